From an optimization exercise on the open Yosys and OpenROAD flow, aimed at small area, a short achievable clock period and few clock cycles per item; shortcuts taken in it are not production practice. RTL that was checked went through simulation tests only; none was proved equivalent to the original. The runs stand in the order in which they began. Some may have run side by side, so a run need not build on the results above it, and the first need not be the original design. Some runs may be left out. An edit can pass the tests and still lose a function that they never use. The RTL of runs 7 to 12 was laid out without a check of its function. The clock cells of runs 9 to 12 come from the design's own scripts or RTL, not from TritonCTS. No driver is modelled on the clock port, so clock power and skew are understated where the tree is cut down; a real chip needs a root buffer or a tree. Power is estimated from default activity; no workload was simulated.

$ cat design.v
`timescale 1ns/100ps
package dma_pkg;
   localparam int ADDR_W = 16;
   localparam int LEN_W  = 12;
   localparam int DESC_W = 2 * ADDR_W + LEN_W;
   typedef enum logic [2:0] {
      RD_IDLE,
      RD_ADDR,
      RD_DATA,
      RD_WAIT_WR,
      RD_ERROR
   } rd_state_t;
   typedef enum logic [1:0] {
      WR_IDLE,
      WR_BUS,
      WR_DONE
   } wr_state_t;
   typedef enum logic {
      OWN_RD,
      OWN_WR
   } bus_owner_t;
endpackage
`timescale 1ns/100ps
module sync_fifo #(
   parameter int WIDTH = 32,
   parameter int DEPTH = 16
)(
   input  logic                         clk,
   input  logic                         reset_n,
   input  logic                         push,
   input  logic [WIDTH-1:0]             push_data,
   input  logic                         pop,
   output logic [WIDTH-1:0]             pop_data,
   output logic                         empty,
   output logic                         full,
   output logic [$clog2(DEPTH+1)-1:0]   count
);
   localparam int PTR_W = (DEPTH > 1) ? $clog2(DEPTH) : 1;
   logic [WIDTH-1:0] mem [DEPTH];
   logic [PTR_W-1:0] wr_ptr;
   logic [PTR_W-1:0] rd_ptr;
   logic             do_push;
   logic             do_pop;
   function automatic logic [PTR_W-1:0] next_ptr(input logic [PTR_W-1:0] p);
      next_ptr = (p == PTR_W'(DEPTH - 1)) ? '0 : p + 1'b1;
   endfunction
   assign do_push  = push && !full;
   assign do_pop   = pop && !empty;
   assign empty    = (count == '0);
   assign full     = (count == DEPTH);
   assign pop_data = mem[rd_ptr];
   always_ff @(posedge clk) begin
      if (do_push) mem[wr_ptr] <= push_data;
   end
   always_ff @(posedge clk) begin
      if (!reset_n) begin
         wr_ptr <= '0;
         rd_ptr <= '0;
         count  <= '0;
      end else begin
         if (do_push) wr_ptr <= next_ptr(wr_ptr);
         if (do_pop)  rd_ptr <= next_ptr(rd_ptr);
         case ({do_push, do_pop})
            2'b10:   count <= count + 1'b1;
            2'b01:   count <= count - 1'b1;
            default: count <= count;
         endcase
      end
   end
endmodule
`timescale 1ns/100ps
import dma_pkg::*;
module wb_arbiter
#(
   parameter int DATA_W = 32
)(
   input  logic              clk,
   input  logic              reset_n,
   input  logic              rd_cyc,
   input  logic              rd_stb,
   input  logic [ADDR_W-1:0] rd_adr,
   output logic [DATA_W-1:0] rd_dat_r,
   output logic              rd_ack,
   output logic              rd_err,
   input  logic              wr_cyc,
   input  logic              wr_stb,
   input  logic              wr_we,
   input  logic [ADDR_W-1:0] wr_adr,
   input  logic [DATA_W-1:0] wr_dat_w,
   output logic              wr_ack,
   output logic              m_cyc,
   output logic              m_stb,
   output logic              m_we,
   output logic [ADDR_W-1:0] m_adr,
   output logic [DATA_W-1:0] m_dat_w,
   input  logic [DATA_W-1:0] m_dat_r,
   input  logic              m_ack,
   input  logic              m_err
);
   dma_pkg::bus_owner_t owner;
   dma_pkg::bus_owner_t last_owner;
   logic       held;
   logic       last_cyc;
   assign last_cyc = (last_owner == OWN_RD) ? rd_cyc : wr_cyc;
   always_comb begin
      owner = last_owner;
      if (!(held && last_cyc)) begin
         if (last_owner == OWN_WR) owner = rd_cyc ? OWN_RD : (wr_cyc ? OWN_WR : last_owner);
         else                      owner = wr_cyc ? OWN_WR : (rd_cyc ? OWN_RD : last_owner);
      end
   end
   always_ff @(posedge clk) begin
      if (!reset_n) begin
         last_owner <= OWN_WR;
         held       <= 1'b0;
      end else begin
         if (m_cyc) last_owner <= owner;
         held <= m_cyc;
      end
   end
   assign m_cyc   = (owner == OWN_RD) ? rd_cyc : wr_cyc;
   assign m_stb   = (owner == OWN_RD) ? rd_stb : wr_stb;
   assign m_we    = (owner == OWN_WR) && wr_we;
   assign m_adr   = (owner == OWN_RD) ? rd_adr : wr_adr;
   assign m_dat_w = (owner == OWN_WR) ? wr_dat_w : '0;
   assign rd_dat_r = m_dat_r;
   assign rd_ack   = (owner == OWN_RD) && rd_cyc && m_ack;
   assign rd_err   = (owner == OWN_RD) && rd_cyc && m_err;
   assign wr_ack   = (owner == OWN_WR) && wr_cyc && m_ack;
endmodule
`timescale 1ns/100ps
import dma_pkg::*;
module dma_read_fsm
#(
   parameter int DATA_W     = 32,
   parameter int BURST_LEN  = 8,
   parameter int FIFO_DEPTH = 16
)(
   input  logic                           clk,
   input  logic                           reset_n,
   input  logic                           desc_valid,
   input  logic [ADDR_W-1:0]              desc_src,
   input  logic [LEN_W-1:0]               desc_len,
   input  logic                           wr_done,
   output logic                           desc_pop,
   output logic                           fifo_wr_en,
   output logic [DATA_W-1:0]              fifo_wr_data,
   input  logic [$clog2(FIFO_DEPTH+1)-1:0] fifo_count,
   output logic                           rd_cyc,
   output logic                           rd_stb,
   output logic [ADDR_W-1:0]              rd_adr,
   input  logic [DATA_W-1:0]              rd_dat_r,
   input  logic                           rd_ack,
   input  logic                           rd_err,
   output dma_pkg::rd_state_t                      state,
   output logic                           busy,
   output logic                           error,
   output logic [15:0]                    descriptor_count
);
   localparam int BST_W = $clog2(BURST_LEN + 1);
   dma_pkg::rd_state_t         next;
   logic [ADDR_W-1:0] src_addr;
   logic [LEN_W-1:0]  words_left;
   logic [BST_W-1:0]  burst_left;
   logic [LEN_W-1:0]  free_words;
   logic [LEN_W-1:0]  burst_size;
   logic              last_beat;
   assign free_words = LEN_W'(FIFO_DEPTH) - LEN_W'(fifo_count);
   assign last_beat  = rd_ack && (burst_left == BST_W'(1));
   always_comb begin
      burst_size = LEN_W'(BURST_LEN);
      if (words_left < burst_size) burst_size = words_left;
      if (free_words < burst_size) burst_size = free_words;
   end
   always_ff @(posedge clk) begin
      if (!reset_n) state <= RD_IDLE;
      else          state <= next;
   end
   always_comb begin
      next = state;
      unique case (state)
         RD_IDLE:    if (desc_valid) next = RD_ADDR;
         RD_ADDR:    if (free_words != '0) next = RD_DATA;
         RD_DATA: begin
            if (rd_err)
               next = RD_ERROR;
            else if (last_beat)
               next = (words_left == LEN_W'(1)) ? RD_WAIT_WR : RD_ADDR;
         end
         RD_WAIT_WR: if (wr_done) next = RD_IDLE;
         RD_ERROR:   next = RD_ERROR;
         default:    next = RD_IDLE;
      endcase
   end
   always_ff @(posedge clk) begin
      if (state == RD_IDLE && desc_valid) begin
         src_addr   <= desc_src;
         words_left <= desc_len;
      end
      if (state == RD_ADDR) burst_left <= BST_W'(burst_size);
      if (state == RD_DATA && rd_ack) begin
         src_addr   <= src_addr + 1'b1;
         words_left <= words_left - 1'b1;
         burst_left <= burst_left - 1'b1;
      end
   end
   always_ff @(posedge clk) begin
      if (!reset_n)      descriptor_count <= '0;
      else if (desc_pop) descriptor_count <= descriptor_count + 1'b1;
   end
   assign rd_cyc       = (state == RD_DATA);
   assign rd_stb       = rd_cyc;
   assign rd_adr       = src_addr;
   assign fifo_wr_en   = rd_cyc && rd_ack;
   assign fifo_wr_data = rd_dat_r;
   assign desc_pop     = (state == RD_WAIT_WR) && wr_done;
   assign busy         = (state != RD_IDLE);
   assign error        = (state == RD_ERROR);
endmodule
`timescale 1ns/100ps
import dma_pkg::*;
module dma_write_fsm
#(
   parameter int DATA_W = 32
)(
   input  logic              clk,
   input  logic              reset_n,
   input  logic              desc_valid,
   input  logic [ADDR_W-1:0] desc_dst,
   input  logic [LEN_W-1:0]  desc_len,
   output logic              fifo_rd_en,
   input  logic [DATA_W-1:0] fifo_rd_data,
   input  logic              fifo_empty,
   output logic              wr_cyc,
   output logic              wr_stb,
   output logic              wr_we,
   output logic [ADDR_W-1:0] wr_adr,
   output logic [DATA_W-1:0] wr_dat_w,
   input  logic              wr_ack,
   output logic              wr_done
);
   dma_pkg::wr_state_t         state;
   dma_pkg::wr_state_t         next;
   logic [ADDR_W-1:0] dst_addr;
   logic [LEN_W-1:0]  words_left;
   always_ff @(posedge clk) begin
      if (!reset_n) state <= WR_IDLE;
      else          state <= next;
   end
   always_comb begin
      next = state;
      unique case (state)
         WR_IDLE: if (desc_valid) next = WR_BUS;
         WR_BUS:  if (wr_ack && words_left == LEN_W'(1)) next = WR_DONE;
         WR_DONE: next = WR_IDLE;
         default: next = WR_IDLE;
      endcase
   end
   always_ff @(posedge clk) begin
      if (state == WR_IDLE && desc_valid) begin
         dst_addr   <= desc_dst;
         words_left <= desc_len;
      end
      if (fifo_rd_en) begin
         dst_addr   <= dst_addr + 1'b1;
         words_left <= words_left - 1'b1;
      end
   end
   assign wr_cyc     = (state == WR_BUS) && !fifo_empty;
   assign wr_stb     = wr_cyc;
   assign wr_we      = wr_stb;
   assign wr_adr     = dst_addr;
   assign wr_dat_w   = fifo_rd_data;
   assign fifo_rd_en = wr_cyc && wr_ack;
   assign wr_done    = (state == WR_DONE);
endmodule
`timescale 1ns/100ps
import dma_pkg::*;
module dma_top
#(
   parameter int DATA_W     = 32,
   parameter int BURST_LEN  = 8,
   parameter int FIFO_DEPTH = 16,
   parameter int DESC_DEPTH = 4
)(
   input  logic              clk,
   input  logic              reset_n,
   input  logic              desc_push,
   input  logic [ADDR_W-1:0] desc_src,
   input  logic [ADDR_W-1:0] desc_dst,
   input  logic [LEN_W-1:0]  desc_len,
   output logic              desc_full,
   output logic              m_cyc,
   output logic              m_stb,
   output logic              m_we,
   output logic [ADDR_W-1:0] m_adr,
   output logic [DATA_W-1:0] m_dat_w,
   input  logic [DATA_W-1:0] m_dat_r,
   input  logic              m_ack,
   input  logic              m_err,
   output logic              busy,
   output logic              error,
   output logic [15:0]       descriptor_count,
   output logic [2:0]        rd_state
);
   logic [DESC_W-1:0] desc_in, desc_head;
   logic              desc_empty, desc_valid, desc_pop;
   logic [ADDR_W-1:0] head_src, head_dst;
   logic [LEN_W-1:0]  head_len;
   logic                            fifo_wr_en, fifo_rd_en, fifo_empty;
   logic [DATA_W-1:0]               fifo_wr_data, fifo_rd_data;
   logic [$clog2(FIFO_DEPTH+1)-1:0] fifo_count;
   logic              rd_cyc, rd_stb, rd_ack, rd_err;
   logic [ADDR_W-1:0] rd_adr, wr_adr;
   logic [DATA_W-1:0] rd_dat_r, wr_dat_w;
   logic              wr_cyc, wr_stb, wr_we, wr_ack, wr_done;
   assign desc_in = {desc_src, desc_dst, desc_len};
   assign {head_src, head_dst, head_len} = desc_head;
   assign desc_valid = !desc_empty;
   sync_fifo #(.WIDTH(DESC_W), .DEPTH(DESC_DEPTH)) desc_fifo_i (
      .clk(clk), .reset_n(reset_n),
      .push(desc_push), .push_data(desc_in),
      .pop(desc_pop), .pop_data(desc_head),
      .empty(desc_empty), .full(desc_full), .count()
   );
   sync_fifo #(.WIDTH(DATA_W), .DEPTH(FIFO_DEPTH)) data_fifo_i (
      .clk(clk), .reset_n(reset_n),
      .push(fifo_wr_en), .push_data(fifo_wr_data),
      .pop(fifo_rd_en), .pop_data(fifo_rd_data),
      .empty(fifo_empty), .full(), .count(fifo_count)
   );
   dma_read_fsm #(.DATA_W(DATA_W), .BURST_LEN(BURST_LEN), .FIFO_DEPTH(FIFO_DEPTH)) read_fsm_i (
      .clk(clk), .reset_n(reset_n),
      .desc_valid(desc_valid), .desc_src(head_src), .desc_len(head_len),
      .wr_done(wr_done), .desc_pop(desc_pop),
      .fifo_wr_en(fifo_wr_en), .fifo_wr_data(fifo_wr_data), .fifo_count(fifo_count),
      .rd_cyc(rd_cyc), .rd_stb(rd_stb), .rd_adr(rd_adr),
      .rd_dat_r(rd_dat_r), .rd_ack(rd_ack), .rd_err(rd_err),
      .state(rd_state), .busy(busy), .error(error),
      .descriptor_count(descriptor_count)
   );
   dma_write_fsm #(.DATA_W(DATA_W)) write_fsm_i (
      .clk(clk), .reset_n(reset_n),
      .desc_valid(desc_valid), .desc_dst(head_dst), .desc_len(head_len),
      .fifo_rd_en(fifo_rd_en), .fifo_rd_data(fifo_rd_data), .fifo_empty(fifo_empty),
      .wr_cyc(wr_cyc), .wr_stb(wr_stb), .wr_we(wr_we), .wr_adr(wr_adr),
      .wr_dat_w(wr_dat_w), .wr_ack(wr_ack), .wr_done(wr_done)
   );
   wb_arbiter #(.DATA_W(DATA_W)) arbiter_i (
      .clk(clk), .reset_n(reset_n),
      .rd_cyc(rd_cyc), .rd_stb(rd_stb), .rd_adr(rd_adr),
      .rd_dat_r(rd_dat_r), .rd_ack(rd_ack), .rd_err(rd_err),
      .wr_cyc(wr_cyc), .wr_stb(wr_stb), .wr_we(wr_we), .wr_adr(wr_adr),
      .wr_dat_w(wr_dat_w), .wr_ack(wr_ack),
      .m_cyc(m_cyc), .m_stb(m_stb), .m_we(m_we), .m_adr(m_adr), .m_dat_w(m_dat_w),
      .m_dat_r(m_dat_r), .m_ack(m_ack), .m_err(m_err)
   );
endmodule
$ cat run.sh
#!/bin/bash
# synth_recipe.tcl (not shown) runs the flow's synth.tcl, then flattens the netlist and writes it again
# the make line also repeats each setting of config.mk as NAME=value (left out here)
make -C /OpenROAD-flow-scripts/flow DESIGN_CONFIG=/design/flow/config.mk WORK_HOME=/design/flow/orfs CLKGATE_MAP_FILE= SYNTH_SCRIPT=/design/flow/synth_recipe.tcl finish
$ cat config.mk
export PLATFORM = sky130hd
export DESIGN_NAME = dma_top
export DESIGN_NICKNAME = dma_top
export VERILOG_FILES = /design/flow/design.v
export SDC_FILE = /design/flow/constraint.sdc
export NUM_CORES = 4
export LEC_CHECK = 0
export CAP_MARGIN = 20
export CORE_MARGIN = 2
export CORE_UTILIZATION = 40
export SLEW_MARGIN = 20
$ cat constraint.sdc
create_clock -name core_clock -period 6.0 [get_ports {clk}]
set_input_delay 1.2000 -clock core_clock [delete_from_list [all_inputs] [get_ports {clk}]]
set_output_delay 1.2000 -clock core_clock [all_outputs]
set_load 0.01 [all_outputs]
==> results of run 1 <==
[layout make-up]
cell class              count  area [sq um]
repair buffers            189          1850
diodes                      2          5.00
inverters                  26          97.6
fillers                  6658         42100
well taps                1060          1330
flip-flops and latches    797         23500
clock inverters            58           654
clock buffers              97          2150
multi-input cells         824          8730
[metrics by stage]
| stage | util [%] | cells |
|---|---|---|
| final | 47.6 | 3053 |
| after global routing | 47.6 | 3052 |
| after CTS | 47.6 | 3051 |
| after detailed placement | 44.1 | 2896 |
| after global placement | 44.1 | 2896 |
| after floorplan | - | 1722 |
[critical path, stage by stage (launching register included)]
cell             delay [ns]
dfxtp_1                0.38
inv_1                  0.11
ha_1                   0.18
nor3b_1                0.36
ha_1                   0.36
nor3b_1                0.10
o21ai_1                0.25
o31a_2                 0.79
buf_4                  0.33
nor2b_1                0.07
clkdlybuf4s50_1        0.47
[metal layers]
metal / share of wire, % / global-route usage [%] / vias to the layer above / routed length (um)
met5: 0.11 / 0 / - / 80
met4: 2.5 / 5.28 / 12 / 1750
met3: 4.7 / 3.23 / 109 / 3340
met2: 50 / 28.8 / 358 / 35400
met1: 43 / 23.0 / 8580 / 30300
li1: - / - / 7274 / -
[cells in the mapped netlist, types with 21 or more instances]
master / instances / share of area, %
nand3_1: 21 / 0.32
inv_1: 26 / 0.30
nor2_1: 46 / 0.53
mux4_2: 204 / 14
nor2b_1: 49 / 0.95
clkbuf_1: 46 / 0.53
xnor2_1: 41 / 1.1
and2_1: 25 / 0.48
ha_1: 38 / 1.5
dfxtp_1: 49 / 3.0
xor2_1: 28 / 0.76
edfxtp_1: 748 / 69
buf_2: 22 / 0.34
o21ai_0: 73 / 1.1
nand2_1: 121 / 1.4
[path summary, 6_finish.rpt]
kind / from / to / slack (ns) / cells after the start
setup reg to reg: data_fifo_i.count[0] / data_fifo_i.mem[4][21] / 1.71 / 10
setup / recovery: data_fifo_i.count[0] / m_dat_w[5] / 0.73 / 10
hold reg to reg: data_fifo_i.count[4] / data_fifo_i.count[4] / 0.49 / 2
hold / removal: data_fifo_i.count[4] / data_fifo_i.count[4] / 0.49 / 2
[state kept, by name, summed over array words and instances, names as in the netlist, named ones only]
name / count
data_fifo_i.mem: 512
desc_fifo_i.mem: 176
read_fsm_i.descriptor_count: 16
read_fsm_i.src_addr: 16
write_fsm_i.dst_addr: 16
read_fsm_i.words_left: 12
write_fsm_i.words_left: 12
data_fifo_i.count: 5
data_fifo_i.rd_ptr: 4
data_fifo_i.wr_ptr: 4
read_fsm_i.burst_left: 4
desc_fifo_i.count: 3
read_fsm_i.state: 3
desc_fifo_i.rd_ptr: 2
desc_fifo_i.wr_ptr: 2
write_fsm_i.state: 2
arbiter_i.held: 1
arbiter_i.last_owner: 1
[power groups by stage]
stage                     logic, mW  clock network [mW]  registers [mW]
after CTS                     0.759                5.34            6.33
after global routing          0.817                5.54            6.34
after global placement        0.742                   0            6.44
after floorplan               0.379                   0            6.43
final                         0.745                5.21            6.33
after detailed placement      0.754                   0            6.45
[cell families after synthesis]
| logic type | after synthesis | share of synthesized area [%] |
|---|---|---|
| AOI/OAI and AO/OA | 129 | 2.43 |
| xor gates and xnor gates | 69 | 1.86 |
| adders and majority gates | 39 | 1.53 |
| buffers and inverters | 101 | 1.27 |
| DFF | 797 | 72.3 |
| muxes | 228 | 15.0 |
| other | 1 | 0.0116 |
| and+or+nand+nor | 351 | 5.60 |
==> reports/qor.yml, run 1 <==
dp_hpwl_um: 41400
fp.dieArea_sq_um: 83300
ys.flop_type: "edfxtp_1"
setup_ws_ns: 0.729
avgSynthCellArea_sq_um: 18.9
gr-usage-all-layers_pct: 17.2
peakVddDrop_mv: 0.235
cap_violations: 0
coreArea_sq_um: 80400
min_period_ns: 5.27
tns_ns: 0
wl_per_cell_um: 23.2
placedInstanceArea_sq_um: 35500
hold_buffers: 0
clk_pin_slew_ns: 0.06
drc: 0
status: "finished clean"
antenna_left: 0
antenna_found_initial: 9
powerDensity_nw_per_um2: 321
finalHoldViolCount: 0
seqPwrFrac_pct: 51.5
p_sw_mw: 2.70
root_buffer: "clkbuf_16"
swShare_pct: 22.0
grt_max_degree: 81
grt_pass1_wl_um: 107000
numCtsBuffers: 84
required_ns: 4.80
cts_buffer_depth: 3
worstSetupEndpointType: "primary output"
io_pins: 154
viasPerCell: 5.35
p_total_mw: 12.3
slew_violations: 0
pre_cts_ws_ns: 1.37
synth_area_sq_um: 32400
rsz0062_at_grt: "false"
dieHeight_um: 289
cts_setup_buffers: 0
crit_arrival_ns: 4.07
drt_iter0_markers: 1347
ys_types: 62
power_frac_clock_pct: 42.4
vias: 16300
cts_tree: "done"
drive_above_1_share_pct: 21.3
wl_um: 70800
std_cell_rows: 104
synth_edf_count: 748
min_period_over_period_pct: 87.9
power_frac_comb_pct: 6.1
layout_common_cells: "edfxtp_1 (748), mux4_2 (204), clkdlybuf4s50_1 (152)"
io_buffers: 153
p_leak_nw: 12.0
clock_sinks: 797
netlist_instances: 1715
final_area_sq_um: 38300
area_growth_pct: 18.1
hold_path_class: "register to register"
worst-setup-path-type: "register to primary output"
internal_power_mw: 9.59
finalNetCount: 2042
worst_pin_slew_ns: 1.04
insertion_delay_ns: 0.65
cts-resized-gates: 0
yosysWarningCount: 5
max_freq_mhz: 190
globalRouteOverflowTotal: 0
initial_core_util_pct: 40.3
layout_commonest_cell: "edfxtp_1"
die-width_um: 289
worstPathMaxFanout: 25
first_pass_iters: 6
synthArstFlopShare_pct: 0
clock_skew_ns: 0.0493
synth_seq_area_share_pct: 72.3
grt_pass1_vias: 17300
gp_congestion: 0.773
synth-seq-cells: 797
max-slew-margin-rel_pct: 30.2
htree_levels: 3
finalSetupViolCount: 0
cp-start-kind: "register"
whs_ns: 0.486
Testbench counts, summed over its fixed seeds: cycles 134,987, words 23,295.
==> inputs of run 2 (changes only) <==
==> design.v (replaced) <==
`timescale 1ns/100ps
package dma_pkg;
   localparam int ADDR_W = 16;
   localparam int LEN_W  = 12;
   localparam int DESC_W = 2 * ADDR_W + LEN_W;
   typedef enum logic [2:0] {
      RD_IDLE,
      RD_ADDR,
      RD_DATA,
      RD_WAIT_WR,
      RD_ERROR
   } rd_state_t;
   typedef enum logic [1:0] {
      WR_IDLE,
      WR_BUS,
      WR_DONE
   } wr_state_t;
   typedef enum logic {
      OWN_RD,
      OWN_WR
   } bus_owner_t;
endpackage
`timescale 1ns/100ps
`timescale 1ns/100ps
`timescale 1ns/100ps
`timescale 1ns/100ps
`timescale 1ns/100ps
import dma_pkg::*;
module dma_top
#(
   parameter int DATA_W = 32
)(
   input  logic              clk,
   input  logic              reset_n,
   input  logic              desc_push,
   input  logic [ADDR_W-1:0] desc_src,
   input  logic [ADDR_W-1:0] desc_dst,
   input  logic [LEN_W-1:0]  desc_len,
   output logic              desc_full,
   output logic              m_cyc,
   output logic              m_stb,
   output logic              m_we,
   output logic [ADDR_W-1:0] m_adr,
   output logic [DATA_W-1:0] m_dat_w,
   input  logic [DATA_W-1:0] m_dat_r,
   input  logic              m_ack,
   input  logic              m_err,
   output logic              busy,
   output logic              error,
   output logic [15:0]       descriptor_count,
   output logic [2:0]        rd_state
);
   logic              run;         
   logic              we;          
   logic              err;         
   logic              busy_q;      
   logic [ADDR_W-1:0] adr;         
   logic [ADDR_W-1:0] nxt;         
   logic [LEN_W-1:0]  left;        
   logic [DATA_W-1:0] data;        
   logic [15:0]       count;
   logic idle, accept, ack, last;
   assign idle   = !run && !err;
   assign accept = idle && desc_push;
   assign ack    = run && m_ack;
   assign last   = (left == LEN_W'(1));
   always_ff @(posedge clk) begin
      if (!reset_n) begin
         run    <= 1'b0;
         err    <= 1'b0;
         busy_q <= 1'b0;
         count  <= '0;
      end else begin
         if (accept) begin
            run    <= 1'b1;
            busy_q <= 1'b1;
         end
         if (run && !we && m_err) begin
            run <= 1'b0;
            err <= 1'b1;
         end
         if (ack && we && last) begin
            run    <= 1'b0;
            busy_q <= 1'b0;
            count  <= count + 1'b1;
         end
      end
   end
   always_ff @(posedge clk) begin
      if (idle) begin
         we   <= 1'b0;
         adr  <= desc_src;
         nxt  <= desc_dst;
         left <= desc_len;
      end else if (ack) begin
         we  <= !we;
         adr <= nxt;
         nxt <= adr + 1'b1;
         if (we) left <= left - 1'b1;
      end
   end
   always_ff @(posedge clk) begin
      if (!we) data <= m_dat_r;
   end
   assign desc_full        = busy_q;
   assign busy             = busy_q;
   assign error            = err;
   assign rd_state         = {err, 1'b0, run};
   assign m_cyc            = run;
   assign m_stb            = run;
   assign m_we             = we;
   assign m_adr            = adr;
   assign m_dat_w          = data;
   assign descriptor_count = count;
endmodule
==> reports/qor.yml, run 2 <==
reg2regPathDepth: 6  # -4
cap_violations: 0  # unchanged
required_ns: 4.80  # about the same
layout_commonest_cell: "clkdlybuf4s50_1"
worst-setup-path-type: "register to primary output"
gp_congestion: 0.756  # -2.2%
synth.mux.area_fraction_pct: 0.236  # -15 points
die-width_um: 107  # -63%
io_buffers: 152  # -0.65%
ys_types: 39  # -37%
antenna_found_initial: 0  # -9
peakVddDrop_mv: 0.157  # -33%
drive_above_1_share_pct: 4.87  # -16 points
area_growth_pct: 43.3
placedInstanceArea_sq_um: 5880  # -83%
wl_um: 10300  # -86%
drt_iter0_markers: 221  # -84%
gr-usage-all-layers_pct: 18.3  # +1.1 points
max_freq_mhz: 363  # +91%
yosys-top-cells-area: "edfxtp_1 (54%), dfxtp_1 (9.4%), nand2_1 (8.1%), o21ai_0 (3.5%), xnor2_1 (3.1%)"
finalNetCount: 614  # -70%
hold_path.startpoint: "count[15]"
dp_hpwl_um: 7470  # -82%
hold_buffers: 0  # unchanged
synth_largest_area_cell: "edfxtp_1"
cts_buffer_depth: 2  # -1
std_cell_rows: 37  # -64%
viasPerCell: 5.07  # -5.2%
slew_violations: 0  # unchanged
synthTopCellsByCount: "nand2_1 (91), edfxtp_1 (76), o21ai_0 (30)"
finalSetupViolCount: 0  # unchanged
clk_pin_slew_ns: 0.09  # +0.03 ns
tns_ns: 0  # unchanged
synth_comb_area_leader: "simple AND/OR/NAND/NOR gates"
synth-seq-cells: 96  # -88%
min_period_ns: 2.75  # -2.52 ns
path_cells: "clkdlybuf4s50_1"
io_pins: 154  # unchanged
grt_pass1_vias: 3242  # -81%
min_period_over_period_pct: 45.9  # -42 points
cts_tree: "done"
clock_sinks: 96  # -88%
p_leak_nw: 2.21  # -82%
grt_pass1_wl_um: 16400  # -85%
synth_xor_area_share_pct: 5.17  # +3.3 points
drc: 0  # unchanged
status: "finished clean"
cts_setup_buffers: 0  # unchanged
vias: 3397  # -79%
n_antenna_cell: 0  # -2
crit-reg2reg-launch: "left[1]"
synth_fa_ha_area_share_pct: 1.18  # -0.35 points
synth_most_common_cell: "nand2_1"
avgSynthCellArea_sq_um: 11.2  # -41%
synth_compound_area_share_pct: 7.76  # +5.3 points
reg2reg_to: "count[11]"
insertion_delay_ns: 0.35  # -0.30 ns
cp-start-kind: "register"
cts-resized-gates: 0  # unchanged
layout_common_cells: "clkdlybuf4s50_1 (152), nand2_1 (91), edfxtp_1 (76)"
critPathTopFamily: "buffers and inverters"
synth_area_sq_um: 4240  # -87%
grt_max_degree: 59  # -27%
synthSimpleGateAreaFrac_pct: 19.5  # +14 points
synth_seq_area_share_pct: 63.3  # -9.0 points
yosysWarningCount: 1  # -4
worstSetupEndpointType: "primary output"
worst_pin_slew_ns: 0.710  # -0.335 ns
cpPeakStageDelay_ns: 0.63  # -0.16 ns
final_area_sq_um: 6070  # -84%
root_buffer: "clkbuf_8"
worstPathMaxFanout: 12  # -52%
cpMaxStageDelayCell: "clkdlybuf4s50_1"
max-slew-margin-rel_pct: 52.2  # +22 points
wl_per_cell_um: 15.3  # -34%
top_register: "data"
synth_edf_count: 76  # -90%
dieHeight_um: 107  # -63%
powerDensity_nw_per_um2: 271  # -16%
whs_endpoint: "count[15]"
hold_path_class: "register to register"
first_pass_iters: 4  # -2
fp.dieArea_sq_um: 11400  # -86%
antenna_left: 0  # unchanged
htree_levels: 3  # unchanged
clock_skew_ns: 0.0148  # -0.0345 ns
largest_register_ffs: 32  # -94%
globalRouteOverflowTotal: 0  # unchanged
n_fill_cell: 890  # -87%
whs_ns: 0.498  # +0.0116 ns
netlist_instances: 380  # -78%
netlist.area_leader.share_pct: 53.9  # -15 points
ff2ff_setup_slack_ns: 3.82  # +2.11 ns
initial_core_util_pct: 41.0  # +0.74 points
finalHoldViolCount: 0  # unchanged
ys.flop_type: "edfxtp_1"
rsz0062_at_grt: "false"
coreArea_sq_um: 10300  # -87%
whs_path_depth: 2  # unchanged
numCtsBuffers: 9  # -89%
cp.buffers_inverters: 1  # -2
multi_input_area_sq_um: 1440  # -83%
crit_arrival_ns: 1.55  # -2.52 ns
regArea_sq_um: 2680  # -89%
synthArstFlopShare_pct: 0  # unchanged
[run 2: changes by cell type after synthesis, sizes merged, moves of 18 or more]
| cell | delta |
|---|---|
| ha | -34 |
| xor2 | -18 |
| nand2 | -30 |
| edfxtp | -672 |
| o21ai | -45 |
| clkbuf | -35 |
| inv | -19 |
| nor2 | -27 |
| dfxtp | -29 |
| mux4 | -204 |
| and2 | -24 |
| xnor2 | -26 |
| buf | -22 |
| nor2b | -48 |
[run 2: worst max path at each step]
stage,from,end,slack [ns],cells after the start
after global placement,m_ack,count[13],2.98,5
after floorplan,m_ack,left[0],3.44,2
after CTS,run,m_cyc,3.23,1
final,run,m_cyc,3.25,1
after global routing,run,m_cyc,3.15,1
after detailed placement,m_ack,count[13],2.90,5
[run 2: kinds of logic (layout without fill, tap and decap cells)]
logic type | count (synthesis) | count (layout)
adders and majority gates | 4 | 4
DFF | 96 | 96
other | 1 | 1
muxes | 1 | 1
AOI/OAI and AO/OA | 60 | 60
buffers and inverters | 26 | 180
and+or+nand+nor | 167 | 167
xor gates and xnor gates | 25 | 25
[run 2: where the power goes]
part	leakage (nW)	internal [mW]	switching, mW
logic	1.16	0.178	0.147
registers	0.948	0.825	0.0695
clock network	0.101	0.196	0.229
total	2.21	1.20	0.446
[run 2: layout make-up]
| class | instances | area share [%] |
|---|---|---|
| repair buffers | 156 | 25.6 |
| multi-input cells | 258 | 23.8 |
| clock inverters | 6 | 1.09 |
| well taps | 136 | 2.80 |
| flip-flops and latches | 96 | 44.2 |
| clock buffers | 10 | 2.10 |
| inverters | 8 | 0.495 |
[run 2: per-layer routing]
layer / GRT usage (%) / share of wire (%)
met1: 26.6 / 46
met2: 28.0 / 44
met3: 4.01 / 8.1
met4: 4.73 / 1.0
met5: 0 / 0
[run 2: metrics by stage]
stage / instances / worst slack, ns / power [mW] / util, %
after floorplan: 380 / 3.44 / 1.05 / -
after global placement: 654 / 2.98 / 1.24 / 56.9
after detailed placement: 654 / 2.90 / 1.24 / 56.9
after CTS: 670 / 3.23 / 1.66 / 58.8
after global routing: 670 / 3.15 / 1.73 / 58.8
final: 670 / 3.25 / 1.64 / 58.8
Testbench counts for the RTL of run 2, summed over its fixed seeds: cycles 134,319, words 23,295.
==> inputs of run 3 (changes only) <==
--- a/config.mk
+++ b/config.mk
@@ -8,4 +8,5 @@
 export CAP_MARGIN = 20
 export CORE_MARGIN = 2
 export CORE_UTILIZATION = 40
+export SETUP_SLACK_MARGIN = 4.2
 export SLEW_MARGIN = 20
==> reports/qor.yml, run 3 <==
cap_violations: 0  # unchanged
cp.buffers_inverters: 1  # unchanged
min_period_over_period_pct: 36.9  # -9.0 points
peakVddDrop_mv: 0.114  # -27%
ys.flop_type: "edfxtp_1"
layout_common_cells: "nand2_1 (88), clkdlybuf4s50_1 (78), edfxtp_1 (76)"
synthTopCellsByCount: "nand2_1 (91), edfxtp_1 (76), o21ai_0 (30)"
whs_ns: 0.517  # +0.0192 ns
largest_register_ffs: 32  # unchanged
required_ns: 4.80  # about the same
stdcell_count: 738  # +10%
synth_area_sq_um: 4240  # unchanged
insertion_delay_ns: 0.36  # about the same
whs_endpoint: "count[15]"
synth_seq_area_share_pct: 63.3  # unchanged
root_buffer: "clkbuf_8"
whs_path_depth: 2  # unchanged
pre_cts_ws_ns: 2.90  # +0.00330 ns
drive_above_1_share_pct: 36.5  # +32 points
cts_tree: "done"
synth_most_common_cell: "nand2_1"
gp_congestion: 0.726  # -4.0%
min_period_ns: 2.21  # -0.541 ns
place_inst: 652  # -0.31%
max-slew-margin-rel_pct: 66.2  # +14 points
finalHoldViolCount: 0  # unchanged
setup_ws_ns: 3.79  # +0.541 ns
tns_ns: 0  # unchanged
critPathTopFamily: "flip-flops"
worst_pin_slew_ns: 0.502  # -0.208 ns
netlist_instances: 380  # unchanged
n_antenna_cell: 0  # unchanged
worst-setup-path-type: "register to primary output"
gr-usage-all-layers_pct: 20.5  # +2.2 points
synth_edf_count: 76  # unchanged
hold_path_class: "register to register"
top_register: "data"
wl_um: 12000  # +17%
placedInstanceArea_sq_um: 5920  # +0.77%
multi_input_area_sq_um: 1700  # +18%
final_area_sq_um: 6760  # +11%
io_buffers: 152  # unchanged
p_total_mw: 1.72  # +4.3%
dieHeight_um: 107  # unchanged
slew_violations: 0  # unchanged
n_fill_cell: 848  # -4.7%
io_pins: 154  # unchanged
antenna_left: 0  # unchanged
cpPeakStageDelay_ns: 0.47  # -0.16 ns
grt_pass1_wl_um: 18000  # +9.8%
worstSetupEndpointType: "primary output"
first_pass_iters: 4  # unchanged
avgSynthCellArea_sq_um: 11.2  # unchanged
netlist.area_leader.share_pct: 53.9  # unchanged
antenna_found_initial: 0  # unchanged
area_growth_pct: 59.5
reg2regPathDepth: 8  # +2
cp-start-kind: "register"
fp.dieArea_sq_um: 11400  # unchanged
status: "finished clean"
wl_per_cell_um: 16.3  # +6.4%
fin_util_pct: 65.5  # +6.6 points
hold_path.startpoint: "count[15]"
clock_sinks: 96  # unchanged
drc: 0  # unchanged
cpMaxStageDelayCell: "edfxtp_1"
finalNetCount: 682  # +11%
reg2reg_to: "count[9]"
max_freq_mhz: 452  # +24%
cts_buffer_depth: 2  # unchanged
finalSetupViolCount: 0  # unchanged
drt_iter0_markers: 180  # -19%
die-width_um: 107  # unchanged
yosys-top-cells-area: "edfxtp_1 (54%), dfxtp_1 (9.4%), nand2_1 (8.1%), o21ai_0 (3.5%), xnor2_1 (3.1%)"
globalRouteOverflowTotal: 0  # unchanged
grt_max_degree: 44  # -25%
dp_hpwl_um: 7320  # -2.0%
regArea_sq_um: 2740  # +2.1%
layout_commonest_cell: "nand2_1"
viasPerCell: 4.97  # -2.0%
vias: 3667  # +7.9%
p_leak_nw: 2.70  # +22%
clock_skew_ns: 0.00659  # -0.00824 ns
htree_levels: 3  # unchanged
numCtsBuffers: 9  # unchanged
synth-seq-cells: 96  # unchanged
ys_types: 39  # unchanged
crit-reg2reg-launch: "left[1]"
synthArstFlopShare_pct: 0  # unchanged
crit_arrival_ns: 1.01  # -0.54 ns
powerDensity_nw_per_um2: 254  # -6.3%
clk_pin_slew_ns: 0.10  # about the same
grt_pass1_vias: 3530  # +8.9%
worstPathMaxFanout: 4  # -8
rsz0062_at_grt: "true"
initial_core_util_pct: 41.0  # unchanged
synth_largest_area_cell: "edfxtp_1"
path_cells: "buf_2"
std_cell_rows: 37  # unchanged
yosysWarningCount: 1  # unchanged
coreArea_sq_um: 10300  # unchanged
ff2ff_setup_slack_ns: 3.93  # +0.11 ns
==> run 3: cell counts after synthesis <==
No cell type changed its count.
==> run 3: cell type report <==
cell class	instances	share of cell area, %
timing repair inverter	1	0.0741
clock buffer	9	1.83
tap	136	2.52
timing repair buffer	221	28.3
inverter	8	0.518
multi-input combinational	260	25.2
clock inverter	7	1.07
sequential	96	40.5
==> run 3: worst max path at each step <==
stage,from,end,slack (ns),cells past startpoint
3_5_place_dp,m_ack,count[13],2.90,5
6_report,adr[2],m_adr[2],3.79,1
4_1_cts,adr[2],m_adr[2],3.75,1
5_1_grt,adr[2],m_adr[2],3.74,1
2_1_floorplan,m_ack,count[11],3.84,4
3_3_place_gp,m_ack,count[9],2.94,5
==> run 3: cells by family after synthesis <==
family,count (synthesis),synth area share (%)
XOR/XNOR,25,5.17
AO/OA/AOI/OAI,60,7.77
buffers and inverters,26,2.80
flip-flops,96,63.3
other,1,0.0885
multiplexers,1,0.236
adder cells (fa/ha/maj),4,1.18
AND/OR/NAND/NOR,167,19.5
==> run 3: worst reg2reg max path, cell delays in order (launching register included) <==
cell      delay [ns]
edfxtp_1        0.43
inv_1           0.11
ha_1            0.14
nor4b_4         0.20
buf_6           0.17
nand4_4         0.15
buf_6           0.16
o31ai_1         0.45
a21oi_2         0.12
==> run 3: repair_timing <==
item                                    4_1_cts  5_1_grt
hold buffers                                  0        0
endpoints found under the setup margin      160       99
cloned                                        2        1
resized for setup                           364       38
setup buffers                                48       19
pin swaps                                     9        7
==> run 3: report_power, final <==
group | internal [mW] | switching, mW | total (mW)
Sequential | 0.819 | 0.0481 | 0.867
Combinational | 0.211 | 0.207 | 0.417
Clock | 0.192 | 0.238 | 0.430
==> run 3: routing by layer <==
metal	share of wire [%]	global-route usage (%)	up-vias
met5	0	0	-
met4	2.4	7.88	0
met3	5.8	3.83	21
met2	49	34.5	134
met1	42	26.4	1717
li1	-	-	1795
==> inputs of run 4 (changes only) <==
--- a/config.mk
+++ b/config.mk
@@ -8,5 +8,5 @@
 export CAP_MARGIN = 20
 export CORE_MARGIN = 2
 export CORE_UTILIZATION = 40
-export SETUP_SLACK_MARGIN = 4.2
+export SETUP_SLACK_MARGIN = 3.8
 export SLEW_MARGIN = 20
==> reports/qor.yml, run 4 <==
io_pins: 154  # unchanged
reg2regPathDepth: 6  # -2
gp_congestion: 0.729  # +0.40%
min_period_ns: 2.16  # -0.0518 ns
synth-seq-cells: 96  # unchanged
io_buffers: 152  # unchanged
dp_hpwl_um: 6980  # -4.7%
drc: 0  # unchanged
die-width_um: 107  # unchanged
finalSetupViolCount: 0  # unchanged
synth_area_sq_um: 4240  # unchanged
synth_seq_area_share_pct: 63.3  # unchanged
worstSetupEndpointType: "primary output"
required_ns: 4.80  # about the same
synth_largest_area_cell: "edfxtp_1"
std_cell_rows: 37  # unchanged
max-slew-margin-rel_pct: 51.2  # -15 points
synthTopCellsByCount: "nand2_1 (91), edfxtp_1 (76), o21ai_0 (30)"
synth_most_common_cell: "nand2_1"
dieHeight_um: 107  # unchanged
top_register: "data"
cp-start-kind: "register"
antenna_left: 0  # unchanged
drt_iter0_markers: 147  # -18%
clk_pin_slew_ns: 0.08  # -0.02 ns
n_fill_cell: 886  # +4.5%
worst_pin_slew_ns: 0.725  # +0.223 ns
p_leak_nw: 2.39  # -12%
min_period_over_period_pct: 36.0  # -0.86 points
clock_skew_ns: 0.0152  # +0.00860 ns
insertion_delay_ns: 0.36  # about the same
cts_buffer_depth: 2  # unchanged
synth_edf_count: 76  # unchanged
max_freq_mhz: 463  # +2.4%
ff2ff_setup_slack_ns: 3.95  # +0.02 ns
powerDensity_nw_per_um2: 264  # +3.8%
layout_commonest_cell: "nand2_1"
cp.buffers_inverters: 1  # unchanged
grt_pass1_wl_um: 16300  # -9.8%
critPathTopFamily: "flip-flops"
status: "finished clean"
slew_violations: 0  # unchanged
largest_register_ffs: 32  # unchanged
gr-usage-all-layers_pct: 18.2  # -2.4 points
viasPerCell: 4.93  # -0.85%
peakVddDrop_mv: 0.170  # +50%
netlist_instances: 380  # unchanged
htree_levels: 3  # unchanged
coreArea_sq_um: 10300  # unchanged
crit-reg2reg-launch: "adr[0]"
first_pass_iters: 4  # unchanged
clock_sinks: 96  # unchanged
cpPeakStageDelay_ns: 0.38  # -0.09 ns
whs_endpoint: "busy_q"
hold_buffers: 0  # unchanged
finalNetCount: 641  # -6.0%
cpMaxStageDelayCell: "dfxtp_4"
fp.dieArea_sq_um: 11400  # unchanged
p_total_mw: 1.62  # -5.8%
n_antenna_cell: 0  # unchanged
cap_violations: 0  # unchanged
grt_max_degree: 60  # +36%
synthArstFlopShare_pct: 0  # unchanged
root_buffer: "clkbuf_8"
ys_types: 39  # unchanged
numCtsBuffers: 9  # unchanged
rsz0062_at_grt: "true"
fin_util_pct: 59.4  # -6.1 points
reg2reg_to: "nxt[14]"
hold_path_class: "register to register"
avgSynthCellArea_sq_um: 11.2  # unchanged
yosysWarningCount: 1  # unchanged
globalRouteOverflowTotal: 0  # unchanged
finalHoldViolCount: 0  # unchanged
worstPathMaxFanout: 6  # +2
worst-setup-path-type: "register to primary output"
layout_common_cells: "nand2_1 (90), clkdlybuf4s50_1 (79), edfxtp_1 (76)"
ys.flop_type: "edfxtp_1"
vias: 3434  # -6.4%
area_growth_pct: 44.6
whs_path_depth: 2  # unchanged
netlist.area_leader.share_pct: 53.9  # unchanged
cts_tree: "done"
path_cells: "clkdlybuf4s15_1"
hold_path.startpoint: "busy_q"
initial_core_util_pct: 41.0  # unchanged
wl_per_cell_um: 14.6  # -10%
grt_pass1_vias: 3334  # -5.6%
drive_above_1_share_pct: 23.9  # -13 points
wl_um: 10200  # -15%
crit_arrival_ns: 0.96  # -0.05 ns
tns_ns: 0  # unchanged
antenna_found_initial: 0  # unchanged
yosys-top-cells-area: "edfxtp_1 (54%), dfxtp_1 (9.4%), nand2_1 (8.1%), o21ai_0 (3.5%), xnor2_1 (3.1%)"
==> run 4: cell count changes in the layout (fill, tap and decap cells not counted), moves of 11 or more <==
cell             previous run  this run
clkdlybuf4s15_1             0        13
buf_4                      58        30
buf_2                      48        20
buf_6                      31         0
clkbuf_2                    0        29
clkdlybuf4s15_2             0        11
==> run 4: metrics by stage <==
step / std cells / instance area (sq um) / setup slack [ns] / hold WS (ns)
2_1_floorplan: 380 / 4250 / 3.80 / 0.491
3_3_place_gp: 652 / 5870 / 2.97 / 0.486
3_5_place_dp: 652 / 5870 / 2.91 / 0.490
4_1_cts: 691 / 6250 / 3.79 / 0.497
5_1_grt: 697 / 6130 / 3.80 / 0.518
6_report: 697 / 6130 / 3.84 / 0.490
==> run 4: area by class of cell <==
cell class                 instances  area [sq um]  share of cell area, %
tap                              136           170                   2.78
inverter                           8          33.8                  0.551
multi-input combinational        259          1490                   24.4
clock inverter                     3          42.5                  0.694
clock buffer                      13           139                   2.27
sequential                        96          2740                   44.6
timing repair buffer             182          1520                   24.7
==> run 4: what timing repair did <==
item                       4_1_cts  5_1_grt
setup endpoints to repair      134       84
setup buffers                   22        6
resized for setup              221       43
hold endpoints to repair         0        0
cloned                           1        0
==> run 4: report_power, final <==
| group | switching, mW | internal (mW) | total (mW) |
|---|---|---|---|
| Combinational | 0.178 | 0.165 | 0.343 |
| Clock | 0.212 | 0.193 | 0.405 |
| Sequential | 0.0470 | 0.820 | 0.867 |
==> run 4: cells by family (layout without fill, tap and decap cells) <==
family	after synthesis	count (layout)	synth area share [%]
AND/OR/NAND/NOR	167	168	19.5
flip-flops	96	96	63.3
AO/OA/AOI/OAI	60	60	7.77
buffers and inverters	26	206	2.80
XOR/XNOR	25	25	5.17
adder cells (fa/ha/maj)	4	4	1.18
other	1	1	0.0885
multiplexers	1	1	0.236
==> run 4: how the worst max path moves through the flow <==
stage	from	cells past startpoint	slack [ns]	endpoint
4_1_cts	run	1	3.79	m_cyc
2_1_floorplan	m_ack	5	3.80	count[4]
6_report	count[4]	1	3.84	descriptor_count[4]
3_3_place_gp	m_ack	5	2.97	count[15]
3_5_place_dp	m_ack	5	2.91	count[13]
5_1_grt	run	1	3.80	rd_state[0]
==> run 4: per-layer routing <==
layer  GRT usage (%)  vias up  part of all wire, %
li1                -     1717                    -
met1            25.9     1603                   47
met2            27.5      104                   45
met3            3.71       10                  6.2
met4            6.68        0                  1.2
met5               0        -                    0
==> inputs of run 5 (changes only) <==
==> flow/run.sh (new file) <==
#!/bin/bash
# The standard layout, with every port buffered by a plain buf_2 instead of the
# buffer cell buffer_ports picks by default.
set -euo pipefail
export BUFFER_PORTS_ARGS="-buffer_cell sky130_fd_sc_hd__buf_2"
bash standard.sh > standard.log 2>&1
==> standard.sh (new file) <==
#!/bin/bash
# synth_recipe.tcl (not shown) runs the flow's synth.tcl, then flattens the netlist and writes it again
# the make line also repeats each setting of config.mk as NAME=value (left out here)
make -C /OpenROAD-flow-scripts/flow DESIGN_CONFIG=/design/flow/config.mk WORK_HOME=/design/flow/orfs CLKGATE_MAP_FILE= SYNTH_SCRIPT=/design/flow/synth_recipe.tcl "${@:-finish}"
removed: run.sh
==> reports/qor.yml, run 5 <==
status: "finished clean"
ys.flop_type: "edfxtp_1"
min_period_over_period_pct: 35.8  # -0.20 points
io_pins: 154  # unchanged
netlist_instances: 380  # unchanged
placedInstanceArea_sq_um: 5110  # -13%
initial_core_util_pct: 41.0  # unchanged
clock_skew_ns: 0.00582  # -0.00936 ns
antenna_left: 0  # unchanged
powerDensity_nw_per_um2: 287  # +8.7%
yosysWarningCount: 1  # unchanged
synth_edf_count: 76  # unchanged
grt_max_degree: 46  # -23%
tns_ns: 0  # unchanged
synth_most_common_cell: "nand2_1"
power_frac_comb_pct: 19.1  # -2.2 points
netlist.area_leader.share_pct: 53.9  # unchanged
worstPathMaxFanout: 4  # -2
p_total_mw: 1.56  # -3.2%
first_pass_iters: 4  # unchanged
power_frac_clock_pct: 25.1  # about the same
synth-seq-cells: 96  # unchanged
p_sw_mw: 0.424  # -3.1%
synth_fa_ha_area_share_pct: 1.18  # unchanged
gp_congestion: 0.756  # +3.7%
finalSetupViolCount: 0  # unchanged
final_area_sq_um: 5460  # -11%
clock_sinks: 96  # unchanged
worstSetupEndpointType: "primary output"
io_buffers: 152  # unchanged
required_ns: 4.80  # about the same
largest_register_ffs: 32  # unchanged
drive_above_1_share_pct: 36.4  # +12 points
finalHoldViolCount: 0  # unchanged
hold_path_class: "register to register"
avgSynthCellArea_sq_um: 11.2  # unchanged
synth_comb_area_leader: "simple AND/OR/NAND/NOR gates"
synth.mux.area_fraction_pct: 0.236  # unchanged
globalRouteOverflowTotal: 0  # unchanged
numCtsBuffers: 9  # unchanged
synth_largest_area_cell: "edfxtp_1"
top_register: "data"
antenna_found_initial: 0  # unchanged
insertion_delay_ns: 0.35  # about the same
wl_per_cell_um: 13.4  # -8.3%
synth_compound_area_share_pct: 7.76  # unchanged
cp-start-kind: "register"
wl_um: 9200  # -9.8%
seqPwrFrac_pct: 55.8  # +2.1 points
die-width_um: 107  # unchanged
min_period_ns: 2.15  # -0.0119 ns
synthArstFlopShare_pct: 0  # unchanged
clk_pin_slew_ns: 0.08  # about the same
cts_buffer_depth: 2  # unchanged
synth_xor_area_share_pct: 5.17  # unchanged
p_leak_nw: 2.34  # -1.9%
synth_area_sq_um: 4240  # unchanged
viasPerCell: 4.83  # -2.1%
internal_power_mw: 1.14  # -3.3%
slew_violations: 0  # unchanged
swShare_pct: 27.1  # about the same
worst-setup-path-type: "register to primary output"
layout_commonest_cell: "buf_2"
area_growth_pct: 28.8
drc: 0  # unchanged
ys_types: 39  # unchanged
vias: 3310  # -3.6%
layout_common_cells: "buf_2 (152), nand2_1 (90), edfxtp_1 (76)"
dieHeight_um: 107  # unchanged
setup_ws_ns: 3.85  # +0.0119 ns
n_antenna_cell: 0  # unchanged
grt_pass1_vias: 2984  # -10%
synthSimpleGateAreaFrac_pct: 19.5  # unchanged
dp_hpwl_um: 6530  # -6.5%
synthTopCellsByCount: "nand2_1 (91), edfxtp_1 (76), o21ai_0 (30)"
finalNetCount: 630  # -1.7%
max-slew-margin-rel_pct: 52.0  # +0.79 points
crit_arrival_ns: 0.95  # about the same
fp.dieArea_sq_um: 11400  # unchanged
max_freq_mhz: 465  # +0.55%
std_cell_rows: 37  # unchanged
drt_iter0_markers: 139  # -5.4%
peakVddDrop_mv: 0.103  # -39%
n_fill_cell: 959  # +8.2%
cpPeakStageDelay_ns: 0.44  # +0.06 ns
critPathTopFamily: "flip-flops"
cp.buffers_inverters: 1  # unchanged
path_cells: "buf_2"
htree_levels: 3  # unchanged
cap_violations: 0  # unchanged
grt_pass1_wl_um: 14300  # -12%
root_buffer: "clkbuf_8"
coreArea_sq_um: 10300  # unchanged
cts_tree: "done"
pre_cts_ws_ns: 3.35  # +0.438 ns
rsz0062_at_grt: "true"
cpMaxStageDelayCell: "edfxtp_1"
gr-usage-all-layers_pct: 16.0  # -2.1 points
yosys-top-cells-area: "edfxtp_1 (54%), dfxtp_1 (9.4%), nand2_1 (8.1%), o21ai_0 (3.5%), xnor2_1 (3.1%)"
synth_seq_area_share_pct: 63.3  # unchanged
worst_pin_slew_ns: 0.714  # -0.0118 ns
[run 5: cell counts after synthesis]
No cell type changed its count.
[run 5: power groups by stage]
stage,clock [mW],combinational (mW),sequential [mW]
2_1_floorplan,0,0.136,0.915
3_3_place_gp,0,0.252,0.903
3_5_place_dp,0,0.257,0.906
4_1_cts,0.407,0.298,0.875
5_1_grt,0.435,0.337,0.883
6_report,0.392,0.299,0.872
[run 5: final cells by class]
type | count | area [sq um] | area share, %
clock buffer | 16 | 180 | 3.30
inverter | 8 | 30.0 | 0.550
multi-input combinational | 258 | 1470 | 27.0
sequential | 96 | 2690 | 49.4
tap | 136 | 170 | 3.12
timing repair buffer | 172 | 911 | 16.7
[run 5: logic make-up (layout without fill, tap and decap cells)]
logic type | Yosys count | in the layout
AO/OA/AOI/OAI | 60 | 60
XOR/XNOR | 25 | 25
adder cells (fa/ha/maj) | 4 | 4
buffers and inverters | 26 | 196
flip-flops | 96 | 96
multiplexers | 1 | 1
other | 1 | 1
AND/OR/NAND/NOR | 167 | 167
[run 5: path summary, 6_finish.rpt]
kind                              start  endpoint  slack (ns)  depth (start not counted)
worst min-delay path             busy_q    busy_q        0.50                          2
worst max register to register  left[1]  count[3]        3.98                          7
worst min register to register   busy_q    busy_q        0.50                          2
worst max-delay path             adr[1]  m_adr[1]        3.85                          1
[run 5: metrics by stage]
stage / utilization [%] / cells / hold WS (ns)
2_1_floorplan: - / 380 / 0.491
3_3_place_gp: 49.5 / 652 / 0.480
3_5_place_dp: 49.5 / 652 / 0.481
4_1_cts: 52.2 / 680 / 0.506
5_1_grt: 52.9 / 686 / 0.527
6_report: 52.9 / 686 / 0.500
[run 5: timing repair]
action,4_1_cts,5_1_grt
setup buffers,12,6
hold buffers,0,0
cloned,0,0
setup endpoints to repair,54,50
gates resized for setup,4,7
[run 5: layer usage]
layer | GRT usage, % | vias up | share of wire (%)
met2 | 25.7 | 103 | 47
met4 | 6.68 | 0 | 0.95
met5 | 0 | - | 0
met1 | 21.6 | 1507 | 46
met3 | 2.80 | 8 | 5.8
li1 | - | 1692 | -
==> inputs of run 6 (changes only) <==
==> run.sh (new file) <==
#!/bin/bash
# synth_recipe.tcl (not shown) runs the flow's synth.tcl, then flattens the netlist and writes it again
# the make line also repeats each setting of config.mk as NAME=value (left out here)
make -C /OpenROAD-flow-scripts/flow DESIGN_CONFIG=/design/flow/config.mk WORK_HOME=/design/flow/orfs CLKGATE_MAP_FILE= SYNTH_SCRIPT=/design/flow/synth_recipe.tcl finish
--- a/config.mk
+++ b/config.mk
@@ -7,6 +7,6 @@
 export LEC_CHECK = 0
 export CAP_MARGIN = 20
 export CORE_MARGIN = 2
-export CORE_UTILIZATION = 40
+export CORE_UTILIZATION = 70
 export SETUP_SLACK_MARGIN = 3.8
 export SLEW_MARGIN = 20
removed: flow/run.sh
removed: standard.sh
==> reports/qor.yml, run 6 <==
ys_types: 39  # unchanged
yosys-top-cells-area: "edfxtp_1 (54%), dfxtp_1 (9.4%), nand2_1 (8.1%), o21ai_0 (3.5%), xnor2_1 (3.1%)"
die-width_um: 81.8  # -23%
ys.flop_type: "edfxtp_1"
synth-seq-cells: 96  # unchanged
synthTopCellsByCount: "nand2_1 (91), edfxtp_1 (76), o21ai_0 (30)"
netlist_instances: 380  # unchanged
yosysWarningCount: 1  # unchanged
synth_area_sq_um: 4240  # unchanged
synth_seq_area_share_pct: 63.3  # unchanged
io_pins: 154  # unchanged
synthArstFlopShare_pct: 0  # unchanged
status: "stopped before the end"
io_buffers: 152  # unchanged
dieHeight_um: 81.8  # -23%
netlist.area_leader.share_pct: 53.9  # unchanged
toolErrorMsg: "[ERROR GPL-0301] Utilization 102.672 % exceeds 100%."
std_cell_rows: 28  # -24%
stop_stage: "global placement"
synth_largest_area_cell: "edfxtp_1"
initial_core_util_pct: 72.0  # +31 points
avgSynthCellArea_sq_um: 11.2  # unchanged
synth_edf_count: 76  # unchanged
synth_most_common_cell: "nand2_1"
## run 6: cell counts after synthesis
Identical to the previous run, type by type.
## run 6: cell families after synthesis
| kind of cell | count (synthesis) | synth area share (%) |
|---|---|---|
| and+or+nand+nor | 167 | 19.5 |
| DFF | 96 | 63.3 |
| AOI/OAI and AO/OA | 60 | 7.77 |
| buffers and inverters | 26 | 2.80 |
| xor gates and xnor gates | 25 | 5.17 |
| adders and majority gates | 4 | 1.18 |
| other | 1 | 0.0885 |
| muxes | 1 | 0.236 |
==> inputs of run 7 (changes only) <==
--- a/design.v
+++ b/design.v
@@ -53,59 +53,67 @@
    logic              run;         
    logic              we;          
    logic              err;         
+   logic              done;        
+   logic              act;         
    logic              busy_q;      
+   logic              full_q;      
    logic [ADDR_W-1:0] adr;         
    logic [ADDR_W-1:0] nxt;         
    logic [LEN_W-1:0]  left;        
    logic [DATA_W-1:0] data;        
    logic [15:0]       count;
-   logic idle, accept, ack, last;
+   logic idle, accept, ack, fin, fail;
+   logic run_n, err_n;
    assign idle   = !run && !err;
    assign accept = idle && desc_push;
    assign ack    = run && m_ack;
-   assign last   = (left == LEN_W'(1));
+   assign fin    = ack && we && (left == LEN_W'(1));
+   assign fail   = run && !we && m_err;
+   assign run_n  = accept || (run && !fin && !fail);
+   assign err_n  = err || fail;
    always_ff @(posedge clk) begin
       if (!reset_n) begin
          run    <= 1'b0;
          err    <= 1'b0;
+         done   <= 1'b0;
+         act    <= 1'b0;
          busy_q <= 1'b0;
-         count  <= '0;
+         full_q <= 1'b0;
       end else begin
-         if (accept) begin
-            run    <= 1'b1;
-            busy_q <= 1'b1;
-         end
-         if (run && !we && m_err) begin
-            run <= 1'b0;
-            err <= 1'b1;
-         end
-         if (ack && we && last) begin
-            run    <= 1'b0;
-            busy_q <= 1'b0;
-            count  <= count + 1'b1;
-         end
+         run    <= run_n;
+         err    <= err_n;
+         done   <= fin;
+         act    <= (run_n || fin) && !err_n;
+         busy_q <= run_n || fin || err_n;
+         full_q <= run_n || err_n;
       end
    end
    always_ff @(posedge clk) begin
-      if (idle) begin
+      if (!reset_n) count <= '0;
+      else          count <= count + {15'd0, done};
+   end
+   always_ff @(posedge clk) begin
+      if (!run) begin
          we   <= 1'b0;
          adr  <= desc_src;
          nxt  <= desc_dst;
-         left <= desc_len;
       end else if (ack) begin
          we  <= !we;
          adr <= nxt;
          nxt <= adr + 1'b1;
-         if (we) left <= left - 1'b1;
       end
+   end
+   always_ff @(posedge clk) begin
+      if (!run) left <= desc_len;
+      else      left <= left - {11'd0, ack && we};
    end
    always_ff @(posedge clk) begin
       if (!we) data <= m_dat_r;
    end
-   assign desc_full        = busy_q;
+   assign desc_full        = full_q;
    assign busy             = busy_q;
    assign error            = err;
-   assign rd_state         = {err, 1'b0, run};
+   assign rd_state         = {err, 1'b0, act};
    assign m_cyc            = run;
    assign m_stb            = run;
    assign m_we             = we;
==> flow/run.sh (new file) <==
#!/bin/bash
# The standard layout, with every port buffered by a plain buf_1 instead of the
# buffer cell buffer_ports picks by default.
set -euo pipefail
export BUFFER_PORTS_ARGS="-buffer_cell sky130_fd_sc_hd__buf_1"
bash standard.sh > standard.log 2>&1
==> standard.sh (new file) <==
#!/bin/bash
# synth_recipe.tcl (not shown) runs the flow's synth.tcl, then flattens the netlist and writes it again
# the make line also repeats each setting of config.mk as NAME=value (left out here)
make -C /OpenROAD-flow-scripts/flow DESIGN_CONFIG=/design/flow/config.mk WORK_HOME=/design/flow/orfs CLKGATE_MAP_FILE= SYNTH_SCRIPT=/design/flow/synth_recipe.tcl "${@:-finish}"
--- a/config.mk
+++ b/config.mk
@@ -7,6 +7,6 @@
 export LEC_CHECK = 0
 export CAP_MARGIN = 20
 export CORE_MARGIN = 2
-export CORE_UTILIZATION = 70
+export CORE_UTILIZATION = 40
 export SETUP_SLACK_MARGIN = 3.8
 export SLEW_MARGIN = 20
removed: run.sh
==> reports/qor.yml, run 7 <==
worstSetupEndpointType: "register"
hold_path.startpoint: "left[4]"
status: "finished clean"
wl_per_cell_um: 13.8
stdcell_count: 643
synthTopCellsByCount: "edfxtp_1 (64), nor2_1 (46), dfxtp_1 (35)"
crit_arrival_ns: 2.62
setup.worst_path.end: "left[10]"
ff2ff_setup_slack_ns: 4.03
antenna_left: 0
hold_path_class: "register to register"
whs_path_depth: 2
finalNetCount: 588
p_sw_mw: 0.382
avgSynthCellArea_sq_um: 12.4  # +11%
power_frac_comb_pct: 15.0
synth-seq-cells: 99  # +3.1%
crit_start: "m_ack"
swShare_pct: 26.7
clock_skew_ns: 0.0120
dp_hpwl_um: 6030
wl_um: 8890
peakVddDrop_mv: 0.135
p_leak_nw: 1.85
n_antenna_cell: 0
hold_buffers: 0
std_cell_rows: 37  # +32%
die-width_um: 106  # +29%
min_period_over_period_pct: 39.6
gp_congestion: 0.734
worstPathMaxFanout: 4
yosys-top-cells-area: "edfxtp_1 (47%), dfxtp_1 (17%), mux2_2 (4.6%), xnor2_1 (4.2%), nor2_1 (4.2%)"
synth_largest_area_cell: "edfxtp_1"
viasPerCell: 4.72
globalRouteOverflowTotal: 0
coreArea_sq_um: 10200
drive_above_1_share_pct: 15.0
slew_violations: 0
ys.flop_type: "edfxtp_1"
powerDensity_nw_per_um2: 273
reg2regPathDepth: 8
yosysWarningCount: 1  # unchanged
netlist.area_leader.share_pct: 46.5  # -7.3 points
first_pass_iters: 4
finalHoldViolCount: 0
worst-setup-path-type: "primary input to register"
root_buffer: "clkbuf_8"
min_period_ns: 2.37
fp.dieArea_sq_um: 11200
drt_iter0_markers: 112
layout_common_cells: "buf_1 (149), edfxtp_1 (64), nor2_1 (46)"
ys_types: 35  # -10%
numCtsBuffers: 9
finalSetupViolCount: 0
required_ns: 6.24
fin_util_pct: 51.5
seqPwrFrac_pct: 57.7
cap_violations: 0
largest_register_ffs: 32
cts_tree: "done"
rsz0062_at_grt: "true"
top_register: "data"
netlist_instances: 333  # -12%
htree_levels: 3
gr-usage-all-layers_pct: 16.1
internal_power_mw: 1.05
grt_pass1_vias: 2971
power_frac_clock_pct: 27.3
drc: 0
area_growth_pct: 26.9
layout_commonest_cell: "buf_1"
synth_seq_area_share_pct: 63.5  # +0.18 points
max_freq_mhz: 421
grt_max_degree: 38
tns_ns: 0
reg2reg_to: "left[10]"
clk_pin_slew_ns: 0.09
clock_sinks: 99
synth_most_common_cell: "edfxtp_1"
cts_buffer_depth: 2
max-slew-margin-rel_pct: 44.1
vias: 3034
synth_area_sq_um: 4130  # -2.5%
place_inst: 607
n_fill_cell: 984
dieHeight_um: 106  # +29%
io_buffers: 152  # unchanged
worst_pin_slew_ns: 0.839
insertion_delay_ns: 0.36
grt_pass1_wl_um: 14100
io_pins: 154  # unchanged
antenna_found_initial: 0
synthArstFlopShare_pct: 0  # unchanged
initial_core_util_pct: 40.6  # -31 points
cp-start-kind: "primary input"
synth_edf_count: 64  # -16%
crit-reg2reg-launch: "run"
==> run 7: area by class of cell <==
| type | instances | area, sq um | share of cell area [%] |
|---|---|---|---|
| flip-flops and latches | 99 | 2640 | 50.3 |
| multi-input cells | 208 | 1420 | 27.1 |
| repair buffers | 173 | 801 | 15.3 |
| well taps | 136 | 170 | 3.25 |
| clock buffers | 10 | 128 | 2.43 |
| clock inverters | 6 | 50.0 | 0.954 |
| inverters | 11 | 41.3 | 0.787 |
==> run 7: per-layer routing <==
metal | global-route usage (%) | share of wire [%] | routed length, um
met1 | 20.6 | 45 | 3960
met2 | 27.6 | 50 | 4440
met3 | 2.41 | 3.9 | 349
met4 | 6.11 | 1.5 | 135
met5 | 0 | 0 | 0
==> run 7: power groups by stage <==
stage / Sequential (mW) / Clock, mW / Combinational [mW]
floorplan: 0.863 / 0 / 0.0924
global placement: 0.851 / 0 / 0.167
detailed placement: 0.853 / 0 / 0.170
CTS: 0.827 / 0.402 / 0.211
global route: 0.832 / 0.427 / 0.238
finish: 0.825 / 0.390 / 0.214
==> run 7: repair_timing <==
action,4_1_cts,5_1_grt
pin swaps,6,4
setup endpoints to repair,18,13
gates resized for setup,8,7
setup buffers,15,3
cloned,2,0
==> run 7: per-stage QoR <==
step,power (mW),hold slack [ns],area (sq um),setup WS (ns)
finish,1.43,0.517,5240,3.63
global route,1.50,0.555,5240,3.55
CTS,1.44,0.519,5210,3.60
detailed placement,1.02,0.493,4830,3.07
global placement,1.02,0.486,4830,3.11
floorplan,0.955,0.463,4180,3.36
==> run 7: worst min-delay path by stage <==
stage | slack, ns | end
finish | 0.52 | left[4]
global route | 0.55 | left[4]
CTS | 0.52 | left[4]
detailed placement | 0.49 | left[4]
global placement | 0.49 | left[4]
floorplan | 0.46 | left[4]
==> run 7: logic make-up after synthesis <==
| logic type | Yosys count | synth area share [%] |
|---|---|---|
| compound gates | 30 | 3.88 |
| xor+xnor | 37 | 7.84 |
| fa+ha+maj | 5 | 1.51 |
| buf+inv | 26 | 3.24 |
| flops | 99 | 63.5 |
| mux | 20 | 5.36 |
| other cells | 1 | 0.0908 |
| simple gates | 115 | 14.6 |
==> run 7: critical path, stage by stage <==
cell	delay, ns
buf_6	0.07
and3_4	0.18
ha_4	0.13
ha_4	0.12
or4b_4	0.50
nor3b_2	0.20
xnor2_1	0.13
a21oi_1	0.08
==> inputs of run 8 (changes only) <==
--- a/config.mk
+++ b/config.mk
@@ -7,6 +7,6 @@
 export LEC_CHECK = 0
 export CAP_MARGIN = 20
 export CORE_MARGIN = 2
-export CORE_UTILIZATION = 40
+export CORE_UTILIZATION = 60
 export SETUP_SLACK_MARGIN = 3.8
 export SLEW_MARGIN = 20
==> reports/qor.yml, run 8 <==
status: "finished clean"
powerDensity_nw_per_um2: 285  # +4.6%
required_ns: 6.24  # about the same
synth_seq_area_share_pct: 63.5  # unchanged
p_total_mw: 1.49  # +4.0%
gp_congestion: 0.788  # +7.4%
largest_register_ffs: 32  # unchanged
grt_max_degree: 60  # +58%
wl_met3_um: 564  # +62%
worstPathMaxFanout: 4  # unchanged
drt-met1-wl_um: 3580  # -9.6%
regArea_sq_um: 2640  # unchanged
numCtsBuffers: 9  # unchanged
whs_ns: 0.513  # -0.00406 ns
power_frac_clock_pct: 30.6  # +3.3 points
dp_hpwl_um: 5740  # -4.7%
coreArea_sq_um: 6720  # -34%
top_layer: "met4"
layout_commonest_cell: "buf_1"
drt_iter0_markers: 147  # +31%
wl_met2_um: 4130  # -7.1%
clk_pin_slew_ns: 0.10  # about the same
internal_power_mw: 1.09  # +4.2%
io_buffers: 152  # unchanged
area_growth_pct: 26.2
p_leak_nw: 1.88  # +1.8%
multi_input_area_sq_um: 1430  # +1.1%
antenna_found_initial: 0  # unchanged
power_frac_comb_pct: 13.8  # -1.2 points
top_register: "data"
peakVddDrop_mv: 0.163  # +21%
fp.dieArea_sq_um: 7570  # -32%
swShare_pct: 26.6  # -0.16 points
max_freq_mhz: 417  # -0.96%
synth_most_common_cell: "edfxtp_1"
clock_sinks: 99  # unchanged
viasPerCell: 5.17  # +9.6%
first_pass_iters: 4  # unchanged
worst_pin_slew_ns: 0.798  # -0.0405 ns
min_period_over_period_pct: 39.9  # +0.38 points
max-slew-margin-rel_pct: 46.8  # +2.7 points
finalSetupViolCount: 0  # unchanged
slew_violations: 0  # unchanged
synth_edf_count: 64  # unchanged
finalNetCount: 592  # +0.68%
place_inst: 551  # -9.2%
initial_core_util_pct: 61.5  # +21 points
grt_pass1_vias: 2781  # -6.4%
tns_ns: 0  # unchanged
yosys-top-cells-area: "edfxtp_1 (47%), dfxtp_1 (17%), mux2_2 (4.6%), xnor2_1 (4.2%), nor2_1 (4.2%)"
hold_path_class: "register to register"
htree_levels: 3  # unchanged
synth_area_sq_um: 4130  # unchanged
wl_um: 8440  # -5.0%
std_cell_rows: 30  # -19%
ys_types: 35  # unchanged
yosysWarningCount: 1  # unchanged
netlist.area_leader.share_pct: 46.5  # unchanged
n_antenna_cell: 0  # unchanged
grt_pass1_wl_um: 12800  # -9.2%
globalRouteOverflowTotal: 0  # unchanged
cts_buffer_depth: 2  # unchanged
worstSetupEndpointType: "register"
seqPwrFrac_pct: 55.6  # -2.1 points
synthTopCellsByCount: "edfxtp_1 (64), nor2_1 (46), dfxtp_1 (35)"
ys.flop_type: "edfxtp_1"
min_period_ns: 2.40  # +0.0229 ns
synth_largest_area_cell: "edfxtp_1"
rsz0062_at_grt: "true"
dieHeight_um: 87.0  # -18%
avgSynthCellArea_sq_um: 12.4  # unchanged
vias: 3055  # +0.69%
synthArstFlopShare_pct: 0  # unchanged
clock_skew_ns: 0.00824  # -0.00374 ns
wl_per_cell_um: 14.3  # +3.4%
finalHoldViolCount: 0  # unchanged
p_sw_mw: 0.395  # +3.4%
cp-start-kind: "primary input"
die-width_um: 87.0  # -18%
n_fill_cell: 457  # -54%
synth-seq-cells: 99  # unchanged
drc: 0  # unchanged
fin_util_pct: 77.6  # +26 points
io_pins: 154  # unchanged
stdcell_count: 591  # -8.1%
layout_common_cells: "buf_1 (151), edfxtp_1 (64), nor2_1 (45)"
antenna_left: 0  # unchanged
crit_arrival_ns: 2.63  # about the same
worst-setup-path-type: "primary input to register"
cap_violations: 0  # unchanged
gr-usage-all-layers_pct: 22.1  # +6.0 points
cts_tree: "done"
insertion_delay_ns: 0.37  # about the same
netlist_instances: 333  # unchanged
root_buffer: "clkbuf_8"
drive_above_1_share_pct: 15.7  # +0.67 points
run 8: final timing paths:
kind              cells after the start     from  slack (ns)       end
setup / recovery                      8    m_ack        3.60  left[10]
hold / removal                        2  left[4]        0.51   left[4]
setup reg to reg                      2      run        4.04   adr[14]
hold reg to reg                       2  left[4]        0.51   left[4]
run 8: cells by family after synthesis:
| family | after synthesis | share of synthesized area [%] |
|---|---|---|
| AOI/OAI and AO/OA | 30 | 3.88 |
| xor gates and xnor gates | 37 | 7.84 |
| adders and majority gates | 5 | 1.51 |
| buffers and inverters | 26 | 3.24 |
| DFF | 99 | 63.5 |
| muxes | 20 | 5.36 |
| other | 1 | 0.0908 |
| and+or+nand+nor | 115 | 14.6 |
run 8: per-layer routing:
metal / up-vias / GRT usage, %
li1: 1525 / -
met1: 1412 / 28.5
met2: 102 / 36.4
met3: 16 / 4.83
met4: 0 / 8.66
met5: - / 0
run 8: stage by stage:
step / instance area [sq um] / worst slack (ns)
2_1_floorplan: 4180 / 3.36
3_3_place_gp: 4760 / 3.14
3_5_place_dp: 4760 / 3.11
4_1_cts: 5110 / 3.60
5_1_grt: 5210 / 3.57
6_report: 5210 / 3.60
run 8: critical path: stages:
cell,delay (ns)
buf_6,0.07
and3_4,0.19
ha_4,0.14
ha_4,0.12
or4b_4,0.50
nor3b_2,0.21
xnor2_1,0.13
a21oi_1,0.07
run 8: cell type report:
class                      count  area share, %
clock inverter                 7           1.73
tap                           80           1.92
multi-input combinational    208           27.5
clock buffer                   9           2.38
inverter                      11          0.792
sequential                    99           50.5
timing repair buffer         177           15.1
run 8: power groups by stage:
stage	sequential, mW	clock (mW)	combinational [mW]
CTS	0.830	0.461	0.190
finish	0.826	0.455	0.205
floorplan	0.863	0	0.0924
global placement	0.853	0	0.161
global route	0.835	0.490	0.226
detailed placement	0.856	0	0.163
run 8: repair_timing:
action,CTS,global route
setup buffers,15,8
pin swaps,5,3
setup endpoints to repair,18,46
hold buffers,0,0
gates resized for setup,6,8
==> inputs of run 9 (changes only) <==
--- a/design.v
+++ b/design.v
@@ -53,7 +53,7 @@
    logic              run;         
    logic              we;          
    logic              err;         
-   logic              done;        
+   logic              wack;        
    logic              act;         
    logic              busy_q;      
    logic              full_q;      
@@ -62,42 +62,38 @@
    logic [LEN_W-1:0]  left;        
    logic [DATA_W-1:0] data;        
    logic [15:0]       count;
-   logic idle, accept, ack, fin, fail;
-   logic run_n, err_n;
-   assign idle   = !run && !err;
-   assign accept = idle && desc_push;
-   assign ack    = run && m_ack;
-   assign fin    = ack && we && (left == LEN_W'(1));
-   assign fail   = run && !we && m_err;
-   assign run_n  = accept || (run && !fin && !fail);
-   assign err_n  = err || fail;
+   logic accept, last, fin, fail;
+   assign accept = !run && !err && desc_push;
+   assign last   = (left == LEN_W'(1));
+   assign fin    = m_ack && run && we && last;
+   assign fail   = m_err && run && !we;
    always_ff @(posedge clk) begin
       if (!reset_n) begin
          run    <= 1'b0;
          err    <= 1'b0;
-         done   <= 1'b0;
+         wack   <= 1'b0;
          act    <= 1'b0;
          busy_q <= 1'b0;
          full_q <= 1'b0;
       end else begin
-         run    <= run_n;
-         err    <= err_n;
-         done   <= fin;
-         act    <= (run_n || fin) && !err_n;
-         busy_q <= run_n || fin || err_n;
-         full_q <= run_n || err_n;
+         run    <= accept || (run && !fin && !fail);
+         err    <= err || fail;
+         wack   <= m_ack && run && we;
+         act    <= accept || (run && !fail);
+         busy_q <= accept || run || err;
+         full_q <= accept || err || (run && !fin);
       end
    end
    always_ff @(posedge clk) begin
       if (!reset_n) count <= '0;
-      else          count <= count + {15'd0, done};
+      else          count <= count + {15'd0, wack && last};
    end
    always_ff @(posedge clk) begin
       if (!run) begin
-         we   <= 1'b0;
-         adr  <= desc_src;
-         nxt  <= desc_dst;
-      end else if (ack) begin
+         we  <= 1'b0;
+         adr <= desc_src;
+         nxt <= desc_dst;
+      end else if (m_ack) begin
          we  <= !we;
          adr <= nxt;
          nxt <= adr + 1'b1;
@@ -105,7 +101,7 @@
    end
    always_ff @(posedge clk) begin
       if (!run) left <= desc_len;
-      else      left <= left - {11'd0, ack && we};
+      else      left <= left - {11'd0, wack};
    end
    always_ff @(posedge clk) begin
       if (!we) data <= m_dat_r;
==> flow/run.sh (replaced) <==
#!/bin/bash
# The standard layout with two changes:
#  - every port is buffered by a plain buf_1 instead of the buffer cell
#    buffer_ports picks by default;
#  - the clock tree is one level: the clock port drives four clkbuf_16, each
#    driving the flip-flops of one placement cluster (flow/cts.tcl, which
#    otherwise follows ORFS's cts.tcl).
# Each step's output goes to a log file of its own in this folder.
set -euo pipefail
here=$(pwd)
export BUFFER_PORTS_ARGS="-buffer_cell sky130_fd_sc_hd__buf_1"
bash standard.sh synth floorplan place > standard_place.log 2>&1
RUN_SCRIPT=$here/flow/cts.tcl RUN_LOG_NAME_STEM=4_1_cts bash standard.sh run > cts.log 2>&1
bash standard.sh > standard_finish.log 2>&1
==> flow/cts.tcl (new file) <==
# ORFS's cts.tcl with clock_tree_synthesis replaced by a one-level tree:
# the clock port drives NBUF clkbuf_16 buffers, each placed at the centre of
# a k-means cluster of flip-flop clock pins and driving that cluster.
utl::set_metrics_stage "cts__{}"
source $::env(SCRIPTS_DIR)/load.tcl
erase_non_stage_variables cts
load_design 3_place.odb 3_place.sdc

set nbuf 4
set bufcell sky130_fd_sc_hd__clkbuf_16

set_dont_use $::env(DONT_USE_CELLS)

set block [ord::get_db_block]
set clk_net [$block findNet [get_name [get_ports clk]]]
set sinks [$clk_net getITerms]
set pts {}
foreach it $sinks {
  set bb [[$it getInst] getBBox]
  lappend pts [list [expr {([$bb xMin] + [$bb xMax]) / 2.0}] [expr {([$bb yMin] + [$bb yMax]) / 2.0}]]
}
set n [llength $pts]
set cx 0.0
set cy 0.0
foreach p $pts {
  set cx [expr {$cx + [lindex $p 0]}]
  set cy [expr {$cy + [lindex $p 1]}]
}
set cx [expr {$cx / $n}]
set cy [expr {$cy / $n}]
set cents {}
for {set k 0} {$k < $nbuf} {incr k} {
  set a [expr {2 * 3.14159265 * $k / $nbuf + 0.3}]
  lappend cents [list [expr {$cx + 20000 * cos($a)}] [expr {$cy + 20000 * sin($a)}]]
}
for {set iter 0} {$iter < 30} {incr iter} {
  set asg {}
  foreach p $pts {
    set best 0
    set bd 1e30
    for {set k 0} {$k < $nbuf} {incr k} {
      set c [lindex $cents $k]
      set d [expr {abs([lindex $p 0] - [lindex $c 0]) + abs([lindex $p 1] - [lindex $c 1])}]
      if {$d < $bd} {
        set bd $d
        set best $k
      }
    }
    lappend asg $best
  }
  set nc {}
  for {set k 0} {$k < $nbuf} {incr k} {
    set sx 0.0
    set sy 0.0
    set m 0
    foreach p $pts a $asg {
      if {$a == $k} {
        set sx [expr {$sx + [lindex $p 0]}]
        set sy [expr {$sy + [lindex $p 1]}]
        incr m
      }
    }
    if {$m > 0} {
      lappend nc [list [expr {$sx / $m}] [expr {$sy / $m}]]
    } else {
      lappend nc [lindex $cents $k]
    }
  }
  set cents $nc
}
set master [[ord::get_db] findMaster $bufcell]
for {set k 0} {$k < $nbuf} {incr k} {
  set inst [odb::dbInst_create $block $master "clkbuf_top_$k"]
  set net [odb::dbNet_create $block "clknet_top_$k"]
  $net setSigType CLOCK
  [$inst findITerm A] connect $clk_net
  [$inst findITerm X] connect $net
  set c [lindex $cents $k]
  $inst setLocation [expr {int([lindex $c 0])}] [expr {int([lindex $c 1])}]
  $inst setPlacementStatus PLACED
  set cnt 0
  foreach it $sinks a $asg {
    if {$a == $k} {
      $it disconnect
      $it connect $net
      incr cnt
    }
  }
  puts "clock buffer $k: $cnt sinks"
}
global_connect

utl::push_metrics_stage "cts__{}__pre_repair_timing"
log_cmd estimate_parasitics -placement
utl::pop_metrics_stage

set_placement_padding -global \
  -left $::env(CELL_PAD_IN_SITES_DETAIL_PLACEMENT) \
  -right $::env(CELL_PAD_IN_SITES_DETAIL_PLACEMENT)

detailed_placement
set_propagated_clock [all_clocks]
log_cmd estimate_parasitics -placement
report_clock_skew
report_clock_latency

if { !$::env(SKIP_CTS_REPAIR_TIMING) } {
  repair_timing_helper
  detailed_placement
  check_placement -verbose
}

report_metrics 4 "cts final"

orfs_write_db $::env(RESULTS_DIR)/4_1_cts.odb
orfs_write_sdc $::env(RESULTS_DIR)/4_cts.sdc
--- a/config.mk
+++ b/config.mk
@@ -7,6 +7,6 @@
 export LEC_CHECK = 0
 export CAP_MARGIN = 20
 export CORE_MARGIN = 2
-export CORE_UTILIZATION = 60
+export CORE_UTILIZATION = 40
 export SETUP_SLACK_MARGIN = 3.8
 export SLEW_MARGIN = 20
==> reports/qor.yml, run 9 <==
yosys-top-cells-area: "edfxtp_1 (46%), dfxtp_1 (17%), mux2_2 (4.6%), xnor2_1 (4.0%), xor2_1 (3.3%)"
min_period_ns: 2.11  # -0.289 ns
viasPerCell: 4.77  # -7.7%
globalRouteOverflowTotal: 0  # unchanged
ff2ff_setup_slack_ns: 3.93  # -0.11 ns
finalNetCount: 571  # -3.5%
std_cell_rows: 37  # +23%
worstSetupEndpointType: "primary output"
drt_iter0_markers: 125  # -15%
synthArstFlopShare_pct: 0  # unchanged
ys.flop_type: "edfxtp_1"
antenna_left: 0  # unchanged
fin_util_pct: 50.0  # -28 points
final_area_sq_um: 5120  # -1.8%
layout_commonest_cell: "buf_1"
io_buffers: 152  # unchanged
cpMaxStageDelayCell: "edfxtp_1"
status: "finished clean"
powerDensity_nw_per_um2: 252  # -11%
finalHoldViolCount: 0  # unchanged
crit-reg2reg-launch: "left[7]"
io_pins: 154  # unchanged
hold_path_class: "register to register"
cp_num_cells: 1  # -7
max_freq_mhz: 475  # +14%
required_ns: 4.80  # -1.44 ns
area_growth_pct: 22.0
antenna_found_initial: 0  # unchanged
peakVddDrop_mv: 0.201  # +23%
grt_pass1_wl_um: 13100  # +2.3%
tns_ns: 0  # unchanged
setup.worst_path.end: "m_adr[2]"
synth_edf_count: 64  # unchanged
insertion_delay_ns: 0.16  # -0.21 ns
grt_max_degree: 77  # +28%
dieHeight_um: 106  # +22%
slew_violations: 0  # unchanged
cap_violations: 0  # unchanged
reg2reg_to: "count[6]"
worst-setup-path-type: "register to primary output"
p_leak_nw: 1.83  # -2.9%
fp.dieArea_sq_um: 11300  # +50%
die-width_um: 106  # +22%
initial_core_util_pct: 41.0  # -20 points
crit_arrival_ns: 0.91  # -1.72 ns
netlist.area_leader.share_pct: 45.8  # -0.71 points
netlist_instances: 338  # +1.5%
cp-start-kind: "register"
dp_hpwl_um: 6140  # +6.9%
synth_seq_area_share_pct: 62.5  # -0.97 points
hold_buffers: 0  # unchanged
worst_pin_slew_ns: 0.788  # -0.00989 ns
crit_start: "adr[2]"
reg2regPathDepth: 8  # +6
clk_pin_slew_ns: 0.10  # about the same
finalSetupViolCount: 0  # unchanged
yosysWarningCount: 1  # unchanged
synth_largest_area_cell: "edfxtp_1"
first_pass_iters: 4  # unchanged
ys_types: 39  # +11%
layout_common_cells: "buf_1 (152), edfxtp_1 (64), nor2_1 (34)"
coreArea_sq_um: 10200  # +52%
drive_above_1_share_pct: 9.96  # -5.7 points
wl_per_cell_um: 13.7  # -3.8%
synth_area_sq_um: 4200  # +1.5%
rsz0062_at_grt: "true"
clock_skew_ns: 0.0120  # +0.00372 ns
path_cells: "buf_1"
n_antenna_cell: 0  # unchanged
grt_pass1_vias: 2610  # -6.1%
critPathTopFamily: "flip-flops"
drc: 0  # unchanged
n_fill_cell: 981  # +110%
vias: 2947  # -3.5%
synth-seq-cells: 99  # unchanged
gr-usage-all-layers_pct: 13.9  # -8.2 points
worstPathMaxFanout: 7  # +3
synth_most_common_cell: "edfxtp_1"
top_register: "data"
avgSynthCellArea_sq_um: 12.4  # about the same
min_period_over_period_pct: 35.1  # -4.8 points
cp.buffers_inverters: 1  # unchanged
gp_congestion: 0.733  # -6.9%
cpPeakStageDelay_ns: 0.55  # +0.05 ns
max-slew-margin-rel_pct: 47.5  # +0.66 points
wl_um: 8490  # +0.54%
synthTopCellsByCount: "edfxtp_1 (64), dfxtp_1 (35), nor2_1 (35)"
placedInstanceArea_sq_um: 4870  # +2.3%
largest_register_ffs: 32  # unchanged
run 9: cell types whose count changed in the layout (fill, tap and decap cells not counted), sizes merged, moves of 4 or more:
cell / delta
and2: +8
and4: -4
buf: -22
clkbuf: -5
nor2: -11
nor3: +5
run 9: through the flow:
stage / instances / setup WS [ns] / hold slack, ns / total power, mW
2_1_floorplan: 338 / 3.87 / 0.490 / 0.955
3_3_place_gp: 612 / 3.59 / 0.457 / 1.02
3_5_place_dp: 612 / 3.51 / 0.468 / 1.02
5_1_grt: 618 / 3.79 / 0.504 / 1.36
6_report: 618 / 3.89 / 0.476 / 1.29
run 9: worst register-to-register path: stages (launching register included):
cell and delay, ns:
dfxtp_2 0.37, nor4_4 0.29, nand4_1 0.18, nor2_2 0.14, ha_1 0.20, ha_4 0.17, nand2_4 0.09, or3_1 0.36
a21boi_0 0.19
run 9: what timing repair did:
action                                  in CTS  in global routing
resized for setup                            8                 14
cloned                                       0                  0
endpoints found under the setup margin      42                 11
pin swaps                                    3                  4
setup buffers                                1                  1
run 9: power breakdown:
part	total, mW	leakage, nW	internal (mW)	switching, mW
registers	0.842	0.952	0.795	0.0471
logic	0.165	0.824	0.0716	0.0937
clock network	0.285	0.0493	0.122	0.163
run 9: cell type report:
class / instances / area (sq um) / area share, %
well taps: 136 / 170 / 3.32
multi-input cells: 212 / 1590 / 31.0
flip-flops and latches: 99 / 2630 / 51.3
inverters: 12 / 45.0 / 0.880
repair buffers: 155 / 593 / 11.6
plain buffers: 4 / 100 / 1.96
run 9: logic make-up after synthesis:
logic type      after synthesis  synth area share, %
mux                          21                 5.52
xor+xnor                     35                 7.31
flops                        99                 62.5
compound gates               34                 4.59
fa+ha+maj                     6                 1.79
simple gates                115                 15.3
buf+inv                      27                 2.86
other cells                   1               0.0894
run 9: metal layers:
layer  wire [um]  share of wire (%)  GRT usage [%]
met4          89                1.0           1.30
met3         738                8.7           2.45
met5           0                  0              0
met2        3800                 45           22.9
met1        3860                 45           19.9
run 9: worst min path at each step:
| stage | start | end | depth (start not counted) |
|---|---|---|---|
| 5_1_grt | count[15] | count[15] | 2 |
| 3_5_place_dp | count[15] | count[15] | 2 |
| 6_report | count[15] | count[15] | 2 |
| 3_3_place_gp | count[15] | count[15] | 2 |
| 2_1_floorplan | count[15] | count[15] | 2 |
| 4_1_cts | count[15] | count[15] | 2 |
==> inputs of run 10 (changes only) <==
--- a/design.v
+++ b/design.v
@@ -53,7 +53,9 @@
    logic              run;         
    logic              we;          
    logic              err;         
+   logic              done;        
    logic              wack;        
+   logic              last;        
    logic              act;         
    logic              busy_q;      
    logic              full_q;      
@@ -62,44 +64,50 @@
    logic [LEN_W-1:0]  left;        
    logic [DATA_W-1:0] data;        
    logic [15:0]       count;
-   logic accept, last, fin, fail;
-   assign accept = !run && !err && desc_push;
-   assign last   = (left == LEN_W'(1));
-   assign fin    = m_ack && run && we && last;
-   assign fail   = m_err && run && !we;
+   logic idle, accept, ack, fin, fail;
+   logic run_n, err_n;
+   assign idle   = !run && !err;
+   assign accept = idle && desc_push;
+   assign ack    = run && m_ack;
+   assign fin    = ack && we && last;
+   assign fail   = run && !we && m_err;
+   assign run_n  = accept || (run && !fin && !fail);
+   assign err_n  = err || fail;
    always_ff @(posedge clk) begin
       if (!reset_n) begin
          run    <= 1'b0;
          err    <= 1'b0;
-         wack   <= 1'b0;
+         done   <= 1'b0;
          act    <= 1'b0;
          busy_q <= 1'b0;
          full_q <= 1'b0;
       end else begin
-         run    <= accept || (run && !fin && !fail);
-         err    <= err || fail;
-         wack   <= m_ack && run && we;
-         act    <= accept || (run && !fail);
-         busy_q <= accept || run || err;
-         full_q <= accept || err || (run && !fin);
+         run    <= run_n;
+         err    <= err_n;
+         done   <= fin;
+         act    <= (run_n || fin) && !err_n;
+         busy_q <= run_n || fin || err_n;
+         full_q <= run_n || err_n;
       end
    end
    always_ff @(posedge clk) begin
       if (!reset_n) count <= '0;
-      else          count <= count + {15'd0, wack && last};
+      else          count <= count + {15'd0, done};
    end
    always_ff @(posedge clk) begin
       if (!run) begin
-         we  <= 1'b0;
-         adr <= desc_src;
-         nxt <= desc_dst;
-      end else if (m_ack) begin
+         we   <= 1'b0;
+         adr  <= desc_src;
+         nxt  <= desc_dst;
+      end else if (ack) begin
          we  <= !we;
          adr <= nxt;
          nxt <= adr + 1'b1;
       end
    end
    always_ff @(posedge clk) begin
+      wack <= ack && we;
+      last <= (left == LEN_W'(1));
       if (!run) left <= desc_len;
       else      left <= left - {11'd0, wack};
    end
--- a/config.mk
+++ b/config.mk
@@ -8,5 +8,5 @@
 export CAP_MARGIN = 20
 export CORE_MARGIN = 2
 export CORE_UTILIZATION = 40
-export SETUP_SLACK_MARGIN = 3.8
+export SETUP_SLACK_MARGIN = 4.1
 export SLEW_MARGIN = 20
==> reports/qor.yml, run 10 <==
status: "finished clean"
grt_pass1_wl_um: 13900  # +6.1%
n_antenna_cell: 0  # unchanged
ys_types: 37  # -5.1%
synth_most_common_cell: "edfxtp_1"
std_cell_rows: 37  # unchanged
drt_iter0_markers: 149  # +19%
power_frac_comb_pct: 16.8  # +4.0 points
io_buffers: 152  # unchanged
synth.mux.area_fraction_pct: 5.80  # +0.28 points
drive_above_1_share_pct: 25.5  # +16 points
seqPwrFrac_pct: 62.0  # -3.1 points
n_fill_cell: 955  # -2.7%
critPathTopFamily: "flip-flops"
max_freq_mhz: 512  # +8.0%
fp.dieArea_sq_um: 11200  # -0.71%
p_total_mw: 1.35  # +4.4%
synth_seq_area_share_pct: 63.9  # +1.4 points
path_cells: "clkbuf_2"
finalHoldViolCount: 0  # unchanged
largest_register_ffs: 32  # unchanged
netlist_instances: 336  # -0.59%
cpPeakStageDelay_ns: 0.44  # -0.11 ns
clock_skew_ns: 0.00933  # -0.00263 ns
antenna_found_initial: 0  # unchanged
gp_congestion: 0.796  # +8.6%
die-width_um: 106  # -0.36%
grt_pass1_vias: 2907  # +11%
hold_path_class: "register to register"
swShare_pct: 23.3  # -0.14 points
power_frac_clock_pct: 21.2  # -0.9 points
drc: 0  # unchanged
top_register: "data"
max-slew-margin-rel_pct: 40.9  # -6.6 points
gr-usage-all-layers_pct: 14.9  # +1.1 points
yosys-top-cells-area: "edfxtp_1 (46%), dfxtp_1 (18%), xnor2_1 (5.3%), nor2_1 (4.2%), mux2_2 (2.7%)"
peakVddDrop_mv: 0.188  # -6.4%
synth_fa_ha_area_share_pct: 1.50  # -0.29 points
rsz0062_at_grt: "true"
min_period_over_period_pct: 32.5  # -2.6 points
antenna_left: 0  # unchanged
globalRouteOverflowTotal: 0  # unchanged
powerDensity_nw_per_um2: 250  # -1.1%
synth_edf_count: 64  # unchanged
p_sw_mw: 0.315  # +3.7%
synth_xor_area_share_pct: 7.57  # +0.27 points
synth_compound_area_share_pct: 3.61  # -0.99 points
slew_violations: 0  # unchanged
reg2regPathDepth: 7  # -1
whs_ns: 0.482  # +0.00540 ns
synth_comb_area_leader: "simple AND/OR/NAND/NOR gates"
layout_commonest_cell: "buf_1"
worstSetupEndpointType: "primary output"
io_pins: 154  # unchanged
worst_pin_slew_ns: 0.887  # +0.0984 ns
viasPerCell: 4.73  # -0.76%
ys.flop_type: "edfxtp_1"
multi_input_area_sq_um: 1490  # -6.1%
wl_per_cell_um: 13.6  # -1.1%
initial_core_util_pct: 40.7  # -0.31 points
synth_area_sq_um: 4160  # -0.75%
dp_hpwl_um: 6030  # -1.7%
first_pass_iters: 4  # unchanged
coreArea_sq_um: 10200  # unchanged
synth-seq-cells: 101  # +2.0%
netlist.area_leader.share_pct: 46.2  # +0.34 points
wl_um: 8830  # +4.0%
tns_ns: 0  # unchanged
regArea_sq_um: 2700  # +2.9%
synthArstFlopShare_pct: 0  # unchanged
grt_max_degree: 78  # +1.3%
layout_common_cells: "buf_1 (104), edfxtp_1 (64), nor2_1 (47)"
insertion_delay_ns: 0.16  # about the same
area_growth_pct: 29.8
cp.buffers_inverters: 1  # unchanged
cpMaxStageDelayCell: "edfxtp_1"
dieHeight_um: 106  # -0.36%
finalSetupViolCount: 0  # unchanged
clk_pin_slew_ns: 0.10  # about the same
vias: 3076  # +4.4%
cp_num_cells: 1  # unchanged
worst-setup-path-type: "register to primary output"
internal_power_mw: 1.03  # +4.6%
whs_path_depth: 2  # unchanged
crit_arrival_ns: 0.75  # -0.16 ns
cp-start-kind: "register"
p_leak_nw: 2.06  # +13%
cap_violations: 0  # unchanged
avgSynthCellArea_sq_um: 12.4  # -0.15%
worstPathMaxFanout: 3  # -4
finalNetCount: 602  # +5.4%
synthSimpleGateAreaFrac_pct: 14.3  # -1.0 points
yosysWarningCount: 1  # unchanged
synthTopCellsByCount: "edfxtp_1 (64), nor2_1 (47), dfxtp_1 (37)"
synth_largest_area_cell: "edfxtp_1"
min_period_ns: 1.95  # -0.155 ns
required_ns: 4.80  # about the same
-- run 10: final timing paths --
path	startpoint	endpoint	slack [ns]
min reg2reg	count[15]	count[15]	0.48
max	adr[1]	m_adr[1]	4.05
min	count[15]	count[15]	0.48
max reg2reg	left[0]	left[8]	4.11
-- run 10: cells by family (layout without fill, tap and decap cells) --
logic type | count (synthesis) | after routing
AO/OA/AOI/OAI | 28 | 28
adder cells (fa/ha/maj) | 5 | 5
multiplexers | 22 | 22
buffers and inverters | 24 | 199
AND/OR/NAND/NOR | 119 | 122
flip-flops | 101 | 101
other | 1 | 1
XOR/XNOR | 36 | 36
-- run 10: per-stage QoR --
| step | setup slack, ns | instance area, sq um | util (%) | cells |
|---|---|---|---|---|
| 3_3_place_gp | 3.87 | 4830 | 47.2 | 612 |
| 2_1_floorplan | 4.16 | 4170 | - | 336 |
| 6_report | 4.05 | 5400 | 52.8 | 650 |
| 5_1_grt | 4.01 | 5400 | 52.8 | 650 |
| 3_5_place_dp | 3.84 | 4840 | 47.4 | 613 |
-- run 10: layer usage --
| metal | track usage (%) | wire, um |
|---|---|---|
| met3 | 2.21 | 627 |
| met5 | 0 | 0 |
| met4 | 1.60 | 93 |
| met1 | 20.9 | 4010 |
| met2 | 25.6 | 4090 |
-- run 10: timing repair --
item	CTS	global route
resized for setup	31	58
endpoints found under the setup margin	69	82
setup buffers	20	10
hold buffers	0	0
cloned	3	0
pin swaps	0	8
-- run 10: tightest hold or removal path, stage by stage (launching register included) --
cell     delay [ns]
dfxtp_2        0.33
nand2_1        0.05
mux2i_1        0.06
-- run 10: power by group through the flow --
stage                     Sequential, mW  Clock [mW]  Combinational [mW]
after global routing               0.843       0.318               0.253
after detailed placement           0.866           0               0.167
after floorplan                    0.874           0              0.0912
final                              0.836       0.286               0.227
after CTS                          0.837       0.298               0.212
after global placement             0.864           0               0.163
-- run 10: cell type report --
type / count / area share, %
plain buffers: 4 / 1.85
inverters: 11 / 0.834
repair buffers: 184 / 16.6
flip-flops and latches: 101 / 50.0
multi-input cells: 214 / 27.6
well taps: 136 / 3.15
==> inputs of run 11 (changes only) <==
--- a/config.mk
+++ b/config.mk
@@ -8,5 +8,5 @@
 export CAP_MARGIN = 20
 export CORE_MARGIN = 2
 export CORE_UTILIZATION = 40
-export SETUP_SLACK_MARGIN = 4.1
+export SETUP_SLACK_MARGIN = 3.8
 export SLEW_MARGIN = 20
==> reports/qor.yml, run 11 <==
grt_pass1_wl_um: 13500  # -2.8%
drive_above_1_share_pct: 4.79  # -21 points
seqPwrFrac_pct: 65.2  # +3.2 points
drt_iter0_markers: 146  # -2.0%
reg2regPathDepth: 5  # -2
ff2ff_setup_slack_ns: 4.06  # -0.05 ns
grt_max_degree: 75  # -3.8%
synth_edf_count: 64  # unchanged
p_leak_nw: 1.70  # -18%
final_area_sq_um: 4930  # -8.8%
layout_common_cells: "buf_1 (152), edfxtp_1 (64), nor2_1 (47)"
synth_most_common_cell: "edfxtp_1"
vias: 2910  # -5.4%
internal_power_mw: 0.999  # -3.4%
worst_pin_slew_ns: 0.792  # -0.0943 ns
critPathTopFamily: "flip-flops"
peakVddDrop_mv: 0.140  # -25%
ys_types: 37  # unchanged
clk_pin_slew_ns: 0.10  # about the same
largest_register_ffs: 32  # unchanged
reg2reg_to: "nxt[14]"
power_frac_comb_pct: 12.5  # -4.3 points
required_ns: 4.80  # about the same
std_cell_rows: 37  # unchanged
swShare_pct: 23.4  # +0.035 points
area_growth_pct: 18.4
crit-reg2reg-launch: "adr[0]"
worstSetupEndpointType: "primary output"
fp.dieArea_sq_um: 11200  # unchanged
synth_area_sq_um: 4160  # unchanged
min_period_ns: 2.08  # +0.127 ns
max_freq_mhz: 481  # -6.1%
coreArea_sq_um: 10200  # unchanged
cap_violations: 0  # unchanged
antenna_left: 0  # unchanged
yosysWarningCount: 1  # unchanged
die-width_um: 106  # unchanged
wl_um: 8360  # -5.3%
powerDensity_nw_per_um2: 265  # +6.0%
n_antenna_cell: 0  # unchanged
synth_largest_area_cell: "edfxtp_1"
ys.flop_type: "edfxtp_1"
wl_per_cell_um: 13.6  # about the same
netlist.area_leader.share_pct: 46.2  # unchanged
cp_num_cells: 1  # unchanged
setup_ws_ns: 3.92  # -0.127 ns
crit_arrival_ns: 0.88  # +0.13 ns
insertion_delay_ns: 0.16  # about the same
p_sw_mw: 0.305  # -3.2%
drc: 0  # unchanged
synthTopCellsByCount: "edfxtp_1 (64), nor2_1 (47), dfxtp_1 (37)"
placedInstanceArea_sq_um: 4820  # -0.41%
cp-start-kind: "register"
clock_skew_ns: 0.0126  # +0.00330 ns
first_pass_iters: 4  # unchanged
gp_congestion: 0.790  # -0.77%
globalRouteOverflowTotal: 0  # unchanged
io_buffers: 152  # unchanged
hold_path_class: "register to register"
hold_path.startpoint: "count[15]"
initial_core_util_pct: 40.7  # unchanged
gr-usage-all-layers_pct: 14.3  # -0.64 points
whs_endpoint: "count[15]"
netlist_instances: 336  # unchanged
finalNetCount: 568  # -5.6%
synth-seq-cells: 101  # unchanged
worstPathMaxFanout: 7  # +4
dieHeight_um: 106  # unchanged
synthArstFlopShare_pct: 0  # unchanged
viasPerCell: 4.72  # -0.18%
min_period_over_period_pct: 34.6  # +2.1 points
cpMaxStageDelayCell: "edfxtp_1"
n_fill_cell: 1012  # +6.0%
cts_setup_buffers: 0  # -100%
tns_ns: 0  # unchanged
pre_cts_ws_ns: 3.59  # -0.250 ns
finalSetupViolCount: 0  # unchanged
avgSynthCellArea_sq_um: 12.4  # unchanged
status: "finished clean"
stdcell_count: 616  # -5.2%
power_frac_clock_pct: 22.3  # +1.1 points
worst-setup-path-type: "register to primary output"
p_total_mw: 1.30  # -3.3%
finalHoldViolCount: 0  # unchanged
path_cells: "buf_1"
cp.buffers_inverters: 1  # unchanged
rsz0062_at_grt: "false"
place_inst: 612  # -0.16%
slew_violations: 0  # unchanged
cpPeakStageDelay_ns: 0.53  # +0.09 ns
layout_commonest_cell: "buf_1"
max-slew-margin-rel_pct: 47.2  # +6.3 points
antenna_found_initial: 0  # unchanged
top_register: "data"
dp_hpwl_um: 6000  # -0.50%
synth_seq_area_share_pct: 63.9  # unchanged
io_pins: 154  # unchanged
yosys-top-cells-area: "edfxtp_1 (46%), dfxtp_1 (18%), xnor2_1 (5.3%), nor2_1 (4.2%), mux2_2 (2.7%)"
grt_pass1_vias: 2767  # -4.8%
whs_path_depth: 2  # unchanged
[run 11: logic make-up (layout without fill, tap and decap cells)]
group	after synthesis	after routing	synth area share, %
AOI/OAI and AO/OA	28	28	3.61
and+or+nand+nor	119	119	14.3
muxes	22	22	5.80
buffers and inverters	24	168	3.18
xor gates and xnor gates	36	36	7.57
other	1	1	0.0901
adders and majority gates	5	5	1.50
DFF	101	101	63.9
[run 11: repair_timing]
item	4_1_cts	5_1_grt
endpoints found under the setup margin	32	0
resized for setup	1	0
hold buffers	0	0
[run 11: worst max-delay path by stage]
stage,startpoint,to,slack (ns)
floorplan,m_ack,adr[0],3.95
global placement,m_ack,nxt[6],3.62
detailed placement,m_ack,adr[6],3.59
CTS,adr[2],m_adr[2],3.92
global route,adr[0],nxt[14],3.87
finish,adr[2],m_adr[2],3.92
[run 11: cell type report]
cell class	instances	area [sq um]	area share, %
sequential	101	2660	54.0
multi-input combinational	211	1380	27.9
timing repair buffer	153	578	11.7
tap	136	170	3.45
buffer	4	100	2.03
inverter	11	41.3	0.838
[run 11: metal layers]
| metal | global-route usage, % | routed length (um) |
|---|---|---|
| met1 | 20.9 | 3840 |
| met2 | 23.7 | 3790 |
| met3 | 1.66 | 613 |
| met4 | 1.60 | 108 |
| met5 | 0 | 0 |
[run 11: tightest hold or removal path, delay by kind of cell (launching register included)]
family,cells,cell delay [ns]
flops,1,0.33
mux,1,0.06
simple gates,1,0.05
[run 11: stage by stage]
| stage | hold slack (ns) | util (%) |
|---|---|---|
| 6_report | 0.483 | 48.2 |
| 5_1_grt | 0.500 | 48.2 |
| 3_5_place_dp | 0.465 | 47.2 |
| 3_3_place_gp | 0.456 | 47.2 |
| 2_1_floorplan | 0.444 | - |
[run 11: power by group through the flow]
stage | registers [mW] | clock network [mW] | logic (mW)
floorplan | 0.875 | 0 | 0.0907
global placement | 0.865 | 0 | 0.163
detailed placement | 0.867 | 0 | 0.165
CTS | 0.851 | 0.300 | 0.167
global route | 0.858 | 0.322 | 0.185
finish | 0.850 | 0.291 | 0.163
==> inputs of run 12 (changes only) <==
--- a/design.v
+++ b/design.v
@@ -61,6 +61,7 @@
    logic              full_q;      
    logic [ADDR_W-1:0] adr;         
    logic [ADDR_W-1:0] nxt;         
+   logic              first;       
    logic [LEN_W-1:0]  left;        
    logic [DATA_W-1:0] data;        
    logic [15:0]       count;
@@ -96,13 +97,15 @@
    end
    always_ff @(posedge clk) begin
       if (!run) begin
-         we   <= 1'b0;
-         adr  <= desc_src;
-         nxt  <= desc_dst;
+         we    <= 1'b0;
+         first <= 1'b1;
+         adr   <= desc_src;
+         nxt   <= desc_dst;
       end else if (ack) begin
-         we  <= !we;
-         adr <= nxt;
-         nxt <= adr + 1'b1;
+         we    <= !we;
+         first <= 1'b0;
+         adr   <= nxt + {15'd0, !first};
+         nxt   <= adr;
       end
    end
    always_ff @(posedge clk) begin
==> reports/qor.yml, run 12 <==
first_pass_iters: 4  # unchanged
final_area_sq_um: 5050  # +2.4%
gp_congestion: 0.796  # +0.72%
cp-start-kind: "register"
worstPathMaxFanout: 39  # +32
n_antenna_cell: 0  # unchanged
placedInstanceArea_sq_um: 4900  # +1.5%
synth_area_sq_um: 4210  # +1.2%
p_leak_nw: 1.74  # +2.7%
avgSynthCellArea_sq_um: 12.4  # about the same
drc: 0  # unchanged
slew_violations: 0  # unchanged
ys.flop_type: "edfxtp_1"
worstSetupEndpointType: "primary output"
drive_above_1_share_pct: 5.57  # +0.78 points
io_buffers: 152  # unchanged
rsz0062_at_grt: "false"
powerDensity_nw_per_um2: 261  # -1.3%
synthTopCellsByCount: "edfxtp_1 (64), nor2_1 (45), dfxtp_1 (38)"
hold_path.startpoint: "last"
crit_arrival_ns: 0.93  # +0.05 ns
status: "finished clean"
layout_common_cells: "buf_1 (152), edfxtp_1 (64), nor2_1 (45)"
synthArstFlopShare_pct: 0  # unchanged
wl_per_cell_um: 13.8  # +1.4%
peakVddDrop_mv: 0.191  # +36%
wl_um: 8550  # +2.2%
crit-reg2reg-launch: "first"
dieHeight_um: 107  # +0.58%
coreArea_sq_um: 10300  # +0.45%
clock_skew_ns: 0.00894  # -0.00369 ns
initial_core_util_pct: 41.0  # +0.30 points
ys_types: 41  # +11%
drt_iter0_markers: 88  # -40%
globalRouteOverflowTotal: 0  # unchanged
tns_ns: 0  # unchanged
hold_path_class: "register to register"
viasPerCell: 4.77  # +1.1%
cap_violations: 0  # unchanged
worst_pin_slew_ns: 0.652  # -0.140 ns
dp_hpwl_um: 6100  # +1.7%
cts_setup_buffers: 0  # unchanged
synth_seq_area_share_pct: 63.7  # -0.28 points
netlist.area_leader.share_pct: 45.6  # -0.55 points
finalNetCount: 574  # +1.1%
yosysWarningCount: 1  # unchanged
clk_pin_slew_ns: 0.09  # about the same
crit_start: "run"
vias: 2965  # +1.9%
finalSetupViolCount: 0  # unchanged
top_register: "data"
whs_ns: 0.484  # +0.000393 ns
n_fill_cell: 986  # -2.6%
worst-setup-path-type: "register to primary output"
antenna_left: 0  # unchanged
insertion_delay_ns: 0.16  # about the same
ff2ff_setup_slack_ns: 4.00  # -0.06 ns
fp.dieArea_sq_um: 11400  # +1.2%
finalHoldViolCount: 0  # unchanged
netlist_instances: 340  # +1.2%
reg2regPathDepth: 7  # +2
synth_most_common_cell: "edfxtp_1"
max-slew-margin-rel_pct: 56.5  # +9.3 points
yosys-top-cells-area: "edfxtp_1 (46%), dfxtp_1 (18%), xnor2_1 (4.2%), nor2_1 (4.0%), xor2_1 (3.1%)"
antenna_found_initial: 0  # unchanged
required_ns: 4.80  # about the same
layout_commonest_cell: "buf_1"
min_period_over_period_pct: 35.5  # +0.90 points
gr-usage-all-layers_pct: 14.0  # -0.31 points
grt_pass1_wl_um: 13300  # -1.7%
cpMaxStageDelayCell: "dfxtp_2"
cpPeakStageDelay_ns: 0.38  # -0.15 ns
pre_cts_ws_ns: 3.54  # -0.0545 ns
synth_largest_area_cell: "edfxtp_1"
io_pins: 154  # unchanged
setup.worst_path.end: "m_cyc"
path_cells: "buf_12 > buf_1"
reg2reg_to: "adr[10]"
area_growth_pct: 19.8
grt_max_degree: 40  # -47%
synth-seq-cells: 102  # +0.99%
synth_edf_count: 64  # unchanged
min_period_ns: 2.13  # +0.0541 ns
max_freq_mhz: 469  # -2.5%
std_cell_rows: 37  # unchanged
grt_pass1_vias: 2889  # +4.4%
setup_ws_ns: 3.87  # -0.0541 ns
largest_register_ffs: 32  # unchanged
die-width_um: 107  # +0.58%
[run 12: changes by cell type after synthesis, sizes merged, moves of 2 or more]
cell,change
xnor2,-5
nand4,+4
xor2,+4
nor2,-2
nor3,-2
[run 12: cell families (layout without fill, tap and decap cells)]
group,count (synthesis),count (layout),share of synthesized area (%)
xor gates and xnor gates,35,35,7.27
adders and majority gates,6,6,1.78
and+or+nand+nor,121,121,15.1
muxes,22,22,5.76
DFF,102,102,63.7
buffers and inverters,24,169,2.61
other,1,1,0.0890
AOI/OAI and AO/OA,29,29,3.77
[run 12: repair_timing]
item / CTS / global route
setup endpoints to repair: 34 / 0
hold buffers: 0 / 0
resized for setup: 4 / 0
[run 12: stage by stage]
step                power (mW)  utilization (%)  std cells
finish                    1.32             49.1        621
floorplan                0.968                -        340
global placement          1.03             47.7        616
global route              1.37             49.1        621
detailed placement        1.04             47.7        616
[run 12: final cells by class]
type | instances | area, sq um | share of cell area, %
sequential | 102 | 2680 | 53.2
buffer | 4 | 100 | 1.98
inverter | 11 | 41.3 | 0.818
tap | 136 | 170 | 3.37
timing repair buffer | 154 | 623 | 12.3
multi-input combinational | 214 | 1430 | 28.3
[run 12: power by group]
| group | switching (mW) | total (mW) | internal, mW |
|---|---|---|---|
| combinational | 0.0965 | 0.169 | 0.0728 |
| clock | 0.170 | 0.293 | 0.123 |
| sequential | 0.0407 | 0.857 | 0.816 |
| total | 0.307 | 1.32 | 1.01 |
[run 12: critical path: cells and delay by family, from the launching register on]
kind	cells	cell delay [ns]
flip-flops	1	0.38
buffers and inverters	2	0.40
[run 12: worst min-delay path by stage]
| stage | end | cells past startpoint |
|---|---|---|
| final | done | 1 |
| after global routing | done | 1 |
| after CTS | done | 1 |
| after detailed placement | done | 1 |
| after global placement | done | 1 |
| after floorplan | done | 1 |
[run 12: metal layers]
layer	global-route usage (%)	part of all wire, %	vias to the layer above
met3	2.31	8.3	6
met1	19.2	46	1347
met4	1.58	1.2	0
li1	-	-	1500
met2	24.1	44	112
met5	0	0	-

==> afterwards: timing with drivers on the ports <==
In the flow no input, the clock included, has a driving cell. The finished layouts below were timed again as built, in two steps.
Step 1 assumes that a clkbuf_16 drives the clock port and a buf_2 every other input.
Step 2 moves the port delays by t, midway between the first and last clock arrival at a register: inputs arrive t later, outputs are due t later. That takes back most of the time a late clock gives input paths.
a / b / c = ideal ports / drivers / drivers and shift; a / b = the first two.
run	t, ns	slack for setup (ns)	worst slew at a driven data input, ns
run 1	0.691	0.729 / 0.667 / 1.357	0.12
run 2	0.380	3.247 / 3.212 / 2.885	0.06
run 3	0.395	3.788 / 3.754 / 3.495	0.05
run 4	0.384	3.839 / 3.807 / 3.532	0.06
run 5	0.378	3.851 / 3.818 / 3.491	0.06
run 7	0.376	3.627 / 3.614 / 3.239	0.05
run 8	0.390	3.604 / 3.593 / 3.204	0.06
run 9	0.235	3.893 / 3.813 / 3.781	0.05
run 10	0.233	4.048 / 3.970 / 4.034	0.06
run 11	0.240	3.921 / 3.838 / 3.845	0.05
run 12	0.236	3.867 / 3.787 / 3.809	0.06
After both steps setup and hold are still met in every run listed. For run 8, which loses most, drivers alone change the setup slack by -0.011 ns; drivers and shift together by -0.400 ns.
